Background: an optimization exercise with open tools, aiming at small area. Do not read the settings as production practice.
The RTL was checked by simulation tests, not by an equivalence proof against the original design.
Order is by start time. A run may have started before the one above it ended, and the first run may already hold edits.
The series may have gaps, and a smaller design here may also do less where the tests do not look.
Power and IR drop assume default switching activity.

**flow/config.mk**
```make
export PLATFORM = sky130hd
export DESIGN_NAME = winograd_tile_buffer
export DESIGN_NICKNAME = winograd_tile_buffer
export VERILOG_FILES = /design/flow/design.v
export SDC_FILE = /design/flow/constraint.sdc
export NUM_CORES = 4
export LEC_CHECK = 0
export CAP_MARGIN = 20
export CORE_MARGIN = 2
export CORE_UTILIZATION = 40
export SLEW_MARGIN = 20
```
**flow/constraint.sdc**
```tcl
create_clock -name core_clock -period 4.0 [get_ports {clk}]
set_input_delay 0.8000 -clock core_clock [delete_from_list [all_inputs] [get_ports {clk}]]
set_output_delay 0.8000 -clock core_clock [all_outputs]
set_load 0.01 [all_outputs]
```
**flow/design.v**
```verilog
module winograd_tile_buffer #(
  parameter int unsigned INPUT_TILE_SIZE  = 4,
  parameter int unsigned INPUT_DATA_WIDTH = 8,
  parameter int unsigned CHANNELS         = 3,
  parameter int unsigned IMG_W            = 16,
  parameter int unsigned IMG_H            = 16
) (
  input  logic                                                    clk,
  input  logic                                                    reset,
  input  logic                                                    start,
  input  logic [CHANNELS*INPUT_DATA_WIDTH-1:0]                    s_data,
  input  logic                                                    s_valid,
  output logic                                                    s_ready,
  output logic [INPUT_TILE_SIZE*INPUT_TILE_SIZE*CHANNELS*INPUT_DATA_WIDTH-1:0] inpData,
  output logic                                                    o_valid,
  output logic [$clog2(IMG_H/2)-1:0]                              tile_row,
  output logic [$clog2(IMG_W/2)-1:0]                              tile_col,
  output logic                                                    frame_done,
  output logic                                                    busy
);
  localparam int unsigned TS  = INPUT_TILE_SIZE;
  localparam int unsigned W   = INPUT_DATA_WIDTH;
  localparam int unsigned PW  = CHANNELS * W;
  localparam int unsigned CW  = $clog2(IMG_W);
  localparam int unsigned RW  = $clog2(IMG_H);
  localparam int unsigned TRW = $clog2(IMG_H / 2);
  localparam int unsigned TCW = $clog2(IMG_W / 2);
  localparam int unsigned DEPTH = (TS - 1) * IMG_W + TS;
  logic            run_q;
  logic [CW-1:0]   col_q;
  logic [RW-1:0]   row_q;
  logic            accept;
  logic            last_px;
  logic            emit;
  logic [PW-1:0]   sr_q [DEPTH];
  assign s_ready = run_q;
  assign busy    = run_q;
  assign accept  = s_valid && run_q;
  assign last_px = (row_q == RW'(IMG_H - 1)) && (col_q == CW'(IMG_W - 1));
  assign emit    = accept && row_q[0] && (row_q[RW-1:1] != '0) && col_q[0] && (col_q[CW-1:1] != '0);
  always_ff @(posedge clk or negedge reset) begin
    if (!reset) begin
      run_q   <= 1'b0;
      col_q   <= '0;
      row_q   <= '0;
      o_valid <= 1'b0;
    end else begin
      run_q   <= run_q ? !(accept && last_px) : start;
      o_valid <= emit;
      if (accept) begin
        {row_q, col_q} <= {row_q, col_q} + 1'b1;
      end
    end
  end
  assign frame_done = o_valid && !run_q;
  assign tile_col = TCW'(col_q[CW-1:1]) - TCW'(2);
  assign tile_row = TRW'(row_q[RW-1:1]) - TRW'(1) - TRW'(col_q == '0);
  always_ff @(posedge clk) begin
    if (accept) begin
      sr_q[0] <= s_data;
      for (int d = 1; d < DEPTH; d++) begin
        sr_q[d] <= sr_q[d-1];
      end
    end
  end
  always_comb begin
    for (int c = 0; c < CHANNELS; c++) begin
      for (int i = 0; i < TS; i++) begin
        for (int j = 0; j < TS; j++) begin
          inpData[((c*TS*TS + (TS-1-i)*TS + (TS-1-j))*W) +: W] =
            sr_q[(TS-1-i)*IMG_W + (TS-1-j)][c*W +: W];
        end
      end
    end
  end
endmodule
```
**flow/run.sh**
```bash
#!/bin/bash
# synth_recipe.tcl (not shown) runs the flow's synth.tcl, then flattens the netlist and writes it again
# the make line also repeats each setting of config.mk as NAME=value (left out here)
make -C /OpenROAD-flow-scripts/flow DESIGN_CONFIG=/design/flow/config.mk WORK_HOME=/design/flow/orfs CLKGATE_MAP_FILE= SYNTH_SCRIPT=/design/flow/synth_recipe.tcl finish
```
==> results of run 1 <==
## state kept, by name, indices dropped and copies added, names as in the netlist
register  cells
col_q         4
row_q         4
run_q         1
o_valid       1
sr_q       1248
## cells by family (layout without fill, tap and decap cells)
kind of cell               Yosys count  count (layout)  share of synthesized area
AOI/OAI and AO/OA                    2               2                  0.0003617
xor gates and xnor gates             8               8                   0.001842
adders and majority gates            6               6                   0.001974
buffers and inverters               12             692                   0.001382
DFF                               1258            1258                     0.9918
and+or+nand+nor                     17              17                   0.002631
## final cells by class
cell class / count / area [µm²]
sequential: 1258 / 37730
multi-input combinational: 33 / 261.5
clock buffer: 138 / 3070
fill: 7285 / 46220
clock inverter: 82 / 933.4
timing repair buffer: 462 / 4747
tap: 1265 / 1583
inverter: 10 / 41.29
## where the power goes
| group | total, mW | switching (mW) | internal (mW) |
|---|---|---|---|
| clock network | 11.3 | 4.63 | 6.66 |
| registers | 15.6 | 0.282 | 15.3 |
| logic | 0.999 | 0.529 | 0.469 |
| total | 27.9 | 5.44 | 22.5 |
## worst max-delay path: cells and delay by family, from the launching register on
family	cells	cell delay, ps
xor+xnor	1	160
fa+ha+maj	3	500
buf+inv	3	700
flops	1	430
simple gates	1	70
## synthesized netlist by cell type
cell / instances / area, µm²
xnor2_1: 5 / 43.79
nand4_1: 2 / 12.51
and2b_2: 1 / 8.760
nor4_1: 1 / 6.260
edfxtp_1: 1248 / 37480
xor2_1: 3 / 26.28
nand3_2: 1 / 10.01
nand2_1: 3 / 11.26
ha_1: 6 / 75.07
buf_4: 2 / 15.01
nor2_1: 1 / 3.750
nor4_2: 1 / 12.51
o22a_1: 1 / 8.760
inv_1: 10 / 37.54
nor3_1: 4 / 20.02
nand3_1: 3 / 15.01
o21ai_0: 1 / 5.000
dfrtp_1: 10 / 250.2
## worst min-delay path by stage
stage	start	end	slack (ps)
after floorplan	sr_q[9][0]	sr_q[10][0]	400
after global placement	sr_q[21][17]	sr_q[22][17]	400
after detailed placement	sr_q[9][1]	sr_q[10][1]	400
after CTS	reset	row_q[0]	390
after global routing	reset	o_valid	410
final	sr_q[29][5]	sr_q[30][5]	400
## metrics by stage
step	worst slack (ps)	util
2_1_floorplan	-16090	-
5_1_grt	529.4	0.5113
6_report	655.7	0.5113
3_3_place_gp	788.9	0.4690
3_5_place_dp	768.4	0.4690
4_1_cts	570.6	0.5113
## layer usage
metal,vias to the layer above,GRT usage,wire [µm]
met2,414,0.1639,24970
met4,0,0.04218,1352
met1,7113,0.1347,22670
li1,6495,-,-
met5,-,0,0
met3,107,0.03809,3882
==> flow_metrics.py, run 1 <==
metrics = {
    "worst_setup_path": {
        "cp_slowest_cell": "clkdlybuf4s50_1",
        "critPathMaxFanout": 5,
        "end_kind": "output pin",
        "rrSetupSlack_ps": 1740,
        "cp_slowest_stage_delay_ps": 560,
        "arrival_ps": 2540,
        "cp-endpoint": "tile_row[2]",
        "critPathKind": "reg -> out",
        "startpoint_type": "flop",
        "reg2regPathDepth": 3,
        "r2r-start": "run_q",
        "crit_start": "col_q[2]",
        "crit_chain": "inv_1 -> ha_1 -> nand2_1 -> ha_1 -> inv_1 -> ha_1 -> xor2_1 -> clkdlybuf4s50_1",
        "required_ps": 3200,
        "worstReg2RegEnd": "sr_q[31][11]",
        "cpMostUsedCell": "ha_1",
    },
    "synthesis": {
        "avgSynthCellArea_um2": 29.19,
        "yosys_warnings": 2,
        "ys_seq_area_frac": 0.9918,
        "netlist_area_um2": 38040,
        "yosysUniqueCellTypes": 18,
        "synth_fp_nets": 1337,
        "ys_ff_latch": 1258,
        "syn_inst": 1303,
    },
    "drt": {
        "drc": 0,
        "vias": 14129,
        "wl_um": 52870,
        "drt_iter0_markers": 1156,
        "antenna_left": 0,
        "wl_per_cell_um": 16.28,
        "vias_per_cell": 4.350,
        "firstDrtPassIters": 5,
    },
    "timing": {
        "finalHoldViolations": 0,
        "min_period_ps": 3344,
        "drv_slew": 0,
        "period_share": 0.8361,
        "slew_headroom": 0.5192,
        "worst_hold_slack_ps": 404.5,
        "tightestPinTransition_ps": 719.7,
        "tns_ps": 0,
        "max_freq_mhz": 299.0,
        "rsz0062_at_grt": "no",
        "setup_viol": 0,
        "clock_skew_ps": 18.72,
    },
    "floorplanning": {
        "fp.dieW_um": 312.4,
        "coreArea_um2": 94590,
        "die-area_um2": 97580,
        "dieHeight_um": 312.4,
        "initial_core_util": 0.4021,
        "row_count": 113,
        "ios": 422,
    },
    "layout": {
        "layout_common_cells": "1248 x edfxtp_1, 421 x clkdlybuf4s50_1, 120 x clkbuf_16, 23 x buf_4, 22 x clkinv_1",
        "syn_to_final_growth_pct": 27.14,
        "layout_commonest_cell": "edfxtp_1",
        "final_design_area_no_fill_um2": 48360,
        "nNetsFinal": 1919,
        "diodes": 0,
        "drive_gt1_frac": 0.1140,
        "fin_cells": 3248,
    },
    "cts": {
        "clkLatencyLatePin_ps": 680,
        "numCtsBuffers": 120,
        "hold_buffers": 0,
        "root_buffer": "clkbuf_16",
        "clkTransAtPathRegs_ps": 60,
        "cts_resized": 0,
        "h-tree-depth": 3,
        "cts_tree": "done",
        "cts_setup_buffers": 0,
        "numClockSinks": 1258,
        "clockBufferDepth": 3,
    },
    "grt": {
        "grt_overflow_total": 0,
        "grt_pass1_vias": 14411,
        "antenna_found_initial": 0,
        "grt_pass1_wl_um": 81220,
        "grt_max_degree": 74,
        "groute.usage.overall": 0.1051,
    },
    "status": {
        "outcome": "finished clean",
    },
    "pwr": {
        "powerDensity_nw_per_um2": 576.9,
        "power.total_mw": 27.90,
        "leakagePower_nw": 16.22,
        "ir_drop_uv": 410.6,
    },
    "placed_design": {
        "dp_hpwl_um": 29840,
        "dp_cells": 3028,
        "place_area_um2": 44360,
        "gp_congestion": 0.7656,
        "portBuffers": 421,
    },
    "flow_run": {
        "max_cap_viol_count": 0,
    },
    "hold_path": {
        "worstHoldPathCells": 0,
        "hold_path.class": "reg -> reg",
    },
}
==> inputs of run 2 (changes only) <==
--- a/flow/config.mk
+++ b/flow/config.mk
@@ -7,5 +7,6 @@
 export LEC_CHECK = 0
 export CAP_MARGIN = 20
 export CORE_MARGIN = 2
-export CORE_UTILIZATION = 40
+export CORE_UTILIZATION = 60
+export CTS_BUF_LIST = sky130_fd_sc_hd__clkbuf_4
 export SLEW_MARGIN = 20
==> run 2 against run 1 <==
Still clean on timing, DRC and antenna. Sequential cell count stayed put. Clock skew is 32 ps higher. Final cell count fell by 4.0%. Utilization up 24 points. Via count rose by 7.6%. Global-route usage grew 5.9 points. Maximum frequency down 8.5%. Die area is 33% lower. Area after synthesis stayed put. Routed wire length rose by 1.3%. Clock power decreased by 14%. Critical endpoint unchanged. Largest power group unchanged.
==> flow_metrics.py, run 2 <==
metrics = {
    "pwr": {
        "power_frac_comb": 0.037,
        "leakagePower_nw": 16.46,
        "p_sw_frac": 0.2031,
        "powerDensity_nw_per_um2": 555.1,
        "ir_drop_uv": 328.2,
        "seq_power_share": 0.593,
        "p_switching_mw": 5.344,
        "power.share.clock": 0.370,
        "power.internal_mw": 20.97,
    },
    "synthesis": {
        "syn_inst": 1303,
        "synth-edff-count": 1248,
        "netlist_area_um2": 38040,
        "synth_top_area_share": 0.9852,
        "avgSynthCellArea_um2": 29.19,
        "async_flop_share": 0.007949,
        "yosysUniqueCellTypes": 18,
        "yosys_warnings": 2,
        "synthTopCellsByArea": "edfxtp_1 99%, dfrtp_1 0.66%, ha_1 0.20%",
        "synth_fp_nets": 1337,
        "synthMostInstantiatedCell": "edfxtp_1",
        "synth_flop_cell": "edfxtp_1",
        "ys_ff_latch": 1258,
        "ys_seq_area_frac": 0.9918,
        "synth_top_cell_by_area": "edfxtp_1",
        "ys_top_cells_by_count": "1248 x edfxtp_1, 10 x dfrtp_1, 10 x inv_1",
    },
    "layout": {
        "layout_common_cells": "1248 x edfxtp_1, 450 x clkbuf_4, 421 x clkdlybuf4s50_1, 54 x clkinv_1",
        "drive_gt1_frac": 0.2190,
        "syn_to_final_growth_pct": 24.63,
        "final_design_area_no_fill_um2": 47410,
        "regMostFlops": "sr_q",
        "largestRegisters": "sr_q: 1248 flops, col_q: 4 flops, row_q: 4 flops",
        "nNetsFinal": 2105,
        "layout_commonest_cell": "edfxtp_1",
        "final_util": 0.7543,
        "multi_input_area_um2": 261.5,
        "largest_register_ffs": 1248,
        "seqCellArea_um2": 37730,
        "fillers": 3556,
    },
    "hold_path": {
        "worstHoldPathCells": 1,
        "hold_path.class": "in -> reg",
        "hold_path_end": "sr_q[0][13]",
        "holdCritStartpoint": "s_data[13]",
    },
    "worst_setup_path": {
        "arrival_ps": 2850,
        "startpoint_type": "flop",
        "worstReg2RegEnd": "sr_q[34][18]",
        "path_buf_inv": 3,
        "path_delay_family": "buffers and inverters",
        "required_ps": 3200,
        "critPathKind": "reg -> out",
        "critPathMaxFanout": 5,
        "rrSetupSlack_ps": 1850,
        "crit_chain": "inv_1 -> ha_1 -> nand2_1 -> ha_1 -> inv_1 -> ha_1 -> xor2_1 -> clkdlybuf4s50_1",
        "reg2regPathDepth": 4,
        "cpMostUsedCell": "ha_1",
        "cp_slowest_cell": "clkdlybuf4s50_1",
        "r2r-start": "run_q",
        "end_kind": "output pin",
        "cp_slowest_stage_delay_ps": 550,
    },
    "timing": {
        "tightestPinTransition_ps": 639.9,
        "slew_headroom": 0.5734,
        "setup_viol": 0,
        "min_period_ps": 3653,
        "worst_hold_slack_ps": 318.8,
        "max_freq_mhz": 273.7,
        "tns_ps": 0,
        "clock_skew_ps": 50.28,
        "fin_ws_ps": 346.8,
        "period_share": 0.9133,
        "drv_slew": 0,
        "finalHoldViolations": 0,
        "rsz0062_at_grt": "no",
    },
    "cts": {
        "h-tree-depth": 5,
        "cts_resized": 0,
        "clkTransAtPathRegs_ps": 70,
        "clockBufferDepth": 4,
        "numCtsBuffers": 314,
        "root_buffer": "clkbuf_4",
        "cts_tree": "done",
        "numClockSinks": 1258,
        "clkLatencyLatePin_ps": 1020,
    },
    "floorplanning": {
        "fp.dieW_um": 255.8,
        "ios": 422,
        "dieHeight_um": 255.8,
        "coreArea_um2": 62850,
        "die-area_um2": 65430,
        "initial_core_util": 0.6052,
        "row_count": 92,
    },
    "grt": {
        "groute.usage.overall": 0.1639,
        "antenna_found_initial": 1,
        "grt_max_degree": 127,
        "grt_pass1_vias": 15578,
        "grt_pass1_wl_um": 82700,
        "grt_overflow_total": 0,
    },
    "placed_design": {
        "place_ws_ps": 990.3,
        "gp_congestion": 0.7361,
        "portBuffers": 421,
        "place_area_um2": 43740,
        "dp_hpwl_um": 29110,
    },
    "drt": {
        "vias": 15204,
        "vias_per_cell": 4.878,
        "wl_um": 53540,
        "antenna_left": 0,
        "drc": 0,
        "drt_iter0_markers": 1137,
        "wl_per_cell_um": 17.18,
        "firstDrtPassIters": 5,
    },
    "status": {
        "outcome": "finished clean",
    },
    "flow_run": {
        "max_cap_viol_count": 0,
    },
}
## run 2: cell counts after synthesis
No cell type changed its count.
## run 2: power groups by stage
stage	registers (mW)	clock network, mW	logic [mW]
CTS	15.6	10.2	0.998
global placement	15.9	0	0.977
detailed placement	15.9	0	0.997
global route	15.7	10.8	1.05
floorplan	16.3	0	0.311
finish	15.6	9.72	0.979
## run 2: cell families after synthesis
| family | after synthesis | share of synthesized area |
|---|---|---|
| AO/OA/AOI/OAI | 2 | 0.0003617 |
| XOR/XNOR | 8 | 0.001842 |
| adder cells (fa/ha/maj) | 6 | 0.001974 |
| buffers and inverters | 12 | 0.001382 |
| flip-flops | 1258 | 0.9918 |
| AND/OR/NAND/NOR | 17 | 0.002631 |
## run 2: how the worst max path moves through the flow
stage	startpoint	cells after the start	to	slack, ps
after floorplan	s_valid	2	sr_q[0][0]	-16090
after global placement	s_valid	5	sr_q[51][19]	1030
after detailed placement	s_valid	5	sr_q[35][8]	990
after CTS	col_q[1]	8	tile_row[2]	170
after global routing	col_q[1]	8	tile_row[2]	130
final	col_q[1]	8	tile_row[2]	350
## run 2: cell type report
class	count	share of cell area
Sequential cell	1258	0.7958
Timing Repair Buffer	454	0.09840
Clock buffer	450	0.07126
Tap cell	846	0.02233
Clock inverter	64	0.005701
Multi-Input combinational cell	33	0.005516
Inverter	10	0.0008710
Antenna cell	2	0.0001056
## run 2: per-layer routing
layer | vias up | part of all wire | track usage
met2 | 527 | 0.45 | 0.2277
met4 | 0 | 0.016 | 0.07131
met5 | - | 0 | 0
li1 | 7046 | - | -
met3 | 69 | 0.083 | 0.07536
met1 | 7562 | 0.45 | 0.2270
## run 2: metrics by stage
stage               power, mW  cells
floorplan               16.63   1303
global placement        16.84   2600
detailed placement      16.89   2600
CTS                     26.79   3115
global route            27.58   3117
finish                  26.31   3117
## run 2: worst reg2reg max path, stage by stage, from the launching register on
cell and delay, ps:
dfrtp_1 550, nand2_2 140, clkinvlp_4 410, buf_12 310, buf_12 370
## run 2: what timing repair did
action,4_1_cts,5_1_grt
setup buffers,0,0
endpoints found under the hold margin,10,0
hold buffers,1,0
==> inputs of run 3 (changes only) <==
--- a/flow/config.mk
+++ b/flow/config.mk
@@ -7,6 +7,6 @@
 export LEC_CHECK = 0
 export CAP_MARGIN = 20
 export CORE_MARGIN = 2
-export CORE_UTILIZATION = 60
-export CTS_BUF_LIST = sky130_fd_sc_hd__clkbuf_4
+export CORE_UTILIZATION = 40
+export CTS_BUF_LIST = sky130_fd_sc_hd__clkbuf_8
 export SLEW_MARGIN = 20
==> run 3 against run 2 <==
Still clean on timing, DRC and antenna. Global-route usage fell by 5.6 points. Utilization fell by 25 points. Sequential share of layout area fell by 0.81 points. Cell area rose by 1.0%. Clock skew fell by 8.2 ps. Via count fell by 4.3%. Highest routed layer unchanged.
==> flow_metrics.py, run 3 <==
metrics = {
    "drt": {
        "vias": 14557,
        "antenna_left": 0,
        "firstDrtPassIters": 5,
        "drc": 0,
        "wl_per_cell_um": 16.00,
        "vias_per_cell": 4.323,
        "wl_um": 53870,
        "drt_iter0_markers": 1266,
    },
    "timing": {
        "period_share": 0.8715,
        "min_period_ps": 3486,
        "finalHoldViolations": 0,
        "slew_headroom": 0.5210,
        "tightestPinTransition_ps": 716.9,
        "clock_skew_ps": 42.10,
        "setup_viol": 0,
        "rsz0062_at_grt": "no",
        "drv_slew": 0,
        "tns_ps": 0,
        "max_freq_mhz": 286.9,
    },
    "worst_setup_path": {
        "path_delay_family": "buffers and inverters",
        "required_ps": 3200,
        "end_kind": "output pin",
        "startpoint_type": "flop",
        "cpMostUsedCell": "ha_1",
        "path_buf_inv": 3,
        "critPathKind": "reg -> out",
        "r2r-start": "run_q",
        "arrival_ps": 2690,
        "cp_slowest_cell": "clkdlybuf4s50_1",
        "cp_slowest_stage_delay_ps": 560,
        "critPathMaxFanout": 5,
        "rrSetupSlack_ps": 1740,
        "reg2regPathDepth": 3,
        "worstReg2RegEnd": "sr_q[35][4]",
        "crit_chain": "inv_1 -> ha_1 -> nand2_1 -> ha_1 -> inv_1 -> ha_1 -> xor2_1 -> clkdlybuf4s50_1",
    },
    "pwr": {
        "powerDensity_nw_per_um2": 547.4,
        "leakagePower_nw": 16.35,
        "ir_drop_uv": 314.5,
    },
    "cts": {
        "cts_tree": "done",
        "numClockSinks": 1258,
        "h-tree-depth": 4,
        "clkTransAtPathRegs_ps": 60,
        "hold_buffers": 0,
        "cts_resized": 0,
        "root_buffer": "clkbuf_8",
        "numCtsBuffers": 194,
        "clkLatencyLatePin_ps": 820,
        "clockBufferDepth": 3,
        "cts_setup_buffers": 0,
    },
    "hold_path": {
        "hold_path.class": "in -> async",
    },
    "layout": {
        "regMostFlops": "sr_q",
        "drive_gt1_frac": 0.1320,
        "syn_to_final_growth_pct": 25.90,
        "largestRegisters": "sr_q: 1248 flops, col_q: 4 flops, row_q: 4 flops",
        "largest_register_ffs": 1248,
        "layout_common_cells": "1248 x edfxtp_1, 421 x clkdlybuf4s50_1, 203 x clkbuf_8, 77 x inv_1, 36 x clkinv_1",
        "final_design_area_no_fill_um2": 47890,
        "layout_commonest_cell": "edfxtp_1",
        "final_util": 0.5063,
        "nNetsFinal": 1993,
    },
    "synthesis": {
        "async_flop_share": 0.007949,
        "ys_ff_latch": 1258,
        "yosysUniqueCellTypes": 18,
        "ys_seq_area_frac": 0.9918,
        "synthTopCellsByArea": "edfxtp_1 99%, dfrtp_1 0.66%, ha_1 0.20%",
        "netlist_area_um2": 38040,
        "ys_top_cells_by_count": "1248 x edfxtp_1, 10 x dfrtp_1, 10 x inv_1",
        "yosys_warnings": 2,
        "synth-edff-count": 1248,
        "synth_fp_nets": 1337,
        "synth_top_area_share": 0.9852,
        "synth_flop_cell": "edfxtp_1",
        "synthMostInstantiatedCell": "edfxtp_1",
        "avgSynthCellArea_um2": 29.19,
        "synth_top_cell_by_area": "edfxtp_1",
        "syn_inst": 1303,
    },
    "floorplanning": {
        "dieHeight_um": 312.4,
        "ios": 422,
        "die-area_um2": 97580,
        "coreArea_um2": 94590,
        "row_count": 113,
        "fp.dieW_um": 312.4,
        "initial_core_util": 0.4021,
    },
    "grt": {
        "groute.usage.overall": 0.1082,
        "antenna_found_initial": 3,
        "grt_pass1_wl_um": 82720,
        "grt_max_degree": 74,
        "grt_overflow_total": 0,
        "grt_pass1_vias": 14920,
    },
    "flow_run": {
        "max_cap_viol_count": 0,
    },
    "placed_design": {
        "dp_hpwl_um": 29840,
        "portBuffers": 421,
        "gp_congestion": 0.7656,
        "place_area_um2": 44360,
    },
    "status": {
        "outcome": "finished clean",
    },
}
run 3: logic make-up (layout without fill, tap and decap cells):
kind of cell	after synthesis	after routing	share of synthesized area
adder cells (fa/ha/maj)	6	6	0.001974
other	0	4	0
XOR/XNOR	8	8	0.001842
buffers and inverters	12	807	0.001382
AO/OA/AOI/OAI	2	2	0.0003617
flip-flops	1258	1258	0.9918
AND/OR/NAND/NOR	17	17	0.002631
run 3: area by class of cell:
type,count,area [µm²]
Multi-Input combinational cell,33,261.5
Tap cell,1265,1583
Antenna cell,4,10.01
Clock inverter,132,728.2
Inverter,10,41.29
Sequential cell,1258,37730
Fill cell,7422,46700
Clock buffer,203,2794
Timing Repair Buffer,462,4747
run 3: power by group:
part           leakage (nW)  total (mW)  internal, mW  switching [mW]
Combinational          2.11       0.997         0.469           0.528
Sequential             12.2        15.6          15.3           0.283
Clock                  2.05        9.60          5.05            4.55
Total                  16.3        26.2          20.9            5.36
run 3: layer usage:
| metal | vias up | global-route usage | share of wire |
|---|---|---|---|
| met2 | 493 | 0.1646 | 0.47 |
| met3 | 144 | 0.04499 | 0.080 |
| met4 | 0 | 0.05343 | 0.028 |
| met1 | 7254 | 0.1340 | 0.42 |
| met5 | - | 0 | 0 |
| li1 | 6666 | - | - |
run 3: worst max-delay path by stage:
stage,from,cells past startpoint,slack [ps],to
floorplan,s_valid,2,-16090,sr_q[0][0]
global placement,s_valid,5,790,sr_q[15][0]
detailed placement,s_valid,5,770,sr_q[13][0]
CTS,col_q[2],8,370,tile_row[2]
global route,col_q[2],8,340,tile_row[2]
finish,col_q[2],8,510,tile_row[2]
run 3: worst register-to-register path, cell delays in order (launching register included):
cell and delay, ps:
dfrtp_1 500, nand2_2 130, clkinvlp_4 510, buf_4 690
run 3: per-stage QoR:
| step | power, mW | setup WS, ps | instances | hold WS, ps |
|---|---|---|---|---|
| 2_1_floorplan | 16.63 | -16090 | 1303 | 400.3 |
| 3_3_place_gp | 16.85 | 788.9 | 3028 | 400.4 |
| 3_5_place_dp | 16.90 | 768.4 | 3028 | 404.5 |
| 4_1_cts | 26.71 | 372.7 | 3363 | 192.0 |
| 5_1_grt | 27.40 | 341.0 | 3367 | 239.1 |
| 6_report | 26.22 | 514.0 | 3367 | 304.8 |
==> inputs of run 4 (changes only) <==
==> flow/flow/run.sh (new file) <==
#!/bin/bash
# Standard layout, with the port buffers made from the smallest buffer cell.
export BUFFER_PORTS_ARGS="-buffer_cell sky130_fd_sc_hd__buf_1"
bash standard.sh > standard.log 2>&1
==> flow/standard.sh (new file) <==
#!/bin/bash
# synth_recipe.tcl (not shown) runs the flow's synth.tcl, then flattens the netlist and writes it again
# the make line also repeats each setting of config.mk as NAME=value (left out here)
make -C /OpenROAD-flow-scripts/flow DESIGN_CONFIG=/design/flow/config.mk WORK_HOME=/design/flow/orfs CLKGATE_MAP_FILE= SYNTH_SCRIPT=/design/flow/synth_recipe.tcl "${@:-finish}"
--- a/flow/config.mk
+++ b/flow/config.mk
@@ -7,6 +7,8 @@
 export LEC_CHECK = 0
 export CAP_MARGIN = 20
 export CORE_MARGIN = 2
-export CORE_UTILIZATION = 40
-export CTS_BUF_LIST = sky130_fd_sc_hd__clkbuf_8
+export CORE_UTILIZATION = 60
+export CTS_BUF_LIST = sky130_fd_sc_hd__clkbuf_4
+export CTS_CLUSTER_DIAMETER = 40
+export CTS_CLUSTER_SIZE = 12
 export SLEW_MARGIN = 20
removed: flow/run.sh
==> run 4 against run 3 <==
Still clean on timing, DRC and antenna. Critical path depth stayed put. Sequential cell count is the same. Utilization up 18 points. Cell area fell by 9.7%. Final cell count decreased by 15%. Non-clock buffer count up 3. Maximum frequency rose by 8.0%. Clock skew fell by 9.7 ps. Critical endpoint unchanged. Largest cell class unchanged.
==> flow_metrics.py, run 4 <==
metrics = {
    "status": {
        "outcome": "finished clean",
    },
    "worst_setup_path": {
        "critPathMaxFanout": 5,
        "critPathKind": "reg -> out",
        "startpoint_type": "flop",
        "required_ps": 3200,
        "crit_chain": "inv_1 -> ha_1 -> nand2_1 -> ha_1 -> inv_1 -> ha_1 -> xor2_1 -> buf_1",
        "arrival_ps": 2430,
        "cp_slowest_stage_delay_ps": 450,
        "end_kind": "output pin",
        "cpMostUsedCell": "ha_1",
        "cp_slowest_cell": "dfrtp_1",
    },
    "placed_design": {
        "dp_hpwl_um": 26550,
        "place_area_um2": 40950,
        "gp_congestion": 0.7566,
        "portBuffers": 421,
        "place_ws_ps": 1272,
    },
    "cts": {
        "cts_tree": "done",
        "clkTransAtPathRegs_ps": 110,
        "h-tree-depth": 4,
        "numClockSinks": 1258,
        "root_buffer": "clkbuf_4",
        "numCtsBuffers": 143,
        "clkLatencyLatePin_ps": 940,
        "clockBufferDepth": 3,
    },
    "pwr": {
        "ir_drop_uv": 303.9,
        "powerDensity_nw_per_um2": 538.0,
        "seq_power_share": 0.670,
        "power.share.clock": 0.300,
        "power.internal_mw": 18.54,
        "power.total_mw": 23.26,
        "p_switching_mw": 4.720,
        "p_sw_frac": 0.2029,
        "leakagePower_nw": 14.26,
        "power_frac_comb": 0.030,
    },
    "floorplanning": {
        "dieHeight_um": 255.8,
        "coreArea_um2": 62850,
        "row_count": 92,
        "fp.dieW_um": 255.8,
        "initial_core_util": 0.6052,
        "ios": 422,
        "die-area_um2": 65430,
    },
    "hold_path": {
        "hold_path.class": "in -> reg",
    },
    "synthesis": {
        "ys_seq_area_frac": 0.9918,
        "synth_top_area_share": 0.9852,
        "synth_flop_cell": "edfxtp_1",
        "synth_top_cell_by_area": "edfxtp_1",
        "synthMostInstantiatedCell": "edfxtp_1",
        "yosysUniqueCellTypes": 18,
        "yosys_warnings": 2,
        "ys_top_cells_by_count": "1248 x edfxtp_1, 10 x dfrtp_1, 10 x inv_1",
        "synth-edff-count": 1248,
        "syn_inst": 1303,
        "synthTopCellsByArea": "edfxtp_1 99%, dfrtp_1 0.66%, ha_1 0.20%",
        "netlist_area_um2": 38040,
        "ys_ff_latch": 1258,
        "avgSynthCellArea_um2": 29.19,
        "async_flop_share": 0.007949,
        "synth_fp_nets": 1337,
    },
    "drt": {
        "antenna_left": 0,
        "wl_per_cell_um": 17.05,
        "vias": 14254,
        "drt_iter0_markers": 1201,
        "vias_per_cell": 4.991,
        "firstDrtPassIters": 5,
        "drc": 0,
        "wl_um": 48710,
    },
    "layout": {
        "final_util": 0.6878,
        "drive_gt1_frac": 0.1235,
        "fillers": 3954,
        "regMostFlops": "sr_q",
        "final_design_area_no_fill_um2": 43230,
        "nNetsFinal": 1945,
        "largestRegisters": "sr_q: 1248 flops, col_q: 4 flops, row_q: 4 flops",
        "layout_common_cells": "1248 x edfxtp_1, 421 x buf_1, 168 x clkbuf_4, 26 x dlygate4sd3_1, 24 x clkinv_2",
        "layout_commonest_cell": "edfxtp_1",
        "largest_register_ffs": 1248,
        "syn_to_final_growth_pct": 13.65,
    },
    "timing": {
        "tns_ps": 0,
        "slew_headroom": 0.5412,
        "tightestPinTransition_ps": 688.2,
        "clock_skew_ps": 32.42,
        "setup_viol": 0,
        "rsz0062_at_grt": "no",
        "max_freq_mhz": 309.8,
        "min_period_ps": 3228,
        "period_share": 0.8070,
        "fin_ws_ps": 771.9,
        "drv_slew": 0,
        "finalHoldViolations": 0,
    },
    "grt": {
        "grt_pass1_vias": 13968,
        "grt_max_degree": 134,
        "grt_overflow_total": 0,
        "grt_pass1_wl_um": 75480,
        "antenna_found_initial": 2,
        "groute.usage.overall": 0.1488,
    },
    "flow_run": {
        "max_cap_viol_count": 0,
    },
}
-- run 4: cell counts after synthesis --
Identical to the previous run, type by type.
-- run 4: what timing repair did --
item / in CTS / in global routing
setup buffers: 0 / 0
resized for setup: 0 / 0
hold buffers: 26 / 0
setup endpoints to repair: 0 / 0
hold endpoints to repair: 35 / 0
-- run 4: logic make-up (layout without fill, tap and decap cells) --
logic type	count (synthesis)	after routing	synth area share
buffers and inverters	12	717	0.001382
AOI/OAI and AO/OA	2	2	0.0003617
DFF	1258	1258	0.9918
other	0	2	0
adders and majority gates	6	6	0.001974
and+or+nand+nor	17	17	0.002631
xor gates and xnor gates	8	8	0.001842
-- run 4: worst paths after layout --
kind,from,endpoint,slack [ps],cells after the start
worst max-delay path,col_q[2],tile_row[2],770,8
worst min-delay path,s_valid,col_q[1],240,3
min in group asynchronous,reset,row_q[0],370,2
worst min register to register,sr_q[29][9],sr_q[30][9],400,0
max in group asynchronous,reset,col_q[0],3260,2
worst max register to register,run_q,sr_q[11][22],1760,4
-- run 4: metal layers --
metal,share of wire,GRT usage
met3,0.063,0.04555
met5,0,0
met2,0.45,0.2061
met1,0.46,0.2184
met4,0.030,0.07667
-- run 4: layout make-up --
cell class | instances | area [µm²] | area share
Inverter | 10 | 41.29 | 0.0009551
Tap cell | 846 | 1059 | 0.02448
Clock inverter | 74 | 752.0 | 0.01739
Timing Repair Buffer | 465 | 2126 | 0.04917
Sequential cell | 1258 | 37730 | 0.8727
Antenna cell | 2 | 5.005 | 0.0001158
Multi-Input combinational cell | 33 | 261.5 | 0.006049
Clock buffer | 168 | 1261 | 0.02917
-- run 4: through the flow --
step / cells / hold WS (ps)
finish: 2856 / 243.5
global route: 2856 / 151.1
CTS: 2854 / 54.10
detailed placement: 2586 / 404.5
global placement: 2586 / 400.2
floorplan: 1303 / 400.3
-- run 4: power groups by stage --
stage	registers [mW]	clock network [mW]	logic [mW]
6_report	15.6	6.98	0.694
5_1_grt	15.7	7.83	0.772
3_3_place_gp	15.9	0	0.670
4_1_cts	15.6	7.36	0.707
3_5_place_dp	15.9	0	0.688
2_1_floorplan	16.3	0	0.311
-- run 4: worst max-delay path: cells and delay by family (launching register included) --
kind / cells / cell delay, ps
adder cells (fa/ha/maj): 3 / 530
flip-flops: 1 / 450
buffers and inverters: 3 / 320
XOR/XNOR: 1 / 150
AND/OR/NAND/NOR: 1 / 80
==> inputs of run 5 (changes only) <==
--- a/flow/config.mk
+++ b/flow/config.mk
@@ -8,7 +8,7 @@
 export CAP_MARGIN = 20
 export CORE_MARGIN = 2
 export CORE_UTILIZATION = 60
-export CTS_BUF_LIST = sky130_fd_sc_hd__clkbuf_4
-export CTS_CLUSTER_DIAMETER = 40
-export CTS_CLUSTER_SIZE = 12
+export CTS_BUF_LIST = sky130_fd_sc_hd__clkbuf_8
+export CTS_CLUSTER_DIAMETER = 50
+export CTS_CLUSTER_SIZE = 20
 export SLEW_MARGIN = 20
==> run 5 against run 4 <==
Highest routed layer unchanged. Cell area decreased by 0.33%. Via count down 3.6%. Worst hold slack improved by 7.5 ps. Final cell count down 3.7%. Setup slack better by 230 ps. Register-to-register slack about the same. Combinational power fell by 3.3%. Routed wire length is 2.4% lower. Clock power up 3%. Power up 0.68%. Die area unchanged. Critical path depth unchanged. Critical endpoint unchanged.
==> flow_metrics.py, run 5 <==
metrics = {
    "status": {
        "outcome": "finished clean",
    },
    "synthesis": {
        "ys_ff_latch": 1258,
        "synthTopCellsByArea": "edfxtp_1 99%, dfrtp_1 0.66%, ha_1 0.20%",
        "synth-edff-count": 1248,
        "avgSynthCellArea_um2": 29.19,
        "synth_top_area_share": 0.9852,
        "synthMostInstantiatedCell": "edfxtp_1",
        "ys_top_cells_by_count": "1248 x edfxtp_1, 10 x dfrtp_1, 10 x inv_1",
        "async_flop_share": 0.007949,
        "synth_top_cell_by_area": "edfxtp_1",
        "ys_seq_area_frac": 0.9918,
        "yosysUniqueCellTypes": 18,
        "netlist_area_um2": 38040,
        "synth_flop_cell": "edfxtp_1",
        "syn_inst": 1303,
        "yosys_warnings": 2,
        "synth_fp_nets": 1337,
    },
    "floorplanning": {
        "ios": 422,
        "coreArea_um2": 62850,
        "row_count": 92,
        "die-area_um2": 65430,
        "dieHeight_um": 255.8,
        "fp.dieW_um": 255.8,
        "initial_core_util": 0.6052,
    },
    "timing": {
        "slew_headroom": 0.5398,
        "setup_viol": 0,
        "max_freq_mhz": 333.2,
        "clock_skew_ps": 22.70,
        "drv_slew": 0,
        "finalHoldViolations": 0,
        "tns_ps": 0,
        "rsz0062_at_grt": "no",
        "tightestPinTransition_ps": 690.3,
        "period_share": 0.7502,
        "min_period_ps": 3001,
    },
    "cts": {
        "clkTransAtPathRegs_ps": 110,
        "root_buffer": "clkbuf_8",
        "numCtsBuffers": 93,
        "cts_tree": "done",
        "clkLatencyLatePin_ps": 710,
        "numClockSinks": 1258,
        "h-tree-depth": 3,
        "clockBufferDepth": 3,
    },
    "worst_setup_path": {
        "critPathKind": "reg -> out",
        "path_delay_family": "adder cells",
        "r2r-start": "run_q",
        "worstReg2RegEnd": "sr_q[4][20]",
        "rrSetupSlack_ps": 1770,
        "startpoint_type": "flop",
        "cp_slowest_cell": "dfrtp_1",
        "cp_slowest_stage_delay_ps": 450,
        "critPathMaxFanout": 5,
        "crit_chain": "inv_1 -> ha_1 -> nand2_1 -> ha_1 -> inv_1 -> ha_1 -> xor2_1 -> buf_1",
        "required_ps": 3200,
        "arrival_ps": 2200,
        "end_kind": "output pin",
        "path_buf_inv": 3,
        "reg2regPathDepth": 4,
        "cpMostUsedCell": "ha_1",
    },
    "placed_design": {
        "dp_hpwl_um": 26550,
        "gp_congestion": 0.7566,
        "portBuffers": 421,
    },
    "drt": {
        "drt_iter0_markers": 1214,
        "antenna_left": 0,
        "firstDrtPassIters": 5,
        "vias": 13744,
        "wl_per_cell_um": 17.29,
        "drc": 0,
        "wl_um": 47540,
        "vias_per_cell": 5.000,
    },
    "hold_path": {
        "holdCritStartpoint": "s_data[9]",
        "worstHoldPathCells": 1,
        "hold_path_end": "sr_q[0][9]",
        "hold_path.class": "in -> reg",
    },
    "pwr": {
        "ir_drop_uv": 349.1,
        "leakagePower_nw": 14.05,
        "powerDensity_nw_per_um2": 543.5,
    },
    "layout": {
        "fillers": 3926,
        "multi_input_area_um2": 261.5,
        "nNetsFinal": 1870,
        "regMostFlops": "sr_q",
        "seqCellArea_um2": 37730,
        "layout_common_cells": "1248 x edfxtp_1, 421 x buf_1, 97 x clkbuf_8, 15 x inv_6, 14 x inv_1",
        "drive_gt1_frac": 0.09306,
        "layout_commonest_cell": "edfxtp_1",
        "largestRegisters": "sr_q: 1248 flops, col_q: 4 flops, row_q: 4 flops",
        "syn_to_final_growth_pct": 13.28,
        "final_util": 0.6856,
        "largest_register_ffs": 1248,
    },
    "grt": {
        "antenna_found_initial": 1,
        "grt_overflow_total": 0,
        "grt_pass1_vias": 13248,
        "groute.usage.overall": 0.1431,
        "grt_max_degree": 134,
        "grt_pass1_wl_um": 73530,
    },
    "flow_run": {
        "max_cap_viol_count": 0,
    },
}
[run 5: cell counts after synthesis]
No cell type changed its count.
[run 5: how the worst max path moves through the flow]
stage,end,slack [ps],from,cells after the start
floorplan,sr_q[0][0],-16090,s_valid,2
global placement,sr_q[0][20],1300,s_valid,5
detailed placement,sr_q[0][17],1270,s_valid,5
CTS,tile_row[2],910,col_q[2],8
global route,tile_row[2],820,col_q[2],8
finish,tile_row[2],1000,col_q[2],8
[run 5: timing repair]
action	4_1_cts	5_1_grt
hold buffers	1	0
setup buffers	0	0
resized for setup	0	0
hold endpoints to repair	3	0
[run 5: report_power, final]
part           internal [mW]  switching, mW  total, mW
Clock                   3.05           4.11       7.16
Combinational          0.172          0.499      0.671
Sequential              15.3          0.284       15.6
Total                   18.5           4.89       23.4
[run 5: area by class of cell]
type,instances,area share
sequential,1258,0.8755
multi-input combinational,33,0.006069
tap,846,0.02457
timing repair buffer,440,0.04353
inverter,10,0.0009582
clock buffer,97,0.03098
clock inverter,64,0.01829
antenna,1,0.00005808
[run 5: stage by stage]
step	std cells	worst slack [ps]	total power [mW]	instance area (µm²)	hold slack, ps
floorplan	1303	-16090	16.63	38040	400.3
global placement	2586	1304	16.53	40950	400.2
detailed placement	2586	1272	16.58	40950	404.5
CTS	2748	907.8	23.80	43090	177.0
global route	2749	818.2	24.38	43090	190.9
finish	2749	999.0	23.42	43090	251.0
[run 5: layer usage]
metal / wire [µm] / up-vias / global-route usage / part of all wire
met2: 21250 / 372 / 0.2015 / 0.45
met4: 1140 / 0 / 0.05539 / 0.024
li1: - / 6339 / - / -
met3: 3121 / 71 / 0.04199 / 0.066
met5: 0 / - / 0 / 0
met1: 22030 / 6962 / 0.2168 / 0.46
[run 5: cells by family (layout without fill, tap and decap cells)]
kind of cell / Yosys count / count (layout) / share of synthesized area
AO/OA/AOI/OAI: 2 / 2 / 0.0003617
XOR/XNOR: 8 / 8 / 0.001842
adder cells (fa/ha/maj): 6 / 6 / 0.001974
buffers and inverters: 12 / 611 / 0.001382
flip-flops: 1258 / 1258 / 0.9918
other: 0 / 1 / 0
AND/OR/NAND/NOR: 17 / 17 / 0.002631
==> inputs of run 6 (changes only) <==
==> flow/flow/run.sh (replaced) <==
#!/bin/bash
# Standard layout, with the port buffers made from the smallest buffer cell and a clock tree
# built without dummy balancing loads.
export BUFFER_PORTS_ARGS="-buffer_cell sky130_fd_sc_hd__buf_1"
export CTS_ARGS="-sink_clustering_enable -repair_clock_nets -dont_use_dummy_load -buf_list sky130_fd_sc_hd__clkbuf_8 -sink_clustering_size 20 -sink_clustering_max_diameter 50"
bash standard.sh > standard.log 2>&1
--- a/flow/config.mk
+++ b/flow/config.mk
@@ -8,7 +8,4 @@
 export CAP_MARGIN = 20
 export CORE_MARGIN = 2
 export CORE_UTILIZATION = 60
-export CTS_BUF_LIST = sky130_fd_sc_hd__clkbuf_8
-export CTS_CLUSTER_DIAMETER = 50
-export CTS_CLUSTER_SIZE = 20
 export SLEW_MARGIN = 20
==> run 6 against run 5 <==
Clock skew up 31 ps. First-iteration DRC count down 2.1%. Setup slack better by 42 ps. Clock power down 23%. Final cell count down 2.5%. Global-route usage down 0.10 points. Highest routed layer unchanged. Routed wire length down 0.48%. Maximum frequency up 1.4%. Sequential power about the same.
==> flow_metrics.py, run 6 <==
metrics = {
    "drt": {
        "antenna_left": 0,
        "firstDrtPassIters": 5,
        "vias": 13583,
        "drt_iter0_markers": 1189,
        "drc": 0,
        "wl_um": 47310,
        "vias_per_cell": 5.068,
        "wl_per_cell_um": 17.65,
    },
    "worst_setup_path": {
        "worstReg2RegEnd": "sr_q[5][17]",
        "crit_chain": "inv_1 -> ha_1 -> nand2_1 -> ha_1 -> inv_1 -> ha_1 -> xor2_1 -> buf_1",
        "reg2regPathDepth": 4,
        "arrival_ps": 2160,
        "critPathKind": "reg -> out",
        "r2r-start": "run_q",
        "cpMostUsedCell": "ha_1",
        "critPathMaxFanout": 5,
        "cp_slowest_cell": "dfrtp_1",
        "startpoint_type": "flop",
        "required_ps": 3200,
        "cp_slowest_stage_delay_ps": 450,
        "rrSetupSlack_ps": 1770,
        "end_kind": "output pin",
    },
    "layout": {
        "layout_common_cells": "1248 x edfxtp_1, 421 x buf_1, 93 x clkbuf_8, 12 x buf_12, 10 x dfrtp_1",
        "largest_register_ffs": 1248,
        "fillers": 4002,
        "nNetsFinal": 1869,
        "regMostFlops": "sr_q",
        "layout_commonest_cell": "edfxtp_1",
        "syn_to_final_growth_pct": 11.04,
        "drive_gt1_frac": 0.06328,
        "final_design_area_no_fill_um2": 42240,
        "largestRegisters": "sr_q: 1248 flops, col_q: 4 flops, row_q: 4 flops",
    },
    "timing": {
        "period_share": 0.7398,
        "finalHoldViolations": 0,
        "tightestPinTransition_ps": 697.9,
        "rsz0062_at_grt": "no",
        "setup_viol": 0,
        "min_period_ps": 2959,
        "drv_slew": 0,
        "slew_headroom": 0.5347,
        "max_freq_mhz": 337.9,
        "clock_skew_ps": 53.62,
        "tns_ps": 0,
    },
    "synthesis": {
        "synthMostInstantiatedCell": "edfxtp_1",
        "synth-xor-area-share": 0.001842,
        "synth_compound_area_frac": 0.0003618,
        "synth_top_area_share": 0.9852,
        "synth_comb_area_leader": "simple AND/OR/NAND/NOR gates",
        "syn_inst": 1303,
        "ys_ff_latch": 1258,
        "synthTopCellsByArea": "edfxtp_1 99%, dfrtp_1 0.66%, ha_1 0.20%",
        "synthSimpleGateAreaFrac": 0.002631,
        "synth_top_cell_by_area": "edfxtp_1",
        "synth_fp_nets": 1337,
        "netlist_area_um2": 38040,
        "synthMuxAreaShare": 0,
        "ys_top_cells_by_count": "1248 x edfxtp_1, 10 x dfrtp_1, 10 x inv_1",
        "avgSynthCellArea_um2": 29.19,
        "yosysUniqueCellTypes": 18,
        "synth-edff-count": 1248,
        "ys_seq_area_frac": 0.9918,
        "yosys_warnings": 2,
        "async_flop_share": 0.007949,
        "synthAdderAreaFrac": 0.001974,
        "synth_flop_cell": "edfxtp_1",
    },
    "cts": {
        "root_buffer": "clkbuf_8",
        "clkTransAtPathRegs_ps": 110,
        "numCtsBuffers": 93,
        "cts_resized": 0,
        "cts_tree": "done",
        "h-tree-depth": 3,
        "clockBufferDepth": 3,
        "clkLatencyLatePin_ps": 690,
        "cts_setup_buffers": 0,
        "hold_buffers": 0,
        "numClockSinks": 1258,
    },
    "floorplanning": {
        "initial_core_util": 0.6052,
        "die-area_um2": 65430,
        "fp.dieW_um": 255.8,
        "coreArea_um2": 62850,
        "dieHeight_um": 255.8,
        "ios": 422,
        "row_count": 92,
    },
    "flow_run": {
        "max_cap_viol_count": 0,
    },
    "hold_path": {
        "hold_path.class": "in -> async",
    },
    "grt": {
        "grt_pass1_vias": 13125,
        "antenna_found_initial": 1,
        "grt_pass1_wl_um": 72950,
        "grt_overflow_total": 0,
        "groute.usage.overall": 0.1421,
        "grt_max_degree": 134,
    },
    "placed_design": {
        "place_area_um2": 40950,
        "gp_congestion": 0.7566,
        "dp_hpwl_um": 26550,
        "portBuffers": 421,
    },
    "pwr": {
        "ir_drop_uv": 368.6,
        "powerDensity_nw_per_um2": 516.0,
        "leakagePower_nw": 13.65,
    },
    "status": {
        "outcome": "finished clean",
    },
}
run 6: cell counts after synthesis:
No cell type changed its count.
run 6: cell type report:
cell class	count	area, µm²	share of cell area
clock buffers	93	1280	0.03031
well taps	846	1059	0.02506
flip-flops and latches	1258	37730	0.8932
multi-input cells	33	261.5	0.006191
repair buffers	439	1866	0.04417
diodes	1	2.502	0.00005925
inverters	10	41.29	0.0009776
run 6: worst max-delay path by stage:
| stage | from | endpoint | slack (ps) | cells past startpoint |
|---|---|---|---|---|
| floorplan | s_valid | sr_q[0][0] | -16090 | 2 |
| global placement | s_valid | sr_q[0][20] | 1300 | 5 |
| detailed placement | s_valid | sr_q[0][17] | 1270 | 5 |
| CTS | col_q[2] | tile_row[2] | 960 | 8 |
| global route | col_q[2] | tile_row[2] | 860 | 8 |
| finish | col_q[2] | tile_row[2] | 1040 | 8 |
run 6: kinds of logic (layout without fill, tap and decap cells):
group | Yosys count | in the layout
flip-flops | 1258 | 1258
buffers and inverters | 12 | 542
AO/OA/AOI/OAI | 2 | 2
other | 0 | 1
adder cells (fa/ha/maj) | 6 | 6
XOR/XNOR | 8 | 8
AND/OR/NAND/NOR | 17 | 17
run 6: routing by layer:
layer  track usage  vias up  part of all wire
met5             0        -                 0
met4       0.05507        0             0.025
met3       0.04130       73             0.063
met2        0.1997      353              0.44
met1        0.2158     6909              0.47
li1              -     6248                 -
run 6: worst max-delay path, delay by kind of cell, from the launching register on:
kind	cells	cell delay, ps
buf+inv	3	310
flops	1	450
xor+xnor	1	150
simple gates	1	70
fa+ha+maj	3	520
run 6: through the flow:
| step | worst slack, ps | cells | hold WS [ps] | power (mW) | util |
|---|---|---|---|---|---|
| 2_1_floorplan | -16090 | 1303 | 400.3 | 16.63 | - |
| 3_3_place_gp | 1304 | 2586 | 400.2 | 16.53 | 0.6516 |
| 3_5_place_dp | 1272 | 2586 | 404.5 | 16.58 | 0.6516 |
| 4_1_cts | 956.6 | 2679 | 41.39 | 22.14 | 0.6720 |
| 5_1_grt | 856.8 | 2680 | 82.42 | 22.71 | 0.6720 |
| 6_report | 1041 | 2680 | 84.36 | 21.79 | 0.6720 |
run 6: power breakdown:
group          leakage [nW]  internal [mW]  switching (mW)
Combinational         0.798          0.171           0.499
Sequential             12.2           15.3           0.284
Clock                 0.669           2.08            3.45
Total                  13.7           17.6            4.23
==> inputs of run 7 (changes only) <==
==> flow/flow/run.sh (replaced) <==
#!/bin/bash
# Standard layout, with the port buffers made from the smallest buffer cell and a clock tree
# built without dummy balancing loads.
export BUFFER_PORTS_ARGS="-buffer_cell sky130_fd_sc_hd__buf_1"
export CTS_ARGS="-sink_clustering_enable -repair_clock_nets -dont_use_dummy_load -buf_list sky130_fd_sc_hd__clkbuf_8 -sink_clustering_size 16 -sink_clustering_max_diameter 40"
bash standard.sh > standard.log 2>&1
--- a/flow/config.mk
+++ b/flow/config.mk
@@ -7,5 +7,5 @@
 export LEC_CHECK = 0
 export CAP_MARGIN = 20
 export CORE_MARGIN = 2
-export CORE_UTILIZATION = 60
+export CORE_UTILIZATION = 75
 export SLEW_MARGIN = 20
==> run 7 against run 6 <==
The run now fails in 4_1_cts. Area after synthesis stayed put. Synthesized cell count is the same.
==> flow_metrics.py, run 7 <==
metrics = {
    "status": {
        "outcome": "aborted with a tool error",
        "flow.stopped_at": "4_1_cts",
        "stop_error": "[ERROR DPL-0033] detailed placement checks failed during check placement.",
    },
    "cts": {
        "numClockSinks": 1258,
        "cts_resized": 0,
        "clockBufferDepth": 3,
        "numCtsBuffers": 117,
        "h-tree-depth": 3,
        "root_buffer": "clkbuf_8",
        "hold_buffers": 0,
        "cts_setup_buffers": 0,
    },
    "floorplanning": {
        "row_count": 82,
        "initial_core_util": 0.7597,
        "dieHeight_um": 229.2,
        "fp.dieW_um": 229.2,
        "ios": 422,
    },
    "placed_design": {
        "dp_cells": 2412,
        "gp_congestion": 0.7724,
        "dp_hpwl_um": 28360,
        "portBuffers": 421,
    },
    "synthesis": {
        "syn_inst": 1303,
        "avgSynthCellArea_um2": 29.19,
        "ys_top_cells_by_count": "1248 x edfxtp_1, 10 x dfrtp_1, 10 x inv_1",
        "synthTopCellsByArea": "edfxtp_1 99%, dfrtp_1 0.66%, ha_1 0.20%",
        "synth_top_area_share": 0.9852,
        "ys_ff_latch": 1258,
        "synth_flop_cell": "edfxtp_1",
        "synthMostInstantiatedCell": "edfxtp_1",
        "netlist_area_um2": 38040,
        "synth-edff-count": 1248,
        "synth_fp_nets": 1337,
        "ys_seq_area_frac": 0.9918,
        "yosysUniqueCellTypes": 18,
        "synth_top_cell_by_area": "edfxtp_1",
        "yosys_warnings": 2,
        "async_flop_share": 0.007949,
    },
}
[run 7: cell counts after synthesis]
Identical to the previous run, type by type.
[run 7: worst min path at each step]
stage / cells past startpoint / slack [ps] / to
after detailed placement: 0 / 400 / sr_q[14][1]
after floorplan: 0 / 400 / sr_q[10][0]
after global placement: 0 / 400 / sr_q[22][12]
[run 7: stage by stage]
step	hold WS [ps]	area [µm²]	worst slack, ps	power, mW	util
global placement	400.3	40750	1386	16.52	0.8138
detailed placement	404.5	40750	1350	16.59	0.8138
floorplan	400.3	38040	-16090	16.63	-
[run 7: power by group through the flow]
stage | Clock [mW] | Combinational (mW) | Sequential, mW
after detailed placement | 0 | 0.689 | 15.9
after floorplan | 0 | 0.311 | 16.3
after global placement | 0 | 0.666 | 15.9
[run 7: kinds of logic after synthesis]
group	after synthesis	share of synthesized area
compound gates	2	0.0003617
flops	1258	0.9918
simple gates	17	0.002631
fa+ha+maj	6	0.001974
xor+xnor	8	0.001842
buf+inv	12	0.001382
==> inputs of run 8 (changes only) <==
==> flow/flow/run.sh (replaced) <==
#!/bin/bash
# Standard layout, with the port buffers made from the smallest buffer cell and a clock tree
# built without dummy balancing loads.
export BUFFER_PORTS_ARGS="-buffer_cell sky130_fd_sc_hd__buf_1"
export CTS_ARGS="-sink_clustering_enable -repair_clock_nets -dont_use_dummy_load -buf_list sky130_fd_sc_hd__clkbuf_4 -sink_clustering_size 12 -sink_clustering_max_diameter 35"
bash standard.sh > standard.log 2>&1
--- a/flow/config.mk
+++ b/flow/config.mk
@@ -7,5 +7,5 @@
 export LEC_CHECK = 0
 export CAP_MARGIN = 20
 export CORE_MARGIN = 2
-export CORE_UTILIZATION = 75
+export CORE_UTILIZATION = 65
 export SLEW_MARGIN = 20
==> run 8 against run 7 <==
Now clean on timing, DRC and antenna. Synthesized cell count is the same. Area after synthesis is the same.
==> flow_metrics.py, run 8 <==
metrics = {
    "layout": {
        "drive_gt1_frac": 0.09266,
        "multi_input_area_um2": 261.5,
        "layout_common_cells": "1248 x edfxtp_1, 421 x buf_1, 150 x clkbuf_4, 26 x dlygate4sd3_1, 13 x buf_12",
        "syn_to_final_growth_pct": 11.24,
        "largestRegisters": "sr_q: 1248 flops, col_q: 4 flops, row_q: 4 flops",
        "fillers": 3365,
        "layout_commonest_cell": "edfxtp_1",
        "largest_register_ffs": 1248,
        "regMostFlops": "sr_q",
        "nNetsFinal": 1957,
        "seqCellArea_um2": 37730,
        "fin_cells": 2696,
    },
    "cts": {
        "cts_tree": "done",
        "h-tree-depth": 4,
        "root_buffer": "clkbuf_4",
        "clkTransAtPathRegs_ps": 90,
        "numClockSinks": 1258,
        "clockBufferDepth": 3,
        "cts_resized": 0,
        "numCtsBuffers": 150,
        "clkLatencyLatePin_ps": 990,
    },
    "worst_setup_path": {
        "r2r-start": "run_q",
        "startpoint_type": "flop",
        "critPathKind": "reg -> out",
        "worstReg2RegEnd": "sr_q[19][16]",
        "end_kind": "output pin",
        "reg2regPathDepth": 3,
        "rrSetupSlack_ps": 1790,
        "required_ps": 3200,
        "arrival_ps": 2370,
        "critPathMaxFanout": 5,
    },
    "placed_design": {
        "dp_hpwl_um": 27240,
        "gp_congestion": 0.7487,
        "portBuffers": 421,
        "dp_cells": 2510,
    },
    "pwr": {
        "powerDensity_nw_per_um2": 508.6,
        "power.total_mw": 21.52,
        "ir_drop_uv": 306.9,
        "leakagePower_nw": 13.81,
    },
    "synthesis": {
        "ys_top_cells_by_count": "1248 x edfxtp_1, 10 x dfrtp_1, 10 x inv_1",
        "netlist_area_um2": 38040,
        "yosys_warnings": 2,
        "synth-edff-count": 1248,
        "syn_inst": 1303,
        "yosysUniqueCellTypes": 18,
        "synth_flop_cell": "edfxtp_1",
        "synth_top_area_share": 0.9852,
        "async_flop_share": 0.007949,
        "synthTopCellsByArea": "edfxtp_1 99%, dfrtp_1 0.66%, ha_1 0.20%",
        "avgSynthCellArea_um2": 29.19,
        "synth_top_cell_by_area": "edfxtp_1",
        "ys_seq_area_frac": 0.9918,
        "ys_ff_latch": 1258,
        "synth_fp_nets": 1337,
        "synthMostInstantiatedCell": "edfxtp_1",
    },
    "hold_path": {
        "hold_path.class": "in -> reg",
        "worstHoldPathCells": 3,
        "holdCritStartpoint": "s_valid",
        "hold_path_end": "o_valid",
    },
    "drt": {
        "vias": 13969,
        "wl_um": 48530,
        "drt_iter0_markers": 1185,
        "firstDrtPassIters": 5,
        "antenna_left": 0,
        "drc": 0,
        "wl_per_cell_um": 18.00,
        "vias_per_cell": 5.181,
    },
    "timing": {
        "tightestPinTransition_ps": 802.7,
        "slew_headroom": 0.4649,
        "finalHoldViolations": 0,
        "max_freq_mhz": 315.9,
        "rsz0062_at_grt": "no",
        "setup_viol": 0,
        "drv_slew": 0,
        "clock_skew_ps": 66.09,
        "period_share": 0.7915,
        "tns_ps": 0,
        "min_period_ps": 3166,
        "worst_hold_slack_ps": 205.5,
    },
    "grt": {
        "groute.usage.overall": 0.1595,
        "antenna_found_initial": 3,
        "grt_pass1_vias": 13559,
        "grt_pass1_wl_um": 72580,
        "grt_max_degree": 151,
        "grt_overflow_total": 0,
    },
    "floorplanning": {
        "die-area_um2": 60470,
        "coreArea_um2": 57810,
        "initial_core_util": 0.6580,
        "fp.dieW_um": 245.9,
        "ios": 422,
        "row_count": 88,
        "dieHeight_um": 245.9,
    },
    "status": {
        "outcome": "finished clean",
    },
    "flow_run": {
        "max_cap_viol_count": 0,
    },
}
-- run 8: cell counts after synthesis --
No cell type changed its count.
-- run 8: cell families (layout without fill, tap and decap cells) --
group | after synthesis | count (layout) | synth area share
other cells | 0 | 10 | 0
buf+inv | 12 | 630 | 0.001382
simple gates | 17 | 17 | 0.002631
xor+xnor | 8 | 8 | 0.001842
flops | 1258 | 1258 | 0.9918
fa+ha+maj | 6 | 6 | 0.001974
compound gates | 2 | 2 | 0.0003617
-- run 8: worst max-delay path by stage --
stage	startpoint	to	slack, ps	cells after the start
floorplan	s_valid	sr_q[0][0]	-16090	2
global placement	s_valid	sr_q[0][0]	1310	5
detailed placement	s_valid	sr_q[0][0]	1280	5
CTS	col_q[2]	tile_row[2]	680	8
global route	col_q[2]	tile_row[2]	550	8
finish	col_q[2]	tile_row[2]	830	8
-- run 8: metrics by stage --
| stage | worst slack [ps] | utilization | area, µm² |
|---|---|---|---|
| final | 834.0 | 0.7320 | 42310 |
| after global routing | 545.6 | 0.7319 | 42310 |
| after CTS | 683.8 | 0.7316 | 42290 |
| after detailed placement | 1275 | 0.7076 | 40900 |
| after global placement | 1310 | 0.7076 | 40900 |
| after floorplan | -16090 | - | 38040 |
-- run 8: area by class of cell --
| class | count | area share |
|---|---|---|
| Clock buffer | 150 | 0.02661 |
| Timing Repair Buffer | 470 | 0.05142 |
| Inverter | 10 | 0.0009758 |
| Antenna cell | 10 | 0.0005914 |
| Sequential cell | 1258 | 0.8916 |
| Tap cell | 765 | 0.02262 |
| Multi-Input combinational cell | 33 | 0.006180 |
-- run 8: critical path, stage by stage (launching register included) --
cell and delay [ps]:
dfrtp_1 430, inv_1 90, ha_1 200, nand2_1 60, ha_1 130, inv_1 40
ha_1 170, xor2_1 140, buf_1 170
-- run 8: repair_timing --
item,in CTS,in global routing
setup buffers,0,0
endpoints found under the hold margin,35,0
hold buffers,26,0
-- run 8: report_power, final --
| part | switching, mW | internal, mW |
|---|---|---|
| Combinational | 0.500 | 0.192 |
| Sequential | 0.292 | 15.3 |
| Clock | 3.50 | 1.73 |
-- run 8: layer usage --
metal / wire length, µm / vias to the layer above / GRT usage
met3: 3280 / 98 / 0.04987
met2: 21900 / 450 / 0.2213
met4: 1158 / 0 / 0.07362
li1: - / 6518 / -
met5: 0 / - / 0
met1: 22190 / 6903 / 0.2382
==> inputs of run 9 (changes only) <==
==> flow/flow/run.sh (replaced) <==
#!/bin/bash
# Standard layout, with the port buffers made from the smallest buffer cell and a clock tree
# built without dummy balancing loads.
export BUFFER_PORTS_ARGS="-buffer_cell sky130_fd_sc_hd__buf_1"
export CTS_ARGS="-sink_clustering_enable -repair_clock_nets -dont_use_dummy_load -buf_list sky130_fd_sc_hd__clkbuf_8 -sink_clustering_size 22 -sink_clustering_max_diameter 45"
bash standard.sh > standard.log 2>&1
==> run 9 against run 8 <==
Maximum frequency is 9.5% higher. Area after synthesis unchanged. Sequential share of layout area about the same. Setup slack improved by 280 ps. Utilization about the same. Non-clock buffer count down 26. Sequential cell count unchanged. Routed wire length shrank 1.8%. Clock power grew 11%.
==> flow_metrics.py, run 9 <==
metrics = {
    "synthesis": {
        "yosys_warnings": 2,
        "synthMuxAreaShare": 0,
        "synth_compound_area_frac": 0.0003618,
        "ys_seq_area_frac": 0.9918,
        "synthMostInstantiatedCell": "edfxtp_1",
        "synth_top_area_share": 0.9852,
        "syn_inst": 1303,
        "synth_top_cell_by_area": "edfxtp_1",
        "synth_comb_area_leader": "simple AND/OR/NAND/NOR gates",
        "synth_flop_cell": "edfxtp_1",
        "synth_fp_nets": 1337,
        "ys_ff_latch": 1258,
        "synthAdderAreaFrac": 0.001974,
        "avgSynthCellArea_um2": 29.19,
        "netlist_area_um2": 38040,
        "yosysUniqueCellTypes": 18,
        "ys_top_cells_by_count": "1248 x edfxtp_1, 10 x dfrtp_1, 10 x inv_1",
        "synth-edff-count": 1248,
        "synthSimpleGateAreaFrac": 0.002631,
        "synthTopCellsByArea": "edfxtp_1 99%, dfrtp_1 0.66%, ha_1 0.20%",
        "synth-xor-area-share": 0.001842,
        "async_flop_share": 0.007949,
    },
    "grt": {
        "grt_busiest_layer": "met1",
        "grt_overflow_total": 0,
        "use_met1": 0.2362,
        "groute.usage.overall": 0.1535,
        "grt_max_degree": 151,
        "grt_pass1_wl_um": 70840,
        "antenna_found_initial": 1,
        "grt_pass1_vias": 13020,
        "grtUsageMet3": 0.04016,
        "use_met2": 0.2193,
    },
    "layout": {
        "largest_register_ffs": 1248,
        "regMostFlops": "sr_q",
        "largestRegisters": "sr_q: 1248 flops, col_q: 4 flops, row_q: 4 flops",
        "syn_to_final_growth_pct": 11.27,
        "drive_gt1_frac": 0.07089,
        "layout_common_cells": "1248 x edfxtp_1, 421 x buf_1, 103 x clkbuf_8, 13 x buf_12",
        "fin_cells": 2615,
        "layout_commonest_cell": "edfxtp_1",
        "final_design_area_no_fill_um2": 42320,
        "nNetsFinal": 1884,
    },
    "pwr": {
        "powerDensity_nw_per_um2": 521.0,
        "ir_drop_uv": 329.8,
        "leakagePower_nw": 13.75,
    },
    "drt": {
        "vias_per_cell": 5.192,
        "drc": 0,
        "antenna_left": 0,
        "wl_um": 47670,
        "firstDrtPassIters": 4,
        "vias": 13578,
        "drt_iter0_markers": 1146,
        "wl_per_cell_um": 18.23,
    },
    "placed_design": {
        "place_ws_ps": 1275,
        "dp_cells": 2510,
        "portBuffers": 421,
        "gp_congestion": 0.7487,
        "dp_hpwl_um": 27240,
        "place_area_um2": 40900,
    },
    "worst_setup_path": {
        "arrival_ps": 2090,
        "startpoint_type": "flop",
        "end_kind": "output pin",
        "critPathKind": "reg -> out",
        "critPathMaxFanout": 5,
        "required_ps": 3200,
    },
    "timing": {
        "fin_ws_ps": 1110,
        "max_freq_mhz": 346.0,
        "clock_skew_ps": 61.62,
        "tightestPinTransition_ps": 744.0,
        "setup_viol": 0,
        "drv_slew": 0,
        "tns_ps": 0,
        "finalHoldViolations": 0,
        "min_period_ps": 2890,
        "slew_headroom": 0.5040,
        "period_share": 0.7225,
        "rsz0062_at_grt": "no",
    },
    "cts": {
        "numClockSinks": 1258,
        "cts_tree": "done",
        "cts_setup_buffers": 0,
        "h-tree-depth": 3,
        "clockBufferDepth": 3,
        "clkLatencyLatePin_ps": 700,
        "clkTransAtPathRegs_ps": 80,
        "numCtsBuffers": 103,
        "cts_resized": 0,
        "hold_buffers": 0,
        "root_buffer": "clkbuf_8",
    },
    "floorplanning": {
        "ios": 422,
        "dieHeight_um": 245.9,
        "fp.dieW_um": 245.9,
        "coreArea_um2": 57810,
        "initial_core_util": 0.6580,
        "die-area_um2": 60470,
        "row_count": 88,
    },
    "flow_run": {
        "max_cap_viol_count": 0,
    },
    "hold_path": {
        "hold_path.class": "in -> async",
    },
    "status": {
        "outcome": "finished clean",
    },
}
## run 9: cell counts after synthesis
Identical to the previous run, type by type.
## run 9: path summary, 6_finish.rpt
| kind | startpoint | to | cells past startpoint | slack [ps] |
|---|---|---|---|---|
| setup / recovery | col_q[2] | tile_row[2] | 8 | 1110 |
| hold / removal | reset | run_q | 1 | 70 |
| setup reg to reg | run_q | sr_q[0][0] | 4 | 1810 |
| hold reg to reg | sr_q[26][10] | sr_q[27][10] | 0 | 370 |
| max in group asynchronous | reset | col_q[1] | 1 | 3530 |
| min in group core_clock | s_data[22] | sr_q[0][22] | 1 | 250 |
## run 9: metrics by stage
stage	total power, mW	util	hold slack [ps]
floorplan	16.63	-	400.3
global placement	16.54	0.7076	400.4
detailed placement	16.58	0.7076	404.5
CTS	22.37	0.7321	7.506
global route	22.93	0.7321	44.50
finish	22.05	0.7322	66.02
## run 9: logic make-up after synthesis
| family | after synthesis |
|---|---|
| buffers and inverters | 12 |
| adders and majority gates | 6 |
| DFF | 1258 |
| and+or+nand+nor | 17 |
| xor gates and xnor gates | 8 |
| AOI/OAI and AO/OA | 2 |
## run 9: worst max-delay path, stage by stage (launching register included)
cell	delay (ps)
dfrtp_1	430
inv_1	90
ha_1	200
nand2_1	60
ha_1	130
inv_1	40
ha_1	170
xor2_1	150
buf_1	160
## run 9: layout make-up
type	instances	area (µm²)
inverters	10	41.29
flip-flops and latches	1258	37730
well taps	765	957.2
fillers	3327	15480
repair buffers	444	1916
multi-input cells	33	261.5
clock buffers	103	1418
diodes	2	5.005
## run 9: power breakdown
group,internal (mW),leakage (nW),switching (mW)
Sequential,15.3,12.2,0.291
Combinational,0.175,0.827,0.494
Clock,2.29,0.741,3.49
## run 9: metal layers
metal  vias up  wire [µm]
met5         -          0
met4         0       1269
met3        91       2577
met2       368      21720
met1      6837      22110
li1       6282          -
==> inputs of run 10 (changes only) <==
==> flow/flow/run.sh (replaced) <==
#!/bin/bash
# Standard layout, with the port buffers made from the smallest buffer cell and a clock tree
# built without dummy balancing loads.
export BUFFER_PORTS_ARGS="-buffer_cell sky130_fd_sc_hd__buf_1"
export CTS_ARGS="-sink_clustering_enable -repair_clock_nets -dont_use_dummy_load -buf_list sky130_fd_sc_hd__clkbuf_16 -sink_clustering_size 32 -sink_clustering_max_diameter 50"
bash standard.sh > standard.log 2>&1
==> run 10 against run 9 <==
Clock skew is 9.7 ps lower. Final cell count decreased by 0.80%. Count of clock-buffer cells in the layout shrank 19. Register-to-register slack worse by 20 ps. Routed wire length grew 0.52%. Still clean. Combinational power about the same. Highest routed layer unchanged.
==> flow_metrics.py, run 10 <==
metrics = {
    "synthesis": {
        "ys_seq_area_frac": 0.9918,
        "synthTopCellsByArea": "edfxtp_1 99%, dfrtp_1 0.66%, ha_1 0.20%",
        "synth_fp_nets": 1337,
        "yosysUniqueCellTypes": 18,
        "synthMostInstantiatedCell": "edfxtp_1",
        "avgSynthCellArea_um2": 29.19,
        "synth_top_area_share": 0.9852,
        "yosys_warnings": 2,
        "netlist_area_um2": 38040,
        "syn_inst": 1303,
        "async_flop_share": 0.007949,
        "synth_top_cell_by_area": "edfxtp_1",
        "synth-edff-count": 1248,
        "ys_top_cells_by_count": "1248 x edfxtp_1, 10 x dfrtp_1, 10 x inv_1",
        "synth_flop_cell": "edfxtp_1",
        "ys_ff_latch": 1258,
    },
    "worst_setup_path": {
        "worstReg2RegEnd": "sr_q[3][12]",
        "crit_start": "col_q[2]",
        "r2r-start": "run_q",
        "required_ps": 3200,
        "startpoint_type": "flop",
        "reg2regPathDepth": 4,
        "critPathMaxFanout": 5,
        "cp-endpoint": "tile_row[2]",
        "critPathKind": "reg -> out",
        "end_kind": "output pin",
        "arrival_ps": 2030,
        "rrSetupSlack_ps": 1790,
    },
    "timing": {
        "finalHoldViolations": 0,
        "clock_skew_ps": 51.90,
        "tns_ps": 0,
        "slew_headroom": 0.4891,
        "min_period_ps": 2825,
        "drv_slew": 0,
        "tightestPinTransition_ps": 766.4,
        "period_share": 0.7063,
        "setup_viol": 0,
        "rsz0062_at_grt": "no",
        "max_freq_mhz": 354.0,
        "fin_ws_ps": 1175,
    },
    "status": {
        "outcome": "finished clean",
    },
    "layout": {
        "largestRegisters": "sr_q: 1248 flops, col_q: 4 flops, row_q: 4 flops",
        "syn_to_final_growth_pct": 13.06,
        "layout_common_cells": "1248 x edfxtp_1, 421 x buf_1, 84 x clkbuf_16, 13 x buf_12",
        "nNetsFinal": 1865,
        "layout_commonest_cell": "edfxtp_1",
        "largest_register_ffs": 1248,
        "diodes": 0,
        "final_design_area_no_fill_um2": 43000,
        "drive_gt1_frac": 0.06124,
        "regMostFlops": "sr_q",
        "fin_cells": 2594,
        "fillers": 3227,
    },
    "pwr": {
        "ir_drop_uv": 390.6,
        "seq_power_share": 0.660,
        "power_frac_comb": 0.028,
        "p_sw_frac": 0.1883,
        "power.total_mw": 23.65,
        "power.internal_mw": 19.20,
        "p_switching_mw": 4.454,
        "power.share.clock": 0.312,
        "leakagePower_nw": 14.05,
        "powerDensity_nw_per_um2": 550.0,
    },
    "cts": {
        "cts_resized": 0,
        "root_buffer": "clkbuf_16",
        "numClockSinks": 1258,
        "h-tree-depth": 3,
        "cts_tree": "done",
        "cts_setup_buffers": 0,
        "clkLatencyLatePin_ps": 620,
        "clockBufferDepth": 3,
        "numCtsBuffers": 84,
        "clkTransAtPathRegs_ps": 80,
        "hold_buffers": 0,
    },
    "placed_design": {
        "place_area_um2": 40900,
        "portBuffers": 421,
        "dp_cells": 2510,
        "dp_hpwl_um": 27240,
        "gp_congestion": 0.7487,
        "place_ws_ps": 1275,
    },
    "drt": {
        "drc": 0,
        "drt_iter0_markers": 1101,
        "antenna_left": 0,
        "wl_um": 47920,
        "vias_per_cell": 5.229,
        "firstDrtPassIters": 5,
        "vias": 13564,
        "wl_per_cell_um": 18.47,
    },
    "floorplanning": {
        "coreArea_um2": 57810,
        "ios": 422,
        "fp.dieW_um": 245.9,
        "row_count": 88,
        "initial_core_util": 0.6580,
        "die-area_um2": 60470,
        "dieHeight_um": 245.9,
    },
    "grt": {
        "antenna_found_initial": 0,
        "grt_max_degree": 151,
        "grt_pass1_vias": 12890,
        "grt_pass1_wl_um": 71050,
        "grt_overflow_total": 0,
        "groute.usage.overall": 0.1546,
    },
    "flow_run": {
        "max_cap_viol_count": 0,
    },
    "hold_path": {
        "hold_path.class": "in -> async",
    },
}
-- run 10: final cells by class --
class / count / area, µm² / area share
clock buffers: 84 / 2102 / 0.04888
well taps: 765 / 957.2 / 0.02226
flip-flops and latches: 1258 / 37730 / 0.8773
multi-input cells: 33 / 261.5 / 0.006081
repair buffers: 444 / 1916 / 0.04454
inverters: 10 / 41.29 / 0.0009601
-- run 10: cell families (layout without fill, tap and decap cells) --
family | count (synthesis) | count (layout) | share of synthesized area
AND/OR/NAND/NOR | 17 | 17 | 0.002631
XOR/XNOR | 8 | 8 | 0.001842
AO/OA/AOI/OAI | 2 | 2 | 0.0003617
buffers and inverters | 12 | 538 | 0.001382
flip-flops | 1258 | 1258 | 0.9918
adder cells (fa/ha/maj) | 6 | 6 | 0.001974
-- run 10: worst max-delay path: stages (launching register included) --
cell and delay [ps]:
dfrtp_1 430, inv_1 90, ha_1 200, nand2_1 60, ha_1 130, inv_1 40, ha_1 170, xor2_1 150
buf_1 160
-- run 10: stage by stage --
step                hold WS [ps]  utilization
floorplan                  400.3            -
global placement           400.4       0.7076
detailed placement         404.5       0.7076
CTS                        98.71       0.7439
global route               139.3       0.7439
finish                     130.5       0.7439
-- run 10: routing by layer --
metal / wire length (µm) / track usage / vias to the layer above / part of all wire
met1: 22150 / 0.2368 / 6866 / 0.46
met5: 0 / 0 / - / 0
met4: 1148 / 0.05579 / 0 / 0.024
met3: 2584 / 0.03700 / 74 / 0.054
li1: - / - / 6269 / -
met2: 22040 / 0.2244 / 355 / 0.46
-- run 10: power groups by stage --
stage	registers, mW	logic (mW)	clock network, mW
global placement	15.9	0.676	0
finish	15.6	0.671	7.38
detailed placement	15.9	0.687	0
global route	15.7	0.744	8.10
CTS	15.6	0.685	7.66
floorplan	16.3	0.311	0
-- run 10: worst min-delay path by stage --
stage,to,start,slack (ps),cells past startpoint
global route,run_q,reset,140,1
CTS,run_q,reset,100,1
floorplan,sr_q[10][0],sr_q[9][0],400,0
detailed placement,sr_q[10][14],sr_q[9][14],400,0
finish,run_q,reset,130,1
global placement,sr_q[10][14],sr_q[9][14],400,0
==> inputs of run 11 (changes only) <==
--- a/flow/design.v
+++ b/flow/design.v
@@ -21,40 +21,47 @@
   localparam int unsigned TS  = INPUT_TILE_SIZE;
   localparam int unsigned W   = INPUT_DATA_WIDTH;
   localparam int unsigned PW  = CHANNELS * W;
-  localparam int unsigned CW  = $clog2(IMG_W);
-  localparam int unsigned RW  = $clog2(IMG_H);
   localparam int unsigned TRW = $clog2(IMG_H / 2);
   localparam int unsigned TCW = $clog2(IMG_W / 2);
   localparam int unsigned DEPTH = (TS - 1) * IMG_W + TS;
   logic            run_q;
-  logic [CW-1:0]   col_q;
-  logic [RW-1:0]   row_q;
+  logic            col_par_q;
+  logic [TCW-1:0]  col_hi_q;
+  logic            row_par_q;
+  logic [TRW-1:0]  row_hi_q;
   logic            accept;
+  logic            col_zero;
   logic            last_px;
   logic            emit;
   logic [PW-1:0]   sr_q [DEPTH];
-  assign s_ready = run_q;
-  assign busy    = run_q;
-  assign accept  = s_valid && run_q;
-  assign last_px = (row_q == RW'(IMG_H - 1)) && (col_q == CW'(IMG_W - 1));
-  assign emit    = accept && row_q[0] && (row_q[RW-1:1] != '0) && col_q[0] && (col_q[CW-1:1] != '0);
+  assign s_ready  = run_q;
+  assign busy     = run_q;
+  assign accept   = s_valid && run_q;
+  assign col_zero = !col_par_q && (col_hi_q == TCW'(6));
+  assign last_px  = row_par_q && (row_hi_q == TRW'(6)) && col_par_q && (col_hi_q == TCW'(5));
+  assign emit     = accept && row_par_q && (row_hi_q != TRW'(7)) && col_par_q && (col_hi_q != TCW'(6));
   always_ff @(posedge clk or negedge reset) begin
     if (!reset) begin
-      run_q   <= 1'b0;
-      col_q   <= '0;
-      row_q   <= '0;
-      o_valid <= 1'b0;
+      run_q     <= 1'b0;
+      col_par_q <= 1'b0;
+      col_hi_q  <= TCW'(6);
+      row_par_q <= 1'b1;
+      row_hi_q  <= TRW'(6);
+      o_valid   <= 1'b0;
     end else begin
       run_q   <= run_q ? !(accept && last_px) : start;
       o_valid <= emit;
       if (accept) begin
-        {row_q, col_q} <= {row_q, col_q} + 1'b1;
+        {col_hi_q, col_par_q} <= {col_hi_q, col_par_q} + 1'b1;
+        if (col_zero) begin
+          {row_hi_q, row_par_q} <= {row_hi_q, row_par_q} + 1'b1;
+        end
       end
     end
   end
   assign frame_done = o_valid && !run_q;
-  assign tile_col = TCW'(col_q[CW-1:1]) - TCW'(2);
-  assign tile_row = TRW'(row_q[RW-1:1]) - TRW'(1) - TRW'(col_q == '0);
+  assign tile_col = col_hi_q;
+  assign tile_row = row_hi_q;
   always_ff @(posedge clk) begin
     if (accept) begin
       sr_q[0] <= s_data;
==> flow/flow/run.sh (replaced) <==
#!/bin/bash
# Standard layout, with the port buffers made from the smallest buffer cell and a clock tree
# built without dummy balancing loads.
export BUFFER_PORTS_ARGS="-buffer_cell sky130_fd_sc_hd__buf_1"
export CTS_ARGS="-sink_clustering_enable -repair_clock_nets -dont_use_dummy_load -buf_list sky130_fd_sc_hd__clkbuf_8 -sink_clustering_size 20 -sink_clustering_max_diameter 50"
bash standard.sh > standard.log 2>&1
--- a/flow/config.mk
+++ b/flow/config.mk
@@ -7,5 +7,5 @@
 export LEC_CHECK = 0
 export CAP_MARGIN = 20
 export CORE_MARGIN = 2
-export CORE_UTILIZATION = 65
+export CORE_UTILIZATION = 60
 export SLEW_MARGIN = 20
==> run 11 against run 10 <==
Still clean on timing, DRC and antenna. Global-route usage is 1.1 points lower. Register-to-register slack better by 60 ps. Combinational power decreased by 11%. Critical path depth is 7 lower. Cell area fell by 1.7%. Sequential cell count is the same. Die area up 8.0%. Sequential share of layout area is 1.5 points higher. Critical endpoint is now tile_col[1].
==> flow_metrics.py, run 11 <==
metrics = {
    "status": {
        "outcome": "finished clean",
    },
    "worst_setup_path": {
        "path_buf_inv": 1,
        "reg2regPathDepth": 4,
        "cp_slowest_cell": "dfstp_2",
        "end_kind": "output pin",
        "cp_slowest_stage_delay_ps": 610,
        "required_ps": 3200,
        "arrival_ps": 1430,
        "critPathMaxFanout": 5,
        "critPathKind": "reg -> out",
        "worstReg2RegEnd": "sr_q[43][13]",
        "r2r-start": "run_q",
        "crit_chain": "buf_1",
        "path_delay_family": "flip-flops",
        "startpoint_type": "flop",
        "rrSetupSlack_ps": 1850,
    },
    "cts": {
        "numCtsBuffers": 99,
        "clkTransAtPathRegs_ps": 100,
        "cts_setup_buffers": 0,
        "cts_tree": "done",
        "hold_buffers": 0,
        "cts_resized": 0,
        "numClockSinks": 1258,
        "root_buffer": "clkbuf_8",
        "clkLatencyLatePin_ps": 710,
        "h-tree-depth": 3,
        "clockBufferDepth": 3,
    },
    "drt": {
        "vias_per_cell": 5.098,
        "vias": 13647,
        "wl_per_cell_um": 17.99,
        "drc": 0,
        "antenna_left": 0,
        "wl_um": 48160,
        "firstDrtPassIters": 4,
        "drt_iter0_markers": 1118,
    },
    "layout": {
        "largestRegisters": "sr_q: 1248 flops, col_hi_q: 3 flops, row_hi_q: 3 flops",
        "layout_common_cells": "1248 x edfxtp_1, 421 x buf_1, 99 x clkbuf_8, 14 x buf_4, 9 x buf_12",
        "syn_to_final_growth_pct": 11.30,
        "drive_gt1_frac": 0.07322,
        "layout_commonest_cell": "edfxtp_1",
        "nNetsFinal": 1862,
        "final_design_area_no_fill_um2": 42260,
        "regMostFlops": "sr_q",
        "final_util": 0.6725,
        "largest_register_ffs": 1248,
    },
    "pwr": {
        "powerDensity_nw_per_um2": 519.3,
        "power.total_mw": 21.95,
        "ir_drop_uv": 322.3,
        "leakagePower_nw": 13.64,
    },
    "timing": {
        "tightestPinTransition_ps": 843.2,
        "max_freq_mhz": 447.6,
        "tns_ps": 0,
        "drv_slew": 0,
        "worst_hold_slack_ps": 75.72,
        "finalHoldViolations": 0,
        "period_share": 0.5585,
        "rsz0062_at_grt": "no",
        "clock_skew_ps": 80.92,
        "min_period_ps": 2234,
        "slew_headroom": 0.4379,
        "setup_viol": 0,
    },
    "placed_design": {
        "portBuffers": 421,
        "dp_hpwl_um": 26800,
        "gp_congestion": 0.7702,
        "place_area_um2": 40900,
    },
    "synthesis": {
        "synth_fp_nets": 1318,
        "yosysUniqueCellTypes": 21,
        "ys_ff_latch": 1258,
        "netlist_area_um2": 37970,
        "ys_seq_area_frac": 0.9936,
        "ys_top_cells_by_count": "1248 x edfxtp_1, 5 x dfrtp_1, 5 x dfstp_2",
        "synth-edff-count": 1248,
        "async_flop_share": 0.007949,
        "synthTopCellsByArea": "edfxtp_1 99%, dfstp_2 0.35%, dfrtp_1 0.33%",
        "synth_top_area_share": 0.9869,
        "syn_inst": 1288,
        "synth_flop_cell": "edfxtp_1",
        "synth_top_cell_by_area": "edfxtp_1",
        "avgSynthCellArea_um2": 29.48,
        "yosys_warnings": 2,
        "synthMostInstantiatedCell": "edfxtp_1",
    },
    "flow_run": {
        "max_cap_viol_count": 0,
    },
    "floorplanning": {
        "coreArea_um2": 62850,
        "initial_core_util": 0.6042,
        "fp.dieW_um": 255.6,
        "dieHeight_um": 255.6,
        "row_count": 92,
        "ios": 422,
        "die-area_um2": 65320,
    },
    "hold_path": {
        "hold_path.class": "in -> async",
    },
    "grt": {
        "grt_pass1_vias": 13209,
        "antenna_found_initial": 2,
        "grt_overflow_total": 0,
        "grt_pass1_wl_um": 73540,
        "groute.usage.overall": 0.1435,
        "grt_max_degree": 141,
    },
}
## run 11: layer usage
metal,wire [µm],vias to the layer above,global-route usage
li1,-,6233,-
met1,21740,6906,0.2110
met2,22050,404,0.2102
met3,2915,104,0.04031
met4,1450,0,0.05474
met5,0,-,0
## run 11: cells by family after synthesis
kind of cell | share of synthesized area
and+or+nand+nor | 0.003328
xor gates and xnor gates | 0.001384
DFF | 0.9936
adders and majority gates | 0.0006589
buffers and inverters | 0.0003955
muxes | 0.0005930
## run 11: worst max path at each step
| stage | from | to | slack (ps) | cells after the start |
|---|---|---|---|---|
| finish | col_hi_q[1] | tile_col[1] | 1770 | 1 |
| global route | col_hi_q[1] | tile_col[1] | 1660 | 1 |
| CTS | col_hi_q[1] | tile_col[1] | 1680 | 1 |
| detailed placement | s_valid | sr_q[35][15] | 1290 | 5 |
| global placement | s_valid | sr_q[51][11] | 1320 | 5 |
| floorplan | s_valid | sr_q[0][0] | -16120 | 2 |
## run 11: final cells by class
type / count / area (µm²)
repair buffers: 444 / 1866
clock buffers: 99 / 1363
diodes: 1 / 2.502
fillers: 3981 / 20590
flip-flops and latches: 1258 / 37730
multi-input cells: 27 / 231.5
inverters: 2 / 11.26
well taps: 846 / 1059
## run 11: per-stage QoR
| step | instances | setup slack, ps |
|---|---|---|
| after global placement | 2577 | 1323 |
| final | 2677 | 1766 |
| after global routing | 2677 | 1664 |
| after floorplan | 1288 | -16120 |
| after detailed placement | 2577 | 1289 |
| after CTS | 2676 | 1679 |
## run 11: where the power goes
group	internal (mW)	total, mW	switching, mW
Clock	2.21	5.73	3.52
Combinational	0.153	0.600	0.447
Sequential	15.3	15.6	0.298
Total	17.7	21.9	4.26
==> inputs of run 12 (changes only) <==
--- a/flow/config.mk
+++ b/flow/config.mk
@@ -5,7 +5,7 @@
 export SDC_FILE = /design/flow/constraint.sdc
 export NUM_CORES = 4
 export LEC_CHECK = 0
-export CAP_MARGIN = 20
+export CAP_MARGIN = 5
 export CORE_MARGIN = 2
 export CORE_UTILIZATION = 60
-export SLEW_MARGIN = 20
+export SLEW_MARGIN = 5
==> run 12 against run 11 <==
Area after synthesis stayed put. Critical path type unchanged. Worst hold slack stayed put. Setup slack is the same. Power unchanged. Sequential cell count stayed put. Combinational power barely moved. Sequential share of layout area unchanged. Maximum frequency unchanged. Synthesized cell count stayed put. Via count unchanged. Critical endpoint unchanged. Clock skew did not move.
==> flow_metrics.py, run 12 <==
metrics = {
    "cts": {
        "root_buffer": "clkbuf_8",
        "clkLatencyLatePin_ps": 710,
        "h-tree-depth": 3,
        "cts_setup_buffers": 0,
        "hold_buffers": 0,
        "cts_resized": 0,
        "numCtsBuffers": 99,
        "cts_tree": "done",
        "clkTransAtPathRegs_ps": 100,
        "clockBufferDepth": 3,
        "numClockSinks": 1258,
    },
    "worst_setup_path": {
        "crit_chain": "buf_1",
        "path_buf_inv": 1,
        "startpoint_type": "flop",
        "cp_slowest_cell": "dfstp_2",
        "crit_start": "col_hi_q[1]",
        "reg2regPathDepth": 4,
        "required_ps": 3200,
        "cp_slowest_stage_delay_ps": 610,
        "rrSetupSlack_ps": 1850,
        "r2r-start": "run_q",
        "arrival_ps": 1430,
        "path_delay_family": "flip-flops",
        "critPathKind": "reg -> out",
        "end_kind": "output pin",
        "cp-endpoint": "tile_col[1]",
        "critPathMaxFanout": 5,
        "worstReg2RegEnd": "sr_q[43][13]",
        "path_depth": 1,
    },
    "layout": {
        "layout_common_cells": "1248 x edfxtp_1, 421 x buf_1, 99 x clkbuf_8, 14 x buf_4, 9 x buf_12",
        "regMostFlops": "sr_q",
        "layout_commonest_cell": "edfxtp_1",
        "nNetsFinal": 1862,
        "syn_to_final_growth_pct": 11.30,
        "largestRegisters": "sr_q: 1248 flops, col_hi_q: 3 flops, row_hi_q: 3 flops",
        "largest_register_ffs": 1248,
        "drive_gt1_frac": 0.07322,
        "final_util": 0.6725,
    },
    "drt": {
        "drt_iter0_markers": 1118,
        "wl_um": 48160,
        "vias_per_cell": 5.098,
        "wl_per_cell_um": 17.99,
        "drc": 0,
        "firstDrtPassIters": 4,
        "vias": 13647,
        "antenna_left": 0,
    },
    "synthesis": {
        "ys_seq_area_frac": 0.9936,
        "async_flop_share": 0.007949,
        "synthTopCellsByArea": "edfxtp_1 99%, dfstp_2 0.35%, dfrtp_1 0.33%",
        "ys_top_cells_by_count": "1248 x edfxtp_1, 5 x dfrtp_1, 5 x dfstp_2",
        "avgSynthCellArea_um2": 29.48,
        "synth_top_area_share": 0.9869,
        "synth_fp_nets": 1318,
        "syn_inst": 1288,
        "yosys_warnings": 2,
        "ys_ff_latch": 1258,
        "synth_flop_cell": "edfxtp_1",
        "yosysUniqueCellTypes": 21,
        "synth-edff-count": 1248,
        "synthMostInstantiatedCell": "edfxtp_1",
        "netlist_area_um2": 37970,
        "synth_top_cell_by_area": "edfxtp_1",
    },
    "grt": {
        "grt_overflow_total": 0,
        "groute.usage.overall": 0.1435,
        "antenna_found_initial": 2,
        "grt_pass1_vias": 13209,
        "grt_pass1_wl_um": 73540,
        "grt_max_degree": 141,
    },
    "pwr": {
        "leakagePower_nw": 13.64,
        "ir_drop_uv": 322.3,
        "powerDensity_nw_per_um2": 519.3,
        "power.total_mw": 21.95,
    },
    "timing": {
        "setup_viol": 0,
        "finalHoldViolations": 0,
        "period_share": 0.5585,
        "max_freq_mhz": 447.6,
        "rsz0062_at_grt": "no",
        "fin_ws_ps": 1766,
        "drv_slew": 0,
        "tightestPinTransition_ps": 843.2,
        "tns_ps": 0,
        "clock_skew_ps": 80.92,
        "min_period_ps": 2234,
        "slew_headroom": 0.4379,
    },
    "placed_design": {
        "dp_hpwl_um": 26800,
        "portBuffers": 421,
        "gp_congestion": 0.7702,
        "place_ws_ps": 1289,
    },
    "floorplanning": {
        "initial_core_util": 0.6042,
        "ios": 422,
        "row_count": 92,
        "dieHeight_um": 255.6,
        "fp.dieW_um": 255.6,
        "die-area_um2": 65320,
        "coreArea_um2": 62850,
    },
    "hold_path": {
        "hold_path.class": "in -> async",
    },
    "flow_run": {
        "max_cap_viol_count": 0,
    },
    "status": {
        "outcome": "finished clean",
    },
}
run 12: cell counts in the layout (fill, tap and decap cells not counted):
Identical to the previous run, type by type.
run 12: worst reg2reg max path, delay by kind of cell (launching register included):
kind	cells	cell delay [ps]
flops	1	460
buf+inv	3	1170
simple gates	1	120
run 12: per-layer routing:
layer  part of all wire  routed length [µm]  track usage
met1               0.45               21740       0.2110
met2               0.46               22050       0.2102
met3              0.061                2915      0.04031
met4              0.030                1450      0.05474
met5                  0                   0            0
run 12: layout make-up:
type	instances	area, µm²
clock buffer	99	1363
antenna	1	2.502
sequential	1258	37730
multi-input combinational	27	231.5
tap	846	1059
timing repair buffer	444	1866
fill	3981	20590
inverter	2	11.26
run 12: how the worst min path moves through the flow:
stage	startpoint	to	slack [ps]	cells after the start
floorplan	sr_q[9][0]	sr_q[10][0]	400	0
global placement	sr_q[28][1]	sr_q[29][1]	400	0
detailed placement	sr_q[9][18]	sr_q[10][18]	400	0
CTS	reset	col_hi_q[0]	10	1
global route	reset	col_hi_q[0]	30	1
finish	reset	col_hi_q[0]	80	1
run 12: cells by family after synthesis:
logic type / Yosys count / share of synthesized area
adders and majority gates: 2 / 0.0006589
and+or+nand+nor: 17 / 0.003328
DFF: 1258 / 0.9936
muxes: 2 / 0.0005930
buffers and inverters: 3 / 0.0003955
xor gates and xnor gates: 6 / 0.001384
run 12: where the power goes:
| group | switching, mW | internal (mW) | total, mW |
|---|---|---|---|
| registers | 0.298 | 15.3 | 15.6 |
| clock network | 3.52 | 2.21 | 5.73 |
| logic | 0.447 | 0.153 | 0.600 |
| total | 4.26 | 17.7 | 21.9 |
run 12: stage by stage:
stage                     std cells  hold WS (ps)  instance area (µm²)
after floorplan                1288         400.3                37980
after global placement         2577         400.1                40900
after detailed placement       2577         404.5                40900
after CTS                      2676         12.94                42260
after global routing           2677         34.09                42260
final                          2677         75.72                42260
==> inputs of run 13 (changes only) <==
==> flow/flow/run.sh (replaced) <==
#!/bin/bash
# Standard layout, with the port buffers made from the smallest buffer cell and a clock tree
# built without dummy balancing loads.
export BUFFER_PORTS_ARGS="-buffer_cell sky130_fd_sc_hd__buf_1"
export CTS_ARGS="-sink_clustering_enable -repair_clock_nets -dont_use_dummy_load -buf_list sky130_fd_sc_hd__clkbuf_8 -sink_clustering_size 18 -sink_clustering_max_diameter 100"
bash standard.sh > standard.log 2>&1
--- a/flow/config.mk
+++ b/flow/config.mk
@@ -5,7 +5,7 @@
 export SDC_FILE = /design/flow/constraint.sdc
 export NUM_CORES = 4
 export LEC_CHECK = 0
-export CAP_MARGIN = 5
+export CAP_MARGIN = 20
 export CORE_MARGIN = 2
 export CORE_UTILIZATION = 60
-export SLEW_MARGIN = 5
+export SLEW_MARGIN = 20
==> run 13 against run 12 <==
Critical path depth did not move. Routed wire length is 0.20% lower. Maximum frequency is 0.71% higher. Largest cell class unchanged. Power shrank 2.4%.
==> flow_metrics.py, run 13 <==
metrics = {
    "layout": {
        "layout_common_cells": "1248 x edfxtp_1, 421 x buf_1, 79 x clkbuf_8, 14 x buf_4, 9 x buf_12",
        "fillers": 4029,
        "final_design_area_no_fill_um2": 41990,
        "layout_commonest_cell": "edfxtp_1",
        "largest_register_ffs": 1248,
        "nNetsFinal": 1842,
        "drive_gt1_frac": 0.06298,
        "syn_to_final_growth_pct": 10.57,
        "largestRegisters": "sr_q: 1248 flops, col_hi_q: 3 flops, row_hi_q: 3 flops",
        "regMostFlops": "sr_q",
        "fin_cells": 2657,
    },
    "timing": {
        "rsz0062_at_grt": "no",
        "slew_headroom": 0.4448,
        "clock_skew_ps": 29.43,
        "drv_slew": 0,
        "tns_ps": 0,
        "period_share": 0.5545,
        "setup_viol": 0,
        "max_freq_mhz": 450.8,
        "tightestPinTransition_ps": 832.9,
        "min_period_ps": 2218,
        "finalHoldViolations": 0,
    },
    "grt": {
        "grt_overflow_total": 0,
        "grt_pass1_wl_um": 73040,
        "grt_max_degree": 141,
        "grt_pass1_vias": 12980,
        "groute.usage.overall": 0.1427,
        "antenna_found_initial": 2,
    },
    "cts": {
        "clkLatencyLatePin_ps": 670,
        "cts_setup_buffers": 0,
        "numClockSinks": 1258,
        "hold_buffers": 0,
        "root_buffer": "clkbuf_8",
        "cts_resized": 0,
        "clockBufferDepth": 3,
        "clkTransAtPathRegs_ps": 110,
        "h-tree-depth": 3,
        "cts_tree": "done",
        "numCtsBuffers": 79,
    },
    "drt": {
        "vias": 13545,
        "wl_per_cell_um": 18.09,
        "wl_um": 48060,
        "drc": 0,
        "vias_per_cell": 5.098,
        "firstDrtPassIters": 4,
        "drt_iter0_markers": 1199,
        "antenna_left": 0,
    },
    "worst_setup_path": {
        "path_depth": 1,
        "worstReg2RegEnd": "sr_q[45][15]",
        "rrSetupSlack_ps": 1840,
        "r2r-start": "run_q",
        "arrival_ps": 1420,
        "crit_chain": "buf_1",
        "required_ps": 3200,
        "cp_slowest_stage_delay_ps": 610,
        "path_buf_inv": 1,
        "critPathMaxFanout": 5,
        "cp_slowest_cell": "dfstp_2",
        "crit_start": "col_hi_q[1]",
        "startpoint_type": "flop",
        "end_kind": "output pin",
        "reg2regPathDepth": 4,
        "path_delay_family": "flip-flops",
        "critPathKind": "reg -> out",
    },
    "floorplanning": {
        "coreArea_um2": 62850,
        "row_count": 92,
        "initial_core_util": 0.6042,
        "ios": 422,
        "die-area_um2": 65320,
        "dieHeight_um": 255.6,
        "fp.dieW_um": 255.6,
    },
    "synthesis": {
        "yosysUniqueCellTypes": 21,
        "netlist_area_um2": 37970,
        "synth_top_area_share": 0.9869,
        "synthTopCellsByArea": "edfxtp_1 99%, dfstp_2 0.35%, dfrtp_1 0.33%",
        "ys_top_cells_by_count": "1248 x edfxtp_1, 5 x dfrtp_1, 5 x dfstp_2",
        "ys_ff_latch": 1258,
        "synth-edff-count": 1248,
        "avgSynthCellArea_um2": 29.48,
        "synthMostInstantiatedCell": "edfxtp_1",
        "yosys_warnings": 2,
        "syn_inst": 1288,
        "synth_flop_cell": "edfxtp_1",
        "async_flop_share": 0.007949,
        "synth_fp_nets": 1318,
        "synth_top_cell_by_area": "edfxtp_1",
        "ys_seq_area_frac": 0.9936,
    },
    "placed_design": {
        "gp_congestion": 0.7702,
        "dp_cells": 2577,
        "dp_hpwl_um": 26800,
        "portBuffers": 421,
        "place_area_um2": 40900,
    },
    "pwr": {
        "power.total_mw": 21.42,
        "powerDensity_nw_per_um2": 510.1,
        "ir_drop_uv": 345.1,
        "leakagePower_nw": 13.50,
    },
    "status": {
        "outcome": "finished clean",
    },
    "hold_path": {
        "hold_path.class": "in -> async",
    },
    "flow_run": {
        "max_cap_viol_count": 0,
    },
}
run 13: logic make-up (layout without fill, tap and decap cells):
family	count (synthesis)	count (layout)	synth area share
other	0	1	0
adder cells (fa/ha/maj)	2	2	0.0006589
AND/OR/NAND/NOR	17	17	0.003328
multiplexers	2	2	0.0005930
buffers and inverters	3	525	0.0003955
XOR/XNOR	6	6	0.001384
flip-flops	1258	1258	0.9936
run 13: power by group:
group | leakage, nW | internal (mW) | switching, mW | total (mW)
clock | 0.568 | 1.79 | 3.42 | 5.20
sequential | 12.2 | 15.3 | 0.298 | 15.6
combinational | 0.748 | 0.153 | 0.448 | 0.600
total | 13.5 | 17.3 | 4.16 | 21.4
run 13: worst max path at each step:
stage | endpoint | slack [ps]
after floorplan | sr_q[0][0] | -16120
after global placement | sr_q[51][11] | 1320
after detailed placement | sr_q[35][15] | 1290
after CTS | tile_col[1] | 1690
after global routing | sr_q[44][9] | 1670
final | tile_col[1] | 1780
run 13: area by class of cell:
cell class | count | area, µm² | area share
inverter | 2 | 11.26 | 0.0002682
multi-input combinational | 27 | 231.5 | 0.005513
sequential | 1258 | 37730 | 0.8986
tap | 846 | 1059 | 0.02521
timing repair buffer | 444 | 1866 | 0.04443
antenna | 1 | 2.502 | 0.00005960
clock buffer | 79 | 1087 | 0.02589
run 13: per-stage QoR:
stage / setup slack (ps) / utilization / hold slack (ps)
2_1_floorplan: -16120 / - / 400.3
3_3_place_gp: 1323 / 0.6507 / 400.1
3_5_place_dp: 1289 / 0.6507 / 404.5
4_1_cts: 1688 / 0.6680 / 15.21
5_1_grt: 1670 / 0.6681 / 36.13
6_report: 1782 / 0.6681 / 84.21
run 13: routing by layer:
layer,up-vias,GRT usage,share of wire
li1,6194,-,-
met1,6883,0.2113,0.46
met2,368,0.2099,0.45
met4,0,0.05101,0.030
met3,100,0.03922,0.059
met5,-,0,0
==> inputs of run 14 (changes only) <==
==> flow/flow/run.sh (replaced) <==
#!/bin/bash
# Standard layout, with the port buffers made from the smallest buffer cell and a clock tree
# built without dummy balancing loads.
export BUFFER_PORTS_ARGS="-buffer_cell sky130_fd_sc_hd__buf_1"
export CTS_ARGS="-sink_clustering_enable -repair_clock_nets -dont_use_dummy_load -buf_list sky130_fd_sc_hd__clkbuf_8 -sink_clustering_size 20 -sink_clustering_max_diameter 100"
bash standard.sh > standard.log 2>&1
==> run 14 against run 13 <==
Critical path type unchanged. Clock skew increased by 5.8 ps. Combinational power hardly changed. First-iteration DRC count down 7.1%. Still clean on timing, DRC and antenna. Largest power group unchanged.
==> flow_metrics.py, run 14 <==
metrics = {
    "pwr": {
        "ir_drop_uv": 354.3,
        "powerDensity_nw_per_um2": 506.7,
        "leakagePower_nw": 13.45,
    },
    "drt": {
        "wl_per_cell_um": 17.98,
        "antenna_left": 0,
        "vias_per_cell": 5.127,
        "vias": 13593,
        "drc": 0,
        "wl_um": 47660,
        "firstDrtPassIters": 6,
        "drt_iter0_markers": 1114,
    },
    "synthesis": {
        "syn_inst": 1288,
        "synthSimpleGateAreaFrac": 0.003328,
        "synth-xor-area-share": 0.001384,
        "synthMuxAreaShare": 0.0005931,
        "async_flop_share": 0.007949,
        "synth_compound_area_frac": 0,
        "yosys_warnings": 2,
        "ys_top_cells_by_count": "1248 x edfxtp_1, 5 x dfrtp_1, 5 x dfstp_2",
        "synthMostInstantiatedCell": "edfxtp_1",
        "synth_comb_area_leader": "simple AND/OR/NAND/NOR gates",
        "yosysUniqueCellTypes": 21,
        "synth_top_area_share": 0.9869,
        "synth_fp_nets": 1318,
        "netlist_area_um2": 37970,
        "ys_ff_latch": 1258,
        "synth-edff-count": 1248,
        "avgSynthCellArea_um2": 29.48,
        "ys_seq_area_frac": 0.9936,
        "synthAdderAreaFrac": 0.0006590,
        "synthTopCellsByArea": "edfxtp_1 99%, dfstp_2 0.35%, dfrtp_1 0.33%",
        "synth_flop_cell": "edfxtp_1",
        "synth_top_cell_by_area": "edfxtp_1",
    },
    "timing": {
        "drv_slew": 0,
        "max_freq_mhz": 443.1,
        "tightestPinTransition_ps": 839.9,
        "worst_hold_slack_ps": 57.12,
        "rsz0062_at_grt": "no",
        "finalHoldViolations": 0,
        "min_period_ps": 2257,
        "slew_headroom": 0.4401,
        "period_share": 0.5642,
        "setup_viol": 0,
        "tns_ps": 0,
        "clock_skew_ps": 35.18,
    },
    "cts": {
        "clkLatencyLatePin_ps": 670,
        "h-tree-depth": 3,
        "hold_buffers": 0,
        "cts_setup_buffers": 0,
        "cts_resized": 0,
        "clkTransAtPathRegs_ps": 120,
        "numCtsBuffers": 72,
        "clockBufferDepth": 3,
        "numClockSinks": 1258,
        "cts_tree": "done",
        "root_buffer": "clkbuf_8",
    },
    "worst_setup_path": {
        "end_kind": "output pin",
        "arrival_ps": 1460,
        "path_delay_family": "flip-flops",
        "crit_chain": "buf_1",
        "cp_slowest_stage_delay_ps": 610,
        "startpoint_type": "flop",
        "path_buf_inv": 1,
        "cp_slowest_cell": "dfstp_2",
        "critPathMaxFanout": 5,
        "critPathKind": "reg -> out",
        "required_ps": 3200,
    },
    "layout": {
        "final_design_area_no_fill_um2": 41900,
        "layout_commonest_cell": "edfxtp_1",
        "largestRegisters": "sr_q: 1248 flops, col_hi_q: 3 flops, row_hi_q: 3 flops",
        "fin_cells": 2651,
        "largest_register_ffs": 1248,
        "drive_gt1_frac": 0.05935,
        "regMostFlops": "sr_q",
        "final_util": 0.6666,
        "multi_input_area_um2": 231.5,
        "layout_common_cells": "1248 x edfxtp_1, 421 x buf_1, 72 x clkbuf_8, 14 x buf_4, 9 x buf_12",
        "fillers": 4026,
        "nNetsFinal": 1835,
        "syn_to_final_growth_pct": 10.33,
        "seqCellArea_um2": 37730,
    },
    "floorplanning": {
        "initial_core_util": 0.6042,
        "die-area_um2": 65320,
        "fp.dieW_um": 255.6,
        "dieHeight_um": 255.6,
        "ios": 422,
        "coreArea_um2": 62850,
        "row_count": 92,
    },
    "placed_design": {
        "place_area_um2": 40900,
        "gp_congestion": 0.7702,
        "dp_cells": 2577,
        "portBuffers": 421,
        "dp_hpwl_um": 26800,
    },
    "grt": {
        "use_met1": 0.2096,
        "grt_overflow_total": 0,
        "grt_busiest_layer": "met2",
        "use_met2": 0.2106,
        "grtUsageMet3": 0.03694,
        "grt_pass1_vias": 12917,
        "antenna_found_initial": 2,
        "grt_max_degree": 141,
        "grt_pass1_wl_um": 72670,
        "groute.usage.overall": 0.1420,
    },
    "status": {
        "outcome": "finished clean",
    },
    "hold_path": {
        "hold_path.class": "in -> async",
    },
    "flow_run": {
        "max_cap_viol_count": 0,
    },
}
==> run 14: changes by cell type in the layout (fill, tap and decap cells not counted) <==
cell / change
diode_2: +1
clkbuf_8: -7
==> run 14: through the flow <==
stage | total power, mW | setup slack, ps
finish | 21.23 | 1743
global route | 22.09 | 1651
CTS | 21.55 | 1670
detailed placement | 16.53 | 1289
global placement | 16.49 | 1323
floorplan | 16.60 | -16120
==> run 14: final cells by class <==
class / count / area share
multi-input combinational: 27 / 0.005525
inverter: 2 / 0.0002688
antenna: 2 / 0.0001195
clock buffer: 72 / 0.02365
tap: 846 / 0.02527
sequential: 1258 / 0.9006
timing repair buffer: 444 / 0.04453
==> run 14: logic make-up (layout without fill, tap and decap cells) <==
logic type | Yosys count | after routing
other | 0 | 2
XOR/XNOR | 6 | 6
flip-flops | 1258 | 1258
AND/OR/NAND/NOR | 17 | 17
multiplexers | 2 | 2
buffers and inverters | 3 | 518
adder cells (fa/ha/maj) | 2 | 2
==> run 14: final timing paths <==
path	startpoint	to	slack [ps]	cells past startpoint
max in group asynchronous	reset	row_hi_q[1]	3550	1
min in group core_clock	s_data[0]	sr_q[0][0]	290	1
max	col_hi_q[1]	tile_col[1]	1740	1
min	reset	col_hi_q[0]	60	1
max reg2reg	run_q	sr_q[50][20]	1830	4
min reg2reg	sr_q[23][8]	sr_q[24][8]	410	0
==> run 14: where the power goes <==
| group | switching [mW] | internal (mW) | leakage, nW | total [mW] |
|---|---|---|---|---|
| sequential | 0.298 | 15.3 | 12.2 | 15.6 |
| clock | 3.38 | 1.64 | 0.518 | 5.02 |
| combinational | 0.447 | 0.153 | 0.748 | 0.600 |
==> run 14: routing by layer <==
| metal | wire, µm | vias to the layer above |
|---|---|---|
| met4 | 1471 | 0 |
| met1 | 21470 | 6939 |
| met5 | 0 | - |
| met2 | 21910 | 376 |
| li1 | - | 6182 |
| met3 | 2810 | 96 |
==> inputs of run 15 (changes only) <==
--- a/flow/config.mk
+++ b/flow/config.mk
@@ -8,4 +8,5 @@
 export CAP_MARGIN = 20
 export CORE_MARGIN = 2
 export CORE_UTILIZATION = 60
+export PLACE_DENSITY = 0.75
 export SLEW_MARGIN = 20
==> run 15 against run 14 <==
Sequential power hardly changed. Cell area is 0.19% higher. First-iteration DRC count is 13% higher. Critical endpoint unchanged. Global-route usage is 0.086 points higher. Maximum frequency hardly changed. Clock skew is 20 ps higher. Via count is 0.32% lower. Sequential share of layout area is 0.17 points lower. Clock power hardly changed. Critical path depth stayed put.
==> flow_metrics.py, run 15 <==
metrics = {
    "status": {
        "outcome": "finished clean",
    },
    "synthesis": {
        "synthTopCellsByArea": "edfxtp_1 99%, dfstp_2 0.35%, dfrtp_1 0.33%",
        "yosys_warnings": 2,
        "netlist_area_um2": 37970,
        "ys_top_cells_by_count": "1248 x edfxtp_1, 5 x dfrtp_1, 5 x dfstp_2",
        "ys_ff_latch": 1258,
        "async_flop_share": 0.007949,
        "avgSynthCellArea_um2": 29.48,
        "synth_top_cell_by_area": "edfxtp_1",
        "ys_seq_area_frac": 0.9936,
        "yosysUniqueCellTypes": 21,
        "syn_inst": 1288,
        "synthMostInstantiatedCell": "edfxtp_1",
        "synth_top_area_share": 0.9869,
        "synth-edff-count": 1248,
        "synth_flop_cell": "edfxtp_1",
        "synth_fp_nets": 1318,
    },
    "pwr": {
        "seq_power_share": 0.736,
        "p_switching_mw": 4.088,
        "power.share.clock": 0.235,
        "power_frac_comb": 0.029,
        "leakagePower_nw": 13.49,
        "power.internal_mw": 17.13,
        "p_sw_frac": 0.1926,
        "powerDensity_nw_per_um2": 505.6,
        "ir_drop_uv": 485.0,
    },
    "hold_path": {
        "worstHoldPathCells": 1,
        "hold_path.class": "in -> reg",
        "holdCritStartpoint": "s_data[3]",
    },
    "drt": {
        "vias_per_cell": 5.101,
        "wl_per_cell_um": 18.05,
        "antenna_left": 0,
        "drc": 0,
        "drt_iter0_markers": 1258,
        "vias": 13549,
        "firstDrtPassIters": 5,
        "wl_um": 47950,
    },
    "worst_setup_path": {
        "critPathKind": "reg -> out",
        "reg2regPathDepth": 4,
        "r2r-start": "run_q",
        "crit_chain": "buf_1",
        "end_kind": "output pin",
        "required_ps": 3200,
        "critPathMaxFanout": 5,
        "cp_slowest_cell": "dfstp_2",
        "crit_start": "col_hi_q[1]",
        "path_depth": 1,
        "startpoint_type": "flop",
        "cp_slowest_stage_delay_ps": 630,
        "path_buf_inv": 1,
        "arrival_ps": 1460,
        "path_delay_family": "flip-flops",
    },
    "cts": {
        "cts_resized": 0,
        "root_buffer": "clkbuf_8",
        "clkTransAtPathRegs_ps": 120,
        "numCtsBuffers": 73,
        "numClockSinks": 1258,
        "clockBufferDepth": 3,
        "cts_tree": "done",
        "h-tree-depth": 3,
        "clkLatencyLatePin_ps": 660,
    },
    "timing": {
        "finalHoldViolations": 0,
        "worst_hold_slack_ps": 285.1,
        "min_period_ps": 2256,
        "tightestPinTransition_ps": 717.1,
        "period_share": 0.5640,
        "setup_viol": 0,
        "tns_ps": 0,
        "slew_headroom": 0.5219,
        "drv_slew": 0,
        "clock_skew_ps": 55.31,
        "max_freq_mhz": 443.3,
        "rsz0062_at_grt": "no",
    },
    "floorplanning": {
        "ios": 422,
        "dieHeight_um": 255.6,
        "fp.dieW_um": 255.6,
        "initial_core_util": 0.6042,
        "row_count": 92,
        "die-area_um2": 65320,
        "coreArea_um2": 62850,
    },
    "layout": {
        "largestRegisters": "sr_q: 1248 flops, col_hi_q: 3 flops, row_hi_q: 3 flops",
        "layout_common_cells": "1248 x edfxtp_1, 421 x buf_1, 73 x clkbuf_8, 17 x buf_4, 11 x buf_12",
        "fin_cells": 2656,
        "fillers": 3797,
        "drive_gt1_frac": 0.06243,
        "largest_register_ffs": 1248,
        "regMostFlops": "sr_q",
        "nNetsFinal": 1842,
        "diodes": 0,
        "layout_commonest_cell": "edfxtp_1",
        "syn_to_final_growth_pct": 10.54,
    },
    "grt": {
        "grt_overflow_total": 0,
        "groute.usage.overall": 0.1429,
        "antenna_found_initial": 1,
        "grt_max_degree": 143,
        "grt_pass1_vias": 13188,
        "grt_pass1_wl_um": 72760,
    },
    "placed_design": {
        "dp_hpwl_um": 27410,
        "gp_congestion": 0.7913,
        "dp_cells": 2582,
        "portBuffers": 421,
    },
    "flow_run": {
        "max_cap_viol_count": 0,
    },
}
-- run 15: cell counts after synthesis --
Identical to the previous run, type by type.
-- run 15: layout make-up --
| cell class | count | area, µm² | share of cell area |
|---|---|---|---|
| clock buffers | 73 | 1005 | 0.02394 |
| inverters | 2 | 11.26 | 0.0002683 |
| multi-input cells | 27 | 231.5 | 0.005514 |
| flip-flops and latches | 1258 | 37730 | 0.8989 |
| well taps | 846 | 1059 | 0.02522 |
| repair buffers | 450 | 1938 | 0.04617 |
-- run 15: through the flow --
step                      total power, mW  instance area, µm²  worst slack (ps)  utilization
after floorplan                     16.60               37980            -16120            -
after global placement              16.48               40960              1286       0.6517
after detailed placement            16.55               40960              1258       0.6517
after CTS                           21.51               41980              1660       0.6679
after global routing                22.02               41980              1632       0.6679
final                               21.22               41980              1744       0.6679
-- run 15: layer usage --
layer	global-route usage	routed length (µm)
met2	0.2277	23260
met1	0.1986	20880
met5	0	0
met4	0.04955	1036
met3	0.03426	2773
-- run 15: logic make-up (layout without fill, tap and decap cells) --
kind of cell / Yosys count / count (layout) / share of synthesized area
flops: 1258 / 1258 / 0.9936
simple gates: 17 / 17 / 0.003328
xor+xnor: 6 / 6 / 0.001384
buf+inv: 3 / 525 / 0.0003955
fa+ha+maj: 2 / 2 / 0.0006589
mux: 2 / 2 / 0.0005930
-- run 15: path summary, 6_finish.rpt --
kind | slack [ps] | to
worst min-delay path | 290 | sr_q[0][3]
min in group asynchronous | 610 | run_q
worst max-delay path | 1740 | tile_col[1]
worst min register to register | 370 | sr_q[5][15]
worst max register to register | 1810 | col_hi_q[0]
max in group asynchronous | 3030 | row_par_q
-- run 15: power by group through the flow --
stage / registers, mW / clock network (mW) / logic [mW]
floorplan: 16.4 / 0 / 0.245
global placement: 15.9 / 0 / 0.599
detailed placement: 15.9 / 0 / 0.626
CTS: 15.6 / 5.24 / 0.624
global route: 15.7 / 5.65 / 0.673
finish: 15.6 / 4.99 / 0.613
-- run 15: repair_timing --
action / 4_1_cts / 5_1_grt
hold endpoints to repair: 5 / 0
hold buffers: 1 / 0
setup buffers: 0 / 0
endpoints found under the setup margin: 0 / 0
==> inputs of run 16 (changes only) <==
--- a/flow/config.mk
+++ b/flow/config.mk
@@ -8,5 +8,5 @@
 export CAP_MARGIN = 20
 export CORE_MARGIN = 2
 export CORE_UTILIZATION = 60
-export PLACE_DENSITY = 0.75
+export GPL_TIMING_DRIVEN = 0
 export SLEW_MARGIN = 20
==> run 16 against run 15 <==
Still clean on timing, DRC and antenna. Via count decreased by 0.45%. Combinational power grew about 10%. Cell area up 1.2%. Non-clock buffer count rose by 12. Register-to-register slack lost 1500 ps. Maximum frequency decreased by 38%. Sequential power about the same. Setup slack worse by 1400 ps. Highest routed layer unchanged.
==> flow_metrics.py, run 16 <==
metrics = {
    "floorplanning": {
        "coreArea_um2": 62850,
        "ios": 422,
        "initial_core_util": 0.6042,
        "die-area_um2": 65320,
        "dieHeight_um": 255.6,
        "fp.dieW_um": 255.6,
        "row_count": 92,
    },
    "synthesis": {
        "avgSynthCellArea_um2": 29.48,
        "netlist_area_um2": 37970,
        "synth_fp_nets": 1318,
        "synthMostInstantiatedCell": "edfxtp_1",
        "synth_top_area_share": 0.9869,
        "syn_inst": 1288,
        "ys_top_cells_by_count": "1248 x edfxtp_1, 5 x dfrtp_1, 5 x dfstp_2",
        "async_flop_share": 0.007949,
        "synthTopCellsByArea": "edfxtp_1 99%, dfstp_2 0.35%, dfrtp_1 0.33%",
        "ys_seq_area_frac": 0.9936,
        "synth-edff-count": 1248,
        "synth_flop_cell": "edfxtp_1",
        "yosysUniqueCellTypes": 21,
        "synth_top_cell_by_area": "edfxtp_1",
        "yosys_warnings": 2,
        "ys_ff_latch": 1258,
    },
    "placed_design": {
        "dp_hpwl_um": 27610,
        "dp_cells": 2594,
        "place_area_um2": 41440,
        "gp_congestion": 0.7941,
        "portBuffers": 421,
    },
    "worst_setup_path": {
        "required_ps": 4360,
        "crit_chain": "nand2_4 -> clkinvlp_4 -> buf_12 -> buf_12 -> buf_16 -> buf_16 -> buf_12 -> buf_12 -> buf_12 -> buf_16 -> buf_16 -> buf_16 -> buf_12",
        "end_kind": "flop",
        "path_buf_inv": 12,
        "path_delay_family": "buffers and inverters",
        "critPathKind": "reg -> reg",
        "critPathMaxFanout": 37,
        "cp_slowest_stage_delay_ps": 450,
        "rrSetupSlack_ps": 340,
        "arrival_ps": 4020,
        "startpoint_type": "flop",
        "cp_slowest_cell": "dfrtp_2",
        "cpMostUsedCell": "buf_12",
    },
    "drt": {
        "vias_per_cell": 5.050,
        "drc": 0,
        "antenna_left": 0,
        "firstDrtPassIters": 4,
        "vias": 13488,
        "wl_um": 46570,
        "drt_iter0_markers": 1132,
        "wl_per_cell_um": 17.44,
    },
    "grt": {
        "grt_pass1_vias": 12937,
        "grt_overflow_total": 0,
        "groute.usage.overall": 0.1380,
        "grt_pass1_wl_um": 71050,
        "antenna_found_initial": 1,
        "grt_max_degree": 43,
    },
    "cts": {
        "h-tree-depth": 3,
        "cts_tree": "done",
        "clkTransAtPathRegs_ps": 120,
        "numCtsBuffers": 72,
        "clkLatencyLatePin_ps": 670,
        "clockBufferDepth": 3,
        "numClockSinks": 1258,
        "root_buffer": "clkbuf_8",
    },
    "timing": {
        "rsz0062_at_grt": "no",
        "setup_viol": 0,
        "period_share": 0.9152,
        "slew_headroom": 0.6486,
        "max_freq_mhz": 273.2,
        "tightestPinTransition_ps": 527.1,
        "drv_slew": 0,
        "clock_skew_ps": 45.80,
        "min_period_ps": 3661,
        "finalHoldViolations": 0,
    },
    "pwr": {
        "p_switching_mw": 4.097,
        "p_sw_frac": 0.1927,
        "leakagePower_nw": 13.70,
        "power.internal_mw": 17.16,
        "seq_power_share": 0.734,
        "ir_drop_uv": 376.9,
        "power.share.clock": 0.235,
        "power_frac_comb": 0.032,
        "powerDensity_nw_per_um2": 500.2,
    },
    "layout": {
        "regMostFlops": "sr_q",
        "fillers": 4036,
        "layout_common_cells": "1248 x edfxtp_1, 421 x buf_1, 72 x clkbuf_8, 31 x buf_12, 8 x buf_16",
        "syn_to_final_growth_pct": 11.89,
        "final_design_area_no_fill_um2": 42490,
        "largestRegisters": "sr_q: 1248 flops, col_hi_q: 3 flops, row_hi_q: 3 flops",
        "drive_gt1_frac": 0.06919,
        "fin_cells": 2671,
        "layout_commonest_cell": "edfxtp_1",
        "nNetsFinal": 1853,
        "largest_register_ffs": 1248,
    },
    "flow_run": {
        "max_cap_viol_count": 0,
    },
    "status": {
        "outcome": "finished clean",
    },
    "hold_path": {
        "hold_path.class": "in -> async",
    },
}
[run 16: kinds of logic after synthesis]
group / Yosys count / share of synthesized area
flip-flops: 1258 / 0.9936
AND/OR/NAND/NOR: 17 / 0.003328
multiplexers: 2 / 0.0005930
buffers and inverters: 3 / 0.0003955
XOR/XNOR: 6 / 0.001384
adder cells (fa/ha/maj): 2 / 0.0006589
[run 16: final timing paths]
path	startpoint	endpoint	cells after the start
min in group core_clock	s_data[20]	sr_q[0][20]	1
worst max-delay path	run_q	sr_q[50][19]	13
worst max register to register	run_q	sr_q[50][19]	13
worst min register to register	sr_q[21][11]	sr_q[22][11]	0
max in group asynchronous	reset	run_q	1
worst min-delay path	reset	o_valid	1
[run 16: metal layers]
metal / GRT usage / vias to the layer above / wire, µm
met1: 0.2029 / 6837 / 21430
met3: 0.03585 / 79 / 2793
met5: 0 / - / 0
met4: 0.05279 / 0 / 1205
li1: - / 6230 / -
met2: 0.2043 / 342 / 21150
[run 16: stage by stage]
| stage | hold WS (ps) | setup TNS, ps | utilization | power (mW) | worst slack (ps) |
|---|---|---|---|---|---|
| final | 79.95 | 0 | 0.6760 | 21.26 | 339.1 |
| after global routing | 54.63 | 0 | 0.6760 | 22.12 | 50.19 |
| after CTS | 18.47 | 0 | 0.6751 | 21.58 | 140.7 |
| after detailed placement | 404.5 | -34930 | 0.6593 | 16.59 | -351.3 |
| after global placement | 400.5 | - | 0.6463 | 17.05 | -22320 |
| after floorplan | 400.3 | - | - | 16.60 | -16120 |
[run 16: power groups by stage]
| stage | sequential (mW) | clock (mW) | combinational (mW) |
|---|---|---|---|
| 2_1_floorplan | 16.4 | 0 | 0.245 |
| 3_3_place_gp | 16.5 | 0 | 0.563 |
| 3_5_place_dp | 15.9 | 0 | 0.686 |
| 4_1_cts | 15.6 | 5.29 | 0.686 |
| 5_1_grt | 15.7 | 5.70 | 0.741 |
| 6_report | 15.6 | 4.98 | 0.674 |
[run 16: repair_timing]
| item | CTS | global route |
|---|---|---|
| setup buffers | 0 | 0 |
| endpoints found under the setup margin | 0 | 66 |
| hold buffers | 0 | 0 |
| gates resized for setup | 0 | 4 |
[run 16: layout make-up]
| class | instances | area, µm² | area share |
|---|---|---|---|
| timing repair buffer | 461 | 2446 | 0.05757 |
| clock buffer | 72 | 991.0 | 0.02332 |
| inverter | 2 | 11.26 | 0.0002650 |
| antenna | 4 | 10.01 | 0.0002356 |
| sequential | 1258 | 37730 | 0.8881 |
| multi-input combinational | 27 | 231.5 | 0.005448 |
| tap | 846 | 1059 | 0.02491 |
| buffer | 1 | 7.507 | 0.0001767 |

## re-timing with driven ports
The flow's constraints put no driver on any port. The routed layouts listed below were extracted and timed again, unchanged, in two steps.
Step 1, drivers: a clkbuf_16 drives clk and a buf_2 each remaining input, both assumed.
Step 2 also shifts input and output timing later by t, the mid clock arrival at the registers, as if the neighbouring blocks saw the same clock.
Three values: no drivers, after step 1, after step 2; two values: the first two.
run | t (ns) | setup WS [ns] | slew at the worst register clock pin (ns) | worst slew at a driven data input, ns | cell pins on the clock port's net
run 1 | 0.732 | 0.656 / 0.595 / 0.851 | 0.07 / 0.07 | 0.03 | 1
run 2 | 1.058 | 0.347 / 0.287 / 1.003 | 0.07 / 0.07 | 0.04 | 1
run 3 | 0.859 | 0.514 / 0.450 / 0.861 | 0.06 / 0.06 | 0.03 | 1
run 4 | 0.984 | 0.772 / 0.709 / 1.276 | 0.12 / 0.12 | 0.04 | 1
run 5 | 0.752 | 0.999 / 0.936 / 1.278 | 0.11 / 0.11 | 0.03 | 1
run 6 | 0.722 | 1.041 / 0.978 / 1.251 | 0.11 / 0.11 | 0.03 | 1
run 8 | 1.009 | 0.834 / 0.779 / 1.267 | 0.12 / 0.12 | 0.04 | 1
run 9 | 0.734 | 1.110 / 1.048 / 1.323 | 0.12 / 0.12 | 0.04 | 1
run 10 | 0.666 | 1.175 / 1.112 / 1.311 | 0.09 / 0.09 | 0.03 | 1
run 11 | 0.728 | 1.766 / 1.709 / 1.316 | 0.11 / 0.11 | 0.04 | 1
run 12 | 0.728 | 1.766 / 1.709 / 1.316 | 0.11 / 0.11 | 0.04 | 1
run 13 | 0.710 | 1.782 / 1.725 / 1.344 | 0.11 / 0.11 | 0.04 | 1
run 14 | 0.714 | 1.743 / 1.684 / 1.325 | 0.12 / 0.12 | 0.04 | 1
run 15 | 0.699 | 1.744 / 1.685 / 1.341 | 0.12 / 0.12 | 0.04 | 1
run 16 | 0.712 | 0.339 / 0.339 / -0.196 | 0.12 / 0.12 | 0.04 | 1
With both steps, setup timing fails in run 16, where it was met with ideal ports. For run 16, which loses most, drivers alone change the setup slack by 0.000 ns; drivers and shift together by -0.535 ns.
